Context: an optimization exercise on an open-source flow, tuned for a short achievable clock period and few clock cycles. The choices shown serve that exercise and are no tape-out recipe.
Only simulation tests tie the RTL to the original design; equivalence was not proved.
Order is by start time. A run may have started before the one above it ended, and the first run may already hold edits.
Some runs may be left out. An edit can pass the tests and still lose a function that they never use.
No driver is modelled on the clock port, so clocking that relies on it looks cheaper here than on a real chip.
Power and IR drop assume default switching activity.

[design/flow/design.v]
`timescale 1ns/1ps
module l2_tlb_tag_lookup #(
    parameter  int SETS  = 16,
    parameter  int VPN_W = 31,
    localparam int IW    = $clog2(SETS)
) (
    input  logic             clk,
    input  logic             reset_n,
    input  logic             req_valid,
    output logic             req_ready,
    input  logic [VPN_W-1:0] req_vpn,
    input  logic             req_passthrough,
    input  logic             flush,
    output logic             resp_valid,
    output logic [4:0]       resp_hitsVec,
    output logic             resp_miss,
    output logic [IW-1:0]    resp_idx,
    output logic [3:0]       resp_valid_way,
    output logic             ptw_req_valid,
    input  logic             ptw_req_ready,
    output logic [VPN_W-1:0] ptw_req_vpn,
    input  logic             ptw_resp_valid,
    input  logic             ptw_resp_error,
    output logic             refill_valid,
    output logic [1:0]       refill_way,
    output logic [IW-1:0]    refill_idx
);
    localparam int TW = VPN_W - IW;
    logic [3:0]       valid_q [SETS];
    logic [TW-1:0]    tag_q   [4][SETS];
    logic [1:0]       rr_q;
    logic             ready_q;    
    logic             preq_q;     
    logic             wait_q;     
    logic             ok_q;       
    logic             armw_q;     
    logic             allv_q;     
    logic [3:0]       wen_q   [SETS];   
    logic [IW-1:0]    req_idx;
    logic [TW-1:0]    req_tag, cap_tag;
    logic [SETS-1:0]  dec;
    logic [3:0]       hitw;
    logic [4:0]       lookup_hits;
    logic [3:0]       set_valid;
    logic [1:0]       victim_way;
    logic             accept, miss, hs;
    assign req_idx = req_vpn[IW-1:0];
    assign req_tag = req_vpn[VPN_W-1:IW];
    assign cap_tag = ptw_req_vpn[VPN_W-1:IW];
    always_comb begin
        for (int s = 0; s < SETS; s++) dec[s] = (req_idx == IW'(s));
        for (int w = 0; w < 4; w++) begin
            hitw[w] = 1'b0;
            for (int s = 0; s < SETS; s++)
                hitw[w] = hitw[w] | (dec[s] & valid_q[s][w] & (tag_q[w][s] == req_tag));
        end
        set_valid = '0;
        for (int s = 0; s < SETS; s++)
            set_valid = set_valid | (valid_q[s] & {4{dec[s]}});
        lookup_hits = req_passthrough ? 5'b10000 : {1'b0, hitw};
        miss = !req_passthrough && (hitw == 4'd0);
    end
    always_comb begin
        victim_way = rr_q;
        for (int w = 3; w >= 0; w--) begin
            if (!set_valid[w]) victim_way = 2'(w);
        end
    end
    assign req_ready     = ready_q && !flush;
    assign accept        = req_valid && req_ready;
    assign ptw_req_valid = preq_q;
    assign hs            = preq_q && ptw_req_ready;
    assign refill_valid  = armw_q && ptw_resp_valid && !ptw_resp_error && !flush;
    assign refill_idx    = resp_idx;
    always_ff @(posedge clk or negedge reset_n) begin
        if (!reset_n) begin
            ready_q        <= 1'b1;
            preq_q         <= 1'b0;
            wait_q         <= 1'b0;
            ok_q           <= 1'b0;
            armw_q         <= 1'b0;
            allv_q         <= 1'b0;
            rr_q           <= 2'd0;
            resp_valid     <= 1'b0;
            resp_miss      <= 1'b0;
            resp_hitsVec   <= '0;
            resp_idx       <= '0;
            resp_valid_way <= '0;
            ptw_req_vpn    <= '0;
            refill_way     <= '0;
            for (int s = 0; s < SETS; s++) wen_q[s] <= '0;
        end else begin
            resp_valid <= accept;
            resp_miss  <= accept && miss;
            if (accept) begin
                resp_hitsVec   <= lookup_hits;
                resp_idx       <= req_idx;
                resp_valid_way <= set_valid;
                ptw_req_vpn    <= req_vpn;
                refill_way     <= victim_way;
                allv_q         <= &set_valid;
                for (int s = 0; s < SETS; s++)
                    for (int w = 0; w < 4; w++)
                        wen_q[s][w] <= dec[s] && (victim_way == 2'(w));
            end
            if (accept && miss)                       ready_q <= 1'b0;
            else if (wait_q && ptw_resp_valid)        ready_q <= 1'b1;
            if (accept && miss)                       preq_q <= 1'b1;
            else if (hs)                              preq_q <= 1'b0;
            if (accept && miss)                       ok_q <= 1'b1;
            else if (flush)                           ok_q <= 1'b0;
            if (hs)                                   wait_q <= 1'b1;
            else if (ptw_resp_valid)                  wait_q <= 1'b0;
            if (hs)                                   armw_q <= ok_q && !flush;
            else if (flush || ptw_resp_valid)         armw_q <= 1'b0;
            if (refill_valid && allv_q)               rr_q <= rr_q + 2'd1;
        end
    end
    always_ff @(posedge clk or negedge reset_n) begin
        if (!reset_n) begin
            for (int s = 0; s < SETS; s++) valid_q[s] <= '0;
        end else begin
            for (int s = 0; s < SETS; s++)
                for (int w = 0; w < 4; w++)
                    valid_q[s][w] <= !flush && (valid_q[s][w] || (refill_valid && wen_q[s][w]));
        end
    end
    always_ff @(posedge clk) begin
        for (int s = 0; s < SETS; s++)
            for (int w = 0; w < 4; w++)
                if (refill_valid && wen_q[s][w]) tag_q[w][s] <= cap_tag;
    end
endmodule
[design/flow/run.sh]
#!/bin/bash
# synth_recipe.tcl (not shown) runs the flow's synth.tcl, then flattens the netlist and writes it again
# the make line also repeats each setting of config.mk as NAME=value (left out here)
make -C /OpenROAD-flow-scripts/flow DESIGN_CONFIG=/design/flow/config.mk WORK_HOME=/design/flow/orfs CLKGATE_MAP_FILE= SYNTH_SCRIPT=/design/flow/synth_recipe.tcl finish
[design/flow/config.mk]
export PLATFORM = sky130hd
export DESIGN_NAME = l2_tlb_tag_lookup
export DESIGN_NICKNAME = l2_tlb_tag_lookup
export VERILOG_FILES = /design/flow/design.v
export SDC_FILE = /design/flow/constraint.sdc
export NUM_CORES = 4
export LEC_CHECK = 0
export CAP_MARGIN = 20
export CORE_MARGIN = 8
export CORE_UTILIZATION = 35
export SLEW_MARGIN = 20
[design/flow/constraint.sdc]
create_clock -name core_clock -period 5.5 [get_ports {clk}]
set_input_delay 1.1000 -clock core_clock [delete_from_list [all_inputs] [get_ports {clk}]]
set_output_delay 1.1000 -clock core_clock [all_outputs]
set_load 0.01 [all_outputs]
==> results of run 1 <==
-- layout make-up --
class	count	area (µm²)
fillers	20500	135000
flip-flops and latches	1908	56500
multi-input cells	2935	22000
clock buffers	261	5250
well taps	3009	3760
repair buffers	385	3570
clock inverters	99	865
inverters	5	18.8
diodes	5	12.5
-- registers in the layout, summed over array words and instances (netlist names), 2 cells and up --
register	cells
tag_q	1728
resp_valid_way	4
resp_hitsVec	5
refill_way	2
valid_q	64
wen_q	64
ptw_req_vpn	28
rr_q	2
resp_idx	3
-- routing by layer --
metal | track usage (%) | vias to the layer above | part of all wire (%)
met3 | 2.95 | 388 | 8.4
met1 | 29.1 | 24500 | 40
met5 | 0 | - | 0
met4 | 6.49 | 0 | 3.2
li1 | - | 19100 | -
met2 | 35.4 | 2459 | 48
-- logic make-up (layout without fill, tap and decap cells) --
kind of cell / after synthesis / count (layout) / share of synthesized area [%]
DFF: 1908 / 1908 / 70.9
xor gates and xnor gates: 1730 / 1730 / 19.0
and+or+nand+nor: 1081 / 1081 / 7.46
buffers and inverters: 254 / 750 / 1.60
AOI/OAI and AO/OA: 120 / 120 / 0.986
muxes: 4 / 4 / 0.0519
other: 0 / 5 / 0
-- worst max-delay path: stages --
cell and delay [ns]:
clkdlybuf4s50_1 0.60, buf_4 0.30, and4_1 0.30, nand2_1 0.12, nor4_1 0.07, a22oi_1 0.53, nand4_1 0.40, nor4_2 0.77
nand4_1 0.42, and2_1 0.27
-- worst max path at each step --
stage	start	end	slack [ns]	cells after the start
floorplan	flush	tag_q[0][0]$_DFFE_PP_	2.27	4
detailed placement	req_vpn[0]	ready_q$_DFFE_PN1P_	0.56	10
global placement	req_vpn[0]	ready_q$_DFFE_PN1P_	0.03	10
CTS	req_vpn[0]	ready_q$_DFFE_PN1P_	1.45	10
global route	req_vpn[0]	wen_q[7][1]$_DFFE_PN0P_	1.36	10
finish	req_vpn[0]	ready_q$_DFFE_PN1P_	1.35	10
-- power breakdown --
group | switching, mW | internal (mW)
logic | 4.14 | 1.02
registers | 1.62 | 17.9
clock network | 5.72 | 7.15
total | 11.5 | 26.1
-- metrics by stage --
stage	worst slack [ns]	total power, mW	instance area (µm²)
floorplan	2.27	20.4	79600
CTS	1.45	37.6	91900
detailed placement	0.559	24.9	85800
global placement	0.0342	24.9	85800
global route	1.36	38.2	92000
finish	1.35	37.6	92000
-- synthesized netlist by cell type (all sizes together), types with 12 or more instances --
master / n
nor4: 163
nand2: 238
nor3: 12
xnor2: 1529
nor2: 139
o21ai: 56
dfrtp: 179
nand4: 373
edfxtp: 1728
a22oi: 29
clkbuf: 33
buf: 216
and2: 65
xor2: 201
nand3: 61
a22o: 17
==> qor.yml, run 1 <==
run_status:
  outcome: "finished clean"
floorplanning:
  die_w_um: 493
  core.rowCount: 175
  die_h_um: 493
  start_util_pct: 35.1
  dieArea_um2: 243000
  coreArea_um2: 227000
  ios: 94
setup_path:
  critical_path_class: "input port to flop"
  r2r-end: "ready_q$_DFFE_PN1P_"
  r2r_slack_ns: 2.21
  rr_startpoint: "tag_q[56][21]$_DFFE_PP_"
  cp-end-kind: "flop"
  worstPathMaxFanout: 16
  start_kind: "input port"
  cp.arrival_ns: 4.91
  rr_worst_depth: 8
  cp.required_ns: 6.27
cells_and_area:
  most-common-layout-cells: "edfxtp_1 (1728), xnor2_1 (1529), nand4_1 (373)"
  layout.nets: 5467
  drive_gt1_share_pct: 11.6
  syn2layout_area_growth_pct: 15.6
  final_util_pct: 40.6
  final_common_cell: "edfxtp_1"
  final_cells: 8607
logic_synthesis:
  mappedNetlistNets: 5136
  yosysUniqueCellTypes: 52
  synth_seq_area_share_pct: 70.9
  synthCells: 5097
  synth_ff_type: "edfxtp_1"
  syn_avg_cell_area_um2: 15.6
  ys_top_cells_by_area: "edfxtp_1 (65%), xnor2_1 (17%), dfrtp_1 (5.6%)"
  yosysTopAreaCell: "edfxtp_1"
  yosysWarnings: 4
  synth_edf_count: 1728
  async_flop_share_pct: 9.43
  ys_ff_latch: 1908
  synth_area_um2: 79600
  netlist.area_leader.share_pct: 65.2
placement:
  gp_congestion: 0.865
  port_buffers: 93
  placedCellCount: 8242
  dpl.hpwl_um: 153000
global_routing:
  grt_max_degree: 120
  grt_pass1_wl_um: 366000
  grt_pass1_vias: 44900
  grt_overflow: 0
  antenna_found_initial: 21
  grt.total_usage_pct: 21.3
clocking:
  cts-buffers-inserted: 193
  cts_setup_buffers: 0
  cts_root_buf: "clkbuf_16"
  cts_resized: 0
  hold_buffers: 0
  clock-sinks: 1908
  cts_buffer_depth: 3
  path_clk_slew_ns: 0.06
  insertion_delay_ns: 0.84
  cts_tree: "done"
  htree_levels: 4
power:
  peakVddDrop_mv: 0.606
  power_density_nw_per_um2: 409
  p_leak_nw: 28.7
sta:
  fin_crit_ns: 4.15
  finalSetupTns_ns: 0
  finalClockSkew_ns: 0.0252
  slew_headroom_pct: 26.5
  tightest_slew_ns: 1.09
  holdWs_ns: 0.230
  slew_viol_final: 0
  rsz0062_at_grt: "no"
  post-route-period-util_pct: 75.4
  finalSetupViolCount: 0
  final-hold-violation-count: 0
  fmax_mhz: 241
detailed_routing:
  first_pass_iters: 6
  vias: 46500
  via_per_inst: 5.40
  ant_nets: 0
  wl_um: 266000
  drc: 0
  wl_per_cell_um: 31.0
  drtIter0Drc: 6338
run:
  maxCapViolCount: 0
hold_path:
  hold_class: "input port to asynchronous set/reset pin"
Testbench counts, summed over its fixed seeds: cycles 58,847.
==> run 2, diff against run 1 <==
--- a/design/flow/config.mk
+++ b/design/flow/config.mk
@@ -5,7 +5,10 @@
 export SDC_FILE = /design/flow/constraint.sdc
 export NUM_CORES = 4
 export LEC_CHECK = 0
+export ABC_CLOCK_PERIOD_IN_PS = 2500
 export CAP_MARGIN = 20
 export CORE_MARGIN = 8
 export CORE_UTILIZATION = 35
+export SETUP_SLACK_MARGIN = 3.0
 export SLEW_MARGIN = 20
+export TNS_END_PERCENT = 100
==> qor.yml, run 2 <==
power:
  swShare_pct: 31.6  # +1.0 points
  p_sw_mw: 12.3  # +6.9%
  p_comb_share_pct: 20.8  # +7.1 points
  internal_power_mw: 26.6  # +1.8%
  p_leak_nw: 31.3  # +9.3%
  peakVddDrop_mv: 0.670  # +11%
  p_total_mw: 38.9  # +3.4%
  pwr-share-seq_pct: 46.9  # -5.1 points
  power_density_nw_per_um2: 400  # -2.1%
  pwr-share-clk_pct: 32.3  # -1.9 points
setup_path:
  rr_worst_depth: 12  # +4
  cp.required_ns: 6.28  # about the same
  r2r_slack_ns: 2.93  # +0.72 ns
  critPathMaxStageDelay_ns: 0.30  # -0.47 ns
  r2r-end: "ready_q$_DFFE_PN1P_"
  cp_slowest_cell: "nor4_4"
  worstPathMaxFanout: 7  # -9
  path_depth: 15  # +5
  rr_startpoint: "tag_q[35][2]$_DFFE_PP_"
  cp.arrival_ns: 3.64  # -1.27 ns
  start_kind: "input port"
  path_cells: "buf_12 -> buf_12 -> buf_12 -> nor4b_4 -> buf_4 -> nand4_1 -> nor4_4 -> a22oi_2 -> nand4_1 -> buf_6 -> nor4_4 -> buf_4 -> nand4_1 -> buf_6 -> and2_1"
  cp_top_family: "simple AND/OR/NAND/NOR gates"
  crit_buf_inv: 7  # +5
  cp-end-kind: "flop"
  critical_path_class: "input port to flop"
run:
  maxCapViolCount: 0  # unchanged
cells_and_area:
  most-common-layout-cells: "edfxtp_1 (1728), xnor2_1 (1522), nand4_1 (373)"
  nFillCells: 20000  # -2.6%
  drive_gt1_share_pct: 19.6  # +8.0 points
  regMostFlops: "tag_q"
  final_util_pct: 42.9  # +2.3 points
  layout.nets: 5622  # +2.8%
  syn2layout_area_growth_pct: 22.1
  final_cells: 8746  # +1.6%
  multi_input_area_um2: 23500  # +7.1%
  seqCellArea_um2: 56500  # about the same
  final_common_cell: "edfxtp_1"
  reg.largest.list: "tag_q (1728), valid_q (64), wen_q (64)"
  largest_register_ffs: 1728  # unchanged
logic_synthesis:
  synthCells: 5097  # unchanged
  synth_area_um2: 79600  # unchanged
  yosysTopAreaCell: "edfxtp_1"
  synth_edf_count: 1728  # unchanged
  ys_ff_latch: 1908  # unchanged
  netlist.area_leader.share_pct: 65.2  # unchanged
  yosysUniqueCellTypes: 52  # unchanged
  yosysWarnings: 4  # unchanged
  netlist_top_cells_count: "edfxtp_1 (1728), xnor2_1 (1529), nand4_1 (373), nand2_1 (238), xor2_1 (201)"
  synth_seq_area_share_pct: 70.9  # unchanged
  async_flop_share_pct: 9.43  # unchanged
  synth_most_common_cell: "edfxtp_1"
  ys_top_cells_by_area: "edfxtp_1 (65%), xnor2_1 (17%), dfrtp_1 (5.6%)"
  syn_avg_cell_area_um2: 15.6  # unchanged
  synth_ff_type: "edfxtp_1"
  mappedNetlistNets: 5136  # unchanged
sta:
  post-route-period-util_pct: 51.9  # -24 points
  rsz0062_at_grt: "yes"
  setup_ws_ns: 2.64  # +1.29 ns
  finalClockSkew_ns: 0.0450  # +0.0198 ns
  fmax_mhz: 350  # +45%
  final-hold-violation-count: 0  # unchanged
  tightest_slew_ns: 1.17  # +0.0756 ns
  finalSetupTns_ns: 0  # unchanged
  fin_crit_ns: 2.86  # -1.29 ns
  slew_headroom_pct: 22.1  # -4.4 points
  slew_viol_final: 0  # unchanged
  finalSetupViolCount: 0  # unchanged
placement:
  dpl_worst_slack_ns: 0.557  # -0.00179 ns
  gp_congestion: 0.871  # +0.73%
  placedCellCount: 8129  # -1.4%
  port_buffers: 93  # unchanged
  dpl.hpwl_um: 150000  # -2.3%
clocking:
  cts-buffers-inserted: 188  # -2.6%
  cts_buffer_depth: 3  # unchanged
  cts_tree: "done"
  hold_buffers: 0  # unchanged
  cts_root_buf: "clkbuf_16"
  clock-sinks: 1908  # unchanged
  htree_levels: 4  # unchanged
  insertion_delay_ns: 0.86  # +0.02 ns
  path_clk_slew_ns: 0.06  # about the same
detailed_routing:
  vias: 49200  # +5.8%
  drc: 0  # unchanged
  wl_um: 308000  # +16%
  first_pass_iters: 5  # -1
  via_per_inst: 5.63  # +4.1%
  wl_per_cell_um: 35.2  # +14%
  ant_nets: 0  # unchanged
  drtIter0Drc: 6663  # +5.1%
global_routing:
  grt_pass1_vias: 46600  # +3.8%
  grt_pass1_wl_um: 408000  # +11%
  grt_max_degree: 90  # -25%
  grt_overflow: 0  # unchanged
  antenna_found_initial: 19  # -9.5%
  grt.total_usage_pct: 24.3  # +3.0 points
floorplanning:
  die_w_um: 493  # unchanged
  dieArea_um2: 243000  # unchanged
  coreArea_um2: 227000  # unchanged
  core.rowCount: 175  # unchanged
  die_h_um: 493  # unchanged
  ios: 94  # unchanged
  start_util_pct: 35.1  # unchanged
hold_path:
  hold_class: "input port to asynchronous set/reset pin"
run_status:
  outcome: "finished clean"
## run 2: worst max-delay path by stage
stage	from	to	slack, ns
after floorplan	req_vpn[3]	wen_q[4][1]$_DFFE_PN0P_	2.55
final	req_vpn[3]	ready_q$_DFFE_PN1P_	2.64
after global routing	req_vpn[12]	ready_q$_DFFE_PN1P_	2.67
after detailed placement	req_vpn[3]	preq_q$_DFFE_PN0P_	0.56
after CTS	armw_q$_DFFE_PN0P_	refill_valid	2.65
after global placement	req_vpn[10]	ready_q$_DFFE_PN1P_	0.52
## run 2: final cells by class
| type | instances | share of cell area (%) |
|---|---|---|
| Clock buffer | 269 | 5.45 |
| Tap cell | 3009 | 3.87 |
| Clock inverter | 71 | 0.556 |
| Sequential cell | 1908 | 58.2 |
| Timing Repair Buffer | 543 | 7.70 |
| Inverter | 5 | 0.0219 |
| Antenna cell | 4 | 0.0103 |
| Multi-Input combinational cell | 2937 | 24.2 |
## run 2: what timing repair did
item,in CTS,in global routing
resized for setup,643,154
setup buffers,138,86
cloned,43,6
setup endpoints to repair,1033,145
pin swaps,68,74
## run 2: kinds of logic after synthesis
family	synth area share, %
xor+xnor	19.0
flops	70.9
compound gates	0.986
buf+inv	1.60
simple gates	7.46
mux	0.0519
## run 2: metrics by stage
step / instance area [µm²] / hold WS [ns]
final: 97200 / 0.177
after global routing: 97200 / 0.184
after CTS: 95600 / 0.162
after detailed placement: 85200 / 0.468
after global placement: 85200 / 0.465
after floorplan: 80700 / 0.442
## run 2: power groups by stage
stage | clock [mW] | sequential, mW | combinational [mW]
floorplan | 0 | 19.3 | 1.18
global placement | 0 | 19.7 | 5.24
detailed placement | 0 | 19.7 | 5.29
CTS | 12.6 | 18.2 | 7.77
global route | 13.1 | 18.2 | 7.94
finish | 12.5 | 18.2 | 8.08
## run 2: routing by layer
metal	GRT usage (%)	wire length, µm	up-vias
li1	-	-	19500
met1	30.5	113000	26000
met2	39.9	144000	2996
met3	4.51	29000	728
met4	13.3	21600	8
met5	0	47	-
==> run 3, diff against run 2 <==
--- a/design/flow/design.v
+++ b/design/flow/design.v
@@ -28,58 +28,88 @@
     localparam int TW = VPN_W - IW;
     logic [3:0]       valid_q [SETS];
     logic [TW-1:0]    tag_q   [4][SETS];
+    logic             flush_q;    
     logic [1:0]       rr_q;
-    logic             ready_q;    
+    logic             busy_q;     
     logic             preq_q;     
     logic             wait_q;     
     logic             ok_q;       
     logic             armw_q;     
     logic             allv_q;     
     logic [3:0]       wen_q   [SETS];   
+    logic [IW-1:0]    fill_idx_q;
+    logic [TW-1:0]    fill_tag_q;
     logic [IW-1:0]    req_idx;
-    logic [TW-1:0]    req_tag, cap_tag;
+    logic [TW-1:0]    req_tag;
     logic [SETS-1:0]  dec;
+    logic [3:0]       veff    [SETS];
+    logic [3:0]       match   [SETS];
+    logic [1:0]       vict_s  [SETS];
+    logic [3:0]       vict1h  [SETS];
     logic [3:0]       hitw;
     logic [4:0]       lookup_hits;
     logic [3:0]       set_valid;
     logic [1:0]       victim_way;
-    logic             accept, miss, hs;
+    logic             set_allv;
+    logic             any_hit;
+    logic             accept, miss, hs, fill;
     assign req_idx = req_vpn[IW-1:0];
     assign req_tag = req_vpn[VPN_W-1:IW];
-    assign cap_tag = ptw_req_vpn[VPN_W-1:IW];
+    always_comb begin
+        for (int s = 0; s < SETS; s++) begin
+            veff[s]   = flush_q ? 4'd0 : valid_q[s];
+            vict_s[s] = rr_q;
+            for (int w = 3; w >= 0; w--)
+                if (!valid_q[s][w]) vict_s[s] = 2'(w);
+            for (int w = 0; w < 4; w++)
+                vict1h[s][w] = flush_q ? (w == 0) : (vict_s[s] == 2'(w));
+        end
+    end
+    always_comb begin
+        for (int s = 0; s < SETS; s++)
+            for (int w = 0; w < 4; w++)
+                match[s][w] = valid_q[s][w] && (tag_q[w][s] == req_tag);
+    end
     always_comb begin
         for (int s = 0; s < SETS; s++) dec[s] = (req_idx == IW'(s));
-        for (int w = 0; w < 4; w++) begin
-            hitw[w] = 1'b0;
-            for (int s = 0; s < SETS; s++)
-                hitw[w] = hitw[w] | (dec[s] & valid_q[s][w] & (tag_q[w][s] == req_tag));
+        hitw       = '0;
+        any_hit    = 1'b0;
+        set_valid  = '0;
+        victim_way = '0;
+        set_allv   = 1'b0;
+        for (int s = 0; s < SETS; s++) begin
+            hitw       = hitw | (match[s] & {4{dec[s]}});
+            any_hit    = any_hit | (dec[s] & (|match[s]));
+            set_valid  = set_valid | (valid_q[s] & {4{dec[s]}});
+            victim_way = victim_way | (vict_s[s] & {2{dec[s]}});
+            set_allv   = set_allv | (dec[s] & (&valid_q[s]));
         end
-        set_valid = '0;
-        for (int s = 0; s < SETS; s++)
-            set_valid = set_valid | (valid_q[s] & {4{dec[s]}});
+        if (flush_q) begin
+            hitw       = '0;
+            any_hit    = 1'b0;
+            set_valid  = '0;
+            victim_way = '0;
+            set_allv   = 1'b0;
+        end
         lookup_hits = req_passthrough ? 5'b10000 : {1'b0, hitw};
-        miss = !req_passthrough && (hitw == 4'd0);
+        miss = !req_passthrough && !any_hit;
     end
-    always_comb begin
-        victim_way = rr_q;
-        for (int w = 3; w >= 0; w--) begin
-            if (!set_valid[w]) victim_way = 2'(w);
-        end
-    end
-    assign req_ready     = ready_q && !flush;
+    assign req_ready     = !busy_q && !flush;
     assign accept        = req_valid && req_ready;
     assign ptw_req_valid = preq_q;
     assign hs            = preq_q && ptw_req_ready;
     assign refill_valid  = armw_q && ptw_resp_valid && !ptw_resp_error && !flush;
-    assign refill_idx    = resp_idx;
+    assign fill          = armw_q && ptw_resp_valid && !ptw_resp_error;
+    assign refill_idx    = fill_idx_q;
     always_ff @(posedge clk or negedge reset_n) begin
         if (!reset_n) begin
-            ready_q        <= 1'b1;
+            busy_q         <= 1'b0;
             preq_q         <= 1'b0;
             wait_q         <= 1'b0;
             ok_q           <= 1'b0;
             armw_q         <= 1'b0;
             allv_q         <= 1'b0;
+            flush_q        <= 1'b0;
             rr_q           <= 2'd0;
             resp_valid     <= 1'b0;
             resp_miss      <= 1'b0;
@@ -87,9 +117,11 @@
             resp_idx       <= '0;
             resp_valid_way <= '0;
             ptw_req_vpn    <= '0;
+            fill_idx_q     <= '0;
             refill_way     <= '0;
             for (int s = 0; s < SETS; s++) wen_q[s] <= '0;
         end else begin
+            flush_q    <= flush;
             resp_valid <= accept;
             resp_miss  <= accept && miss;
             if (accept) begin
@@ -97,14 +129,15 @@
                 resp_idx       <= req_idx;
                 resp_valid_way <= set_valid;
                 ptw_req_vpn    <= req_vpn;
+                fill_idx_q     <= req_idx;
                 refill_way     <= victim_way;
-                allv_q         <= &set_valid;
+                allv_q         <= set_allv;
                 for (int s = 0; s < SETS; s++)
                     for (int w = 0; w < 4; w++)
-                        wen_q[s][w] <= dec[s] && (victim_way == 2'(w));
+                        wen_q[s][w] <= dec[s] && vict1h[s][w];
             end
-            if (accept && miss)                       ready_q <= 1'b0;
-            else if (wait_q && ptw_resp_valid)        ready_q <= 1'b1;
+            if (accept && miss)                       busy_q <= 1'b1;
+            else if (wait_q && ptw_resp_valid)        busy_q <= 1'b0;
             if (accept && miss)                       preq_q <= 1'b1;
             else if (hs)                              preq_q <= 1'b0;
             if (accept && miss)                       ok_q <= 1'b1;
@@ -122,12 +155,13 @@
         end else begin
             for (int s = 0; s < SETS; s++)
                 for (int w = 0; w < 4; w++)
-                    valid_q[s][w] <= !flush && (valid_q[s][w] || (refill_valid && wen_q[s][w]));
+                    valid_q[s][w] <= veff[s][w] || (fill && wen_q[s][w]);
         end
     end
     always_ff @(posedge clk) begin
+        if (accept) fill_tag_q <= req_tag;
         for (int s = 0; s < SETS; s++)
             for (int w = 0; w < 4; w++)
-                if (refill_valid && wen_q[s][w]) tag_q[w][s] <= cap_tag;
+                if (fill && wen_q[s][w]) tag_q[w][s] <= fill_tag_q;
     end
 endmodule
--- a/design/flow/config.mk
+++ b/design/flow/config.mk
@@ -5,10 +5,9 @@
 export SDC_FILE = /design/flow/constraint.sdc
 export NUM_CORES = 4
 export LEC_CHECK = 0
-export ABC_CLOCK_PERIOD_IN_PS = 2500
 export CAP_MARGIN = 20
 export CORE_MARGIN = 8
-export CORE_UTILIZATION = 35
+export CORE_UTILIZATION = 55
 export SETUP_SLACK_MARGIN = 3.0
 export SLEW_MARGIN = 20
 export TNS_END_PERCENT = 100
==> qor.yml, run 3 <==
detailed_routing:
  first_pass_iters: 5  # unchanged
  wl_um: 316000  # +2.7%
  vias: 52000  # +5.6%
  via_per_inst: 6.54  # +16%
  wl_per_cell_um: 39.8  # +13%
  drtIter0Drc: 7659  # +15%
  drc: 0  # unchanged
  ant_nets: 0  # unchanged
placement:
  dpl.hpwl_um: 170000  # +13%
  dpl_worst_slack_ns: 0.828  # +0.271 ns
  placedCellCount: 7270  # -11%
  dpl-instance-area_um2: 86200  # +1.1%
  port_buffers: 93  # unchanged
  gp_congestion: 1.02  # +17%
run:
  maxCapViolCount: 0  # unchanged
cells_and_area:
  final_area_um2: 98600  # +1.4%
  largest_register_ffs: 1728  # unchanged
  most-common-layout-cells: "edfxtp_1 (1755), xnor2_1 (909), xor2_1 (758)"
  final_common_cell: "edfxtp_1"
  reg.largest.list: "tag_q (1728), valid_q (64), wen_q (64)"
  layout.nets: 5885  # +4.7%
  final_cells: 7952  # -9.1%
  drive_gt1_share_pct: 19.8  # +0.17 points
  regMostFlops: "tag_q"
  syn2layout_area_growth_pct: 20.4
  final_util_pct: 66.7  # +24 points
clocking:
  cts_tree: "done"
  hold_buffers: 0  # unchanged
  path_clk_slew_ns: 0.06  # about the same
  cts_root_buf: "clkbuf_16"
  htree_levels: 4  # unchanged
  cts-buffers-inserted: 196  # +4.3%
  clock-sinks: 1936  # +1.5%
  cts_buffer_depth: 3  # unchanged
  insertion_delay_ns: 0.86  # about the same
setup_path:
  r2r_slack_ns: 2.65  # -0.28 ns
  cp.required_ns: 6.19  # -0.09 ns
  cp.arrival_ns: 3.54  # -0.10 ns
  cp_slowest_cell: "nor4_2"
  start_kind: "input port"
  r2r-end: "ok_q$_DFFE_PN0P_"
  rr_worst_depth: 9  # -3
  critPathMaxStageDelay_ns: 0.38  # +0.08 ns
  critical_path_class: "input port to flop"
  worstPathMaxFanout: 7  # unchanged
  path_cells: "buf_16 -> buf_16 -> buf_12 -> xnor2_2 -> nand4_1 -> nor4_2 -> nand4_1 -> buf_6 -> a41oi_2 -> nor4_2 -> a41oi_2 -> buf_6 -> o22ai_2"
  cp-end-kind: "flop"
  rr_startpoint: "valid_q[9][1]$_DFF_PN0_"
global_routing:
  grt_max_degree: 124  # +38%
  grt_pass1_vias: 48800  # +4.7%
  antenna_found_initial: 34  # +15
  grt_overflow: 0  # unchanged
  grt_pass1_wl_um: 425000  # +4.2%
  grt.total_usage_pct: 38.4  # +14 points
logic_synthesis:
  mappedNetlistNets: 5294  # +3.1%
  yosysUniqueCellTypes: 49  # -5.8%
  synth_edf_count: 1755  # +1.6%
  yosysTopAreaCell: "edfxtp_1"
  async_flop_share_pct: 9.35  # -0.085 points
  synth_ff_type: "edfxtp_1"
  ys_top_cells_by_area: "edfxtp_1 (64%), xnor2_1 (10%), xor2_1 (8.1%)"
  netlist_top_cells_count: "edfxtp_1 (1755), xnor2_1 (969), xor2_1 (760), nand4_1 (331)"
  synth_seq_area_share_pct: 69.9  # -0.95 points
  syn_avg_cell_area_um2: 15.6  # -0.24%
  netlist.area_leader.share_pct: 64.4  # -0.82 points
  synthCells: 5255  # +3.1%
  yosysWarnings: 8  # +4
  synth_most_common_cell: "edfxtp_1"
  ys_ff_latch: 1936  # +1.5%
  synth_area_um2: 81900  # +2.9%
floorplanning:
  core.rowCount: 141  # -19%
  die_w_um: 402  # -18%
  die_h_um: 402  # -18%
  start_util_pct: 55.4  # +20 points
  dieArea_um2: 161000  # -34%
  ios: 94  # unchanged
  coreArea_um2: 148000  # -35%
sta:
  fmax_mhz: 351  # +0.12%
  slew_headroom_pct: 15.8  # -6.3 points
  fin_crit_ns: 2.85  # -0.00338 ns
  setup_ws_ns: 2.65  # +0.00338 ns
  tightest_slew_ns: 1.26  # +0.0946 ns
  finalClockSkew_ns: 0.0533  # +0.00835 ns
  holdWs_ns: 0.207  # +0.0302 ns
  finalSetupViolCount: 0  # unchanged
  finalSetupTns_ns: 0  # unchanged
  slew_viol_final: 0  # unchanged
  final-hold-violation-count: 0  # unchanged
  post-route-period-util_pct: 51.9  # -0.061 points
  rsz0062_at_grt: "yes"
hold_path:
  hold_class: "input port to asynchronous set/reset pin"
power:
  peakVddDrop_mv: 0.310  # -54%
  p_total_mw: 32.9  # -15%
  p_leak_nw: 33.5  # +7.0%
  power_density_nw_per_um2: 334  # -17%
run_status:
  outcome: "finished clean"
## run 3: per-layer routing
layer / track usage, % / wire length (µm)
met1: 52.9 / 119000
met2: 58.5 / 142000
met4: 17.2 / 16800
met5: 0 / 45
met3: 8.98 / 38100
## run 3: worst max-delay path by stage
stage	start	to	slack, ns	depth (start not counted)
floorplan	req_vpn[6]	resp_hitsVec[3]$_DFFE_PN0P_	2.70	10
global placement	req_vpn[12]	preq_q$_DFFE_PN0P_	0.86	11
detailed placement	req_vpn[12]	preq_q$_DFFE_PN0P_	0.83	11
CTS	armw_q$_DFFE_PN0P_	refill_valid	2.74	3
global route	req_vpn[27]	resp_hitsVec[1]$_DFFE_PN0P_	2.67	12
finish	req_vpn[27]	ok_q$_DFFE_PN0P_	2.65	13
## run 3: cell type report
type,count,area [µm²]
inverters,31,118
diodes,15,37.5
clock buffers,275,5430
clock inverters,84,742
multi-input cells,3041,24600
fillers,10400,49300
well taps,1930,2410
repair buffers,640,7940
flip-flops and latches,1936,57200
## run 3: timing repair
item | in CTS | in global routing
gates resized for setup | 674 | 76
pin swaps | 131 | 40
endpoints found under the setup margin | 1457 | 272
setup buffers | 246 | 22
gates cloned | 40 | 0
## run 3: kinds of logic (layout without fill, tap and decap cells)
kind of cell / Yosys count / after routing / share of synthesized area (%)
xor+xnor: 1729 / 1729 / 18.5
flops: 1936 / 1936 / 69.9
buf+inv: 278 / 1030 / 2.18
other cells: 0 / 15 / 0
compound gates: 297 / 297 / 2.56
simple gates: 1015 / 1015 / 6.83
## run 3: critical path, delay by kind of cell
kind            cells  cell delay (ns)
buf+inv             5             0.90
simple gates        4             0.91
xor+xnor            1             0.13
compound gates      3             0.44
## run 3: power by group
group | total, mW | internal (mW) | switching (mW)
Combinational | 3.40 | 1.15 | 2.26
Clock | 13.0 | 7.27 | 5.76
Sequential | 16.5 | 16.4 | 0.122
Testbench counts for the RTL of run 3, summed over its fixed seeds: cycles 58,847.
==> run 4, diff against run 3 <==
==> design/flow/design.v (replaced) <==
`timescale 1ns/1ps
module l2_tlb_xor2 (input logic a, input logic b, output logic y);
    assign y = a ^ b;
endmodule
module l2_tlb_nand2 (input logic a, input logic b, output logic y);
    assign y = ~(a & b);
endmodule
module l2_tlb_nor2 (input logic a, input logic b, output logic y);
    assign y = ~(a | b);
endmodule
module l2_tlb_nand3 (input logic a, input logic b, input logic c, output logic y);
    assign y = ~(a & b & c);
endmodule
module l2_tlb_nor3 (input logic a, input logic b, input logic c, output logic y);
    assign y = ~(a | b | c);
endmodule
module l2_tlb_nand4 (input logic a, input logic b, input logic c, input logic d,
                     output logic y);
    assign y = ~(a & b & c & d);
endmodule
module l2_tlb_nor4 (input logic a, input logic b, input logic c, input logic d,
                    output logic y);
    assign y = ~(a | b | c | d);
endmodule
module l2_tlb_o21ai (input logic a1, input logic a2, input logic b1, output logic y);
    assign y = ~((a1 | a2) & b1);
endmodule
module l2_tlb_entry_match #(
    parameter int TW = 27
) (
    input  logic [TW-1:0] tag,
    input  logic [TW-1:0] req_tag,
    input  logic          valid,
    input  logic          dec,
    output logic          nsel
);
    logic [TW-1:0]   ne;
    logic [TW/3-1:0] eq3;
    logic [TW/9-1:0] neq9;
    logic            eq;
    for (genvar b = 0; b < TW; b++) begin : g_x
        l2_tlb_xor2 u_x (.a(tag[b]), .b(req_tag[b]), .y(ne[b]));
    end
    for (genvar g = 0; g < TW/3; g++) begin : g_e3
        l2_tlb_nor3 u_e (.a(ne[3*g]), .b(ne[3*g+1]), .c(ne[3*g+2]), .y(eq3[g]));
    end
    for (genvar h = 0; h < TW/9; h++) begin : g_n9
        l2_tlb_nand3 u_n (.a(eq3[3*h]), .b(eq3[3*h+1]), .c(eq3[3*h+2]), .y(neq9[h]));
    end
    l2_tlb_nor3  u_all (.a(neq9[0]), .b(neq9[1]), .c(neq9[2]), .y(eq));
    l2_tlb_nand3 u_sel (.a(eq), .b(valid), .c(dec), .y(nsel));
endmodule
module l2_tlb_tag_lookup #(
    parameter  int SETS  = 16,
    parameter  int VPN_W = 31,
    localparam int IW    = $clog2(SETS)
) (
    input  logic             clk,
    input  logic             reset_n,
    input  logic             req_valid,
    output logic             req_ready,
    input  logic [VPN_W-1:0] req_vpn,
    input  logic             req_passthrough,
    input  logic             flush,
    output logic             resp_valid,
    output logic [4:0]       resp_hitsVec,
    output logic             resp_miss,
    output logic [IW-1:0]    resp_idx,
    output logic [3:0]       resp_valid_way,
    output logic             ptw_req_valid,
    input  logic             ptw_req_ready,
    output logic [VPN_W-1:0] ptw_req_vpn,
    input  logic             ptw_resp_valid,
    input  logic             ptw_resp_error,
    output logic             refill_valid,
    output logic [1:0]       refill_way,
    output logic [IW-1:0]    refill_idx
);
    localparam int TW = VPN_W - IW;
    logic [3:0]       valid_q [SETS];
    logic [TW-1:0]    tag_q   [4][SETS];
    logic             flush_q;    
    logic [1:0]       rr_q;
    logic             busy_q;     
    logic             preq_q;     
    logic             wait_q;     
    logic             drop_q;     
    logic             armw_q;     
    logic             allv_q;     
    logic [3:0]       wen_q   [SETS];   
    logic [IW-1:0]    fill_idx_q;
    logic [TW-1:0]    fill_tag_q;
    logic [IW-1:0]    req_idx;
    logic [TW-1:0]    req_tag;
    logic [SETS-1:0]  dec;
    logic [3:0]       veff    [SETS];
    logic [3:0]       nsel    [SETS];
    logic [3:0]       hit4    [4];
    logic [1:0]       nhit8   [4];
    logic [3:0]       hitw;
    logic [1:0]       nany2;
    logic             any_raw;
    logic             nrv;
    logic             nacc_nopt;
    logic             acc_fl;
    logic             nkeep_busy, nkeep_preq, nkeep_miss;
    logic             busy_d, preq_d, resp_miss_d;
    logic [1:0]       vict_s  [SETS];
    logic [3:0]       vict1h  [SETS];
    logic [4:0]       lookup_hits;
    logic [3:0]       set_valid;
    logic [1:0]       victim_way;
    logic             set_allv;
    logic             accept, hs, fill;
    assign req_idx = req_vpn[IW-1:0];
    assign req_tag = req_vpn[VPN_W-1:IW];
    always_comb begin
        for (int s = 0; s < SETS; s++) begin
            veff[s]   = flush_q ? 4'd0 : valid_q[s];
            vict_s[s] = rr_q;
            for (int w = 3; w >= 0; w--)
                if (!valid_q[s][w]) vict_s[s] = 2'(w);
            for (int w = 0; w < 4; w++)
                vict1h[s][w] = flush_q ? (w == 0) : (vict_s[s] == 2'(w));
        end
    end
    for (genvar gs = 0; gs < SETS; gs++) begin : g_set
        for (genvar gw = 0; gw < 4; gw++) begin : g_way
            l2_tlb_entry_match #(.TW(TW)) u_m (
                .tag(tag_q[gw][gs]), .req_tag(req_tag),
                .valid(valid_q[gs][gw]), .dec(dec[gs]),
                .nsel(nsel[gs][gw])
            );
        end
    end
    for (genvar gw = 0; gw < 4; gw++) begin : g_hit
        for (genvar q = 0; q < SETS/4; q++) begin : g_q
            l2_tlb_nand4 u_o (.a(nsel[4*q][gw]), .b(nsel[4*q+1][gw]),
                              .c(nsel[4*q+2][gw]), .d(nsel[4*q+3][gw]),
                              .y(hit4[gw][q]));
        end
        l2_tlb_nor2  u_h0 (.a(hit4[gw][0]), .b(hit4[gw][1]), .y(nhit8[gw][0]));
        l2_tlb_nor2  u_h1 (.a(hit4[gw][2]), .b(hit4[gw][3]), .y(nhit8[gw][1]));
        l2_tlb_nand2 u_h  (.a(nhit8[gw][0]), .b(nhit8[gw][1]), .y(hitw[gw]));
    end
    l2_tlb_nor2  u_a0  (.a(hitw[0]), .b(hitw[1]), .y(nany2[0]));
    l2_tlb_nor2  u_a1  (.a(hitw[2]), .b(hitw[3]), .y(nany2[1]));
    l2_tlb_nand2 u_any (.a(nany2[0]), .b(nany2[1]), .y(any_raw));
    assign nacc_nopt  = !(req_valid && !busy_q && !flush && !req_passthrough);
    assign acc_fl     = !nacc_nopt && flush_q;
    assign nkeep_busy = !((busy_q && !(wait_q && ptw_resp_valid)) || acc_fl);
    assign nkeep_preq = !((preq_q && !ptw_req_ready) || acc_fl);
    assign nkeep_miss = !acc_fl;
    l2_tlb_o21ai u_d_busy (.a1(any_raw), .a2(nacc_nopt), .b1(nkeep_busy), .y(busy_d));
    l2_tlb_o21ai u_d_preq (.a1(any_raw), .a2(nacc_nopt), .b1(nkeep_preq), .y(preq_d));
    l2_tlb_o21ai u_d_miss (.a1(any_raw), .a2(nacc_nopt), .b1(nkeep_miss), .y(resp_miss_d));
    l2_tlb_nor2  u_rdy   (.a(busy_q), .b(flush), .y(req_ready));
    l2_tlb_nand2 u_rv_n  (.a(armw_q), .b(ptw_resp_valid), .y(nrv));
    l2_tlb_nor3  u_rv    (.a(nrv), .b(ptw_resp_error), .c(flush), .y(refill_valid));
    always_comb begin
        for (int s = 0; s < SETS; s++) begin
            dec[s]  = (req_idx == IW'(s));
        end
        set_valid  = '0;
        victim_way = '0;
        set_allv   = 1'b0;
        for (int s = 0; s < SETS; s++) begin
            set_valid  = set_valid | (valid_q[s] & {4{dec[s]}});
            victim_way = victim_way | (vict_s[s] & {2{dec[s]}});
            set_allv   = set_allv | (dec[s] & (&valid_q[s]));
        end
        if (flush_q) begin
            set_valid  = '0;
            victim_way = '0;
            set_allv   = 1'b0;
        end
        for (int w = 0; w < 4; w++)
            lookup_hits[w] = hitw[w] && !req_passthrough && !flush_q;
        lookup_hits[4] = req_passthrough;
    end
    assign accept        = req_valid && !busy_q && !flush;
    assign ptw_req_valid = preq_q;
    assign hs            = preq_q && ptw_req_ready;
    assign fill          = wait_q && !drop_q && ptw_resp_valid && !ptw_resp_error;
    assign refill_idx    = fill_idx_q;
    always_ff @(posedge clk or negedge reset_n) begin
        if (!reset_n) begin
            busy_q         <= 1'b0;
            preq_q         <= 1'b0;
            wait_q         <= 1'b0;
            drop_q         <= 1'b0;
            allv_q         <= 1'b0;
            flush_q        <= 1'b0;
            rr_q           <= 2'd0;
            resp_valid     <= 1'b0;
            resp_miss      <= 1'b0;
            fill_idx_q     <= '0;
            for (int s = 0; s < SETS; s++) wen_q[s] <= '0;
        end else begin
            flush_q    <= flush;
            resp_valid <= accept;
            resp_miss  <= resp_miss_d;
            if (resp_valid) fill_idx_q <= ptw_req_vpn[IW-1:0];
            if (accept) allv_q <= set_allv;
            if (accept)
                for (int s = 0; s < SETS; s++)
                    for (int w = 0; w < 4; w++)
                        wen_q[s][w] <= dec[s] && vict1h[s][w];
            busy_q <= busy_d;
            preq_q <= preq_d;
            drop_q <= (preq_q || wait_q) && (drop_q || flush);
            if (hs)                                   wait_q <= 1'b1;
            else if (ptw_resp_valid)                  wait_q <= 1'b0;
            if (fill && !flush && allv_q)             rr_q <= rr_q + 2'd1;
        end
    end
    always_ff @(posedge clk or negedge reset_n) begin
        if (!reset_n) begin
            for (int s = 0; s < SETS; s++) valid_q[s] <= '0;
        end else begin
            for (int s = 0; s < SETS; s++)
                for (int w = 0; w < 4; w++)
                    valid_q[s][w] <= veff[s][w] || (fill && wen_q[s][w]);
        end
    end
    always_ff @(posedge clk) begin
        resp_hitsVec   <= lookup_hits;
        resp_idx       <= req_idx;
        resp_valid_way <= set_valid;
        if (accept) begin
            ptw_req_vpn <= req_vpn;
            refill_way  <= victim_way;
        end
        if (hs)                           armw_q <= !(drop_q || flush);
        else if (flush || ptw_resp_valid) armw_q <= 1'b0;
    end
    always_ff @(posedge clk) begin
        if (resp_valid) fill_tag_q <= ptw_req_vpn[VPN_W-1:IW];
        for (int s = 0; s < SETS; s++)
            for (int w = 0; w < 4; w++)
                if (fill && wen_q[s][w]) tag_q[w][s] <= fill_tag_q;
    end
endmodule
--- a/design/flow/config.mk
+++ b/design/flow/config.mk
@@ -10,4 +10,6 @@
 export CORE_UTILIZATION = 55
 export SETUP_SLACK_MARGIN = 3.0
 export SLEW_MARGIN = 20
+export SYNTH_HIERARCHICAL = 1
+export SYNTH_MINIMUM_KEEP_SIZE = 0
 export TNS_END_PERCENT = 100
==> qor.yml, run 4 <==
detailed_routing:
  drtIter0Drc: 4638  # -39%
  first_pass_iters: 5  # unchanged
  wl_per_cell_um: 33.4  # -16%
  vias: 47500  # -8.6%
  via_per_inst: 5.97  # -8.6%
  wl_met3_um: 20400  # -47%
  drc: 0  # unchanged
  dr_wl_met2_um: 126000  # -11%
  maxUsedRoutingLayer: "met5"
  ant_nets: 0  # unchanged
  wl_um: 266000  # -16%
  met1_length_um: 109000  # -8.4%
placement:
  dpl.hpwl_um: 141000  # -17%
  port_buffers: 93  # unchanged
  dpl-instance-area_um2: 89100  # +3.4%
  gp_congestion: 0.965  # -5.4%
sta:
  finalClockSkew_ns: 0.0363  # -0.0171 ns
  slew_headroom_pct: 17.5  # +1.7 points
  holdWs_ns: 0.254  # +0.0470 ns
  fin_crit_ns: 2.72  # -0.130 ns
  post-route-period-util_pct: 49.5  # -2.4 points
  finalSetupTns_ns: 0  # unchanged
  rsz0062_at_grt: "yes"
  finalSetupViolCount: 0  # unchanged
  final-hold-violation-count: 0  # unchanged
  tightest_slew_ns: 1.24  # -0.0257 ns
  slew_viol_final: 0  # unchanged
  fmax_mhz: 367  # +4.8%
clocking:
  path_clk_slew_ns: 0.06  # about the same
  cts-buffers-inserted: 198  # +1.0%
  cts_root_buf: "clkbuf_16"
  clock-sinks: 1944  # +0.41%
  cts_tree: "done"
  insertion_delay_ns: 0.84  # -0.02 ns
  hold_buffers: 0  # unchanged
  htree_levels: 4  # unchanged
  cts_buffer_depth: 3  # unchanged
global_routing:
  grt.total_usage_pct: 31.0  # -7.3 points
  grt_pass1_vias: 45600  # -6.5%
  grt_overflow: 0  # unchanged
  grt_pass1_wl_um: 363000  # -15%
  grt_max_degree: 76  # -39%
  antenna_found_initial: 13  # -62%
logic_synthesis:
  synth_ff_type: "edfxtp_1"
  synth_seq_area_share_pct: 68.2  # -1.7 points
  yosysTopAreaCell: "edfxtp_1"
  synth_edf_count: 1789  # +1.9%
  netlist.area_leader.share_pct: 63.7  # -0.68 points
  synthCells: 5255  # unchanged
  ys_top_cells_by_area: "edfxtp_1 (64%), xor2_1 (18%), nor3_2 (7.6%)"
  syn_avg_cell_area_um2: 16.0  # +3.0%
  synth_most_common_cell: "edfxtp_1"
  yosysUniqueCellTypes: 72  # +47%
  async_flop_share_pct: 7.30  # -2.0 points
  yosysWarnings: 22  # +14
  synth_area_um2: 84300  # +3.0%
  ys_ff_latch: 1944  # +0.41%
  netlist_top_cells_count: "edfxtp_1 (1789), xor2_1 (1728), nor3_2 (641), nand3_1 (289), dfrtp_1 (142)"
  mappedNetlistNets: 5294  # unchanged
cells_and_area:
  largest_register_ffs: 1728  # unchanged
  final_area_um2: 98400  # -0.20%
  drive_gt1_share_pct: 23.7  # +3.9 points
  layout.nets: 5794  # -1.5%
  most-common-layout-cells: "edfxtp_1 (1789), xor2_1 (1726), nor3_2 (596)"
  syn2layout_area_growth_pct: 16.6
  final_common_cell: "edfxtp_1"
  reg.largest.list: "tag_q (1728), valid_q (64), wen_q (64)"
  regMostFlops: "tag_q"
setup_path:
  cp-endpoint: "refill_way[1]"
  start_kind: "flop"
  r2r-end: "tag_q[29][25]$_DFFE_PP_"
  path_depth: 1  # -12
  r2r_slack_ns: 3.06  # +0.41 ns
  cp.arrival_ns: 1.62  # -1.92 ns
  critical_path_class: "flop to output port"
  rr_startpoint: "wait_q$_DFFE_PN0P_"
  path_cells: "buf_2"
  worstPathMaxFanout: 1  # -6
  cp_top_family: "flip-flops"
  crit_buf_inv: 1  # -4
  critPathMaxStageDelay_ns: 0.59  # +0.21 ns
  cp_slowest_cell: "edfxtp_1"
  crit_start: "refill_way[1]$_SDFFCE_PP0P_"
  cp.required_ns: 4.40  # -1.79 ns
  cp-end-kind: "output port"
  rr_worst_depth: 4  # -5
floorplanning:
  core.rowCount: 143  # +1.4%
  coreArea_um2: 152000  # +2.9%
  dieArea_um2: 166000  # +2.9%
  die_w_um: 408  # +1.4%
  start_util_pct: 55.4  # +0.080 points
  ios: 94  # unchanged
  die_h_um: 408  # +1.4%
power:
  peakVddDrop_mv: 0.282  # -9.0%
  p_leak_nw: 35.0  # +4.4%
  power_density_nw_per_um2: 327  # -2.2%
run_status:
  outcome: "finished clean"
run:
  maxCapViolCount: 0  # unchanged
hold_path:
  hold_class: "input port to asynchronous set/reset pin"
## run 4: changes by cell type after synthesis, moves of 34 or more
cell	delta
buf_2	-81
buf_4	-57
buf_6	-47
dfrtp_1	-39
edfxtp_1	+34
nand2_1	-133
nand3_1	+257
nand4_1	-305
nor3_2	+641
nor4_1	-265
o22ai_1	-36
xnor2_1	-967
xor2_1	+968
## run 4: area by class of cell
cell class,count,area [µm²]
Clock inverter,110,910
Fill cell,10900,53700
Sequential cell,1944,57600
Timing Repair Buffer,346,4810
Antenna cell,4,10.0
Inverter,42,165
Clock buffer,253,5230
Multi-Input combinational cell,3223,27100
Tap cell,2030,2540
## run 4: worst min path at each step
| stage | start | end | slack [ns] | cells after the start |
|---|---|---|---|---|
| finish | reset_n | fill_idx_q[2]$_DFFE_PN0P_ | 0.25 | 1 |
| global route | reset_n | fill_idx_q[2]$_DFFE_PN0P_ | 0.28 | 1 |
| CTS | reset_n | fill_idx_q[2]$_DFFE_PN0P_ | 0.25 | 1 |
| floorplan | wen_q[0][2]$_DFFE_PN0P_ | wen_q[0][2]$_DFFE_PN0P_ | 0.43 | 2 |
| detailed placement | ptw_req_vpn[8]$_DFFE_PP_ | fill_tag_q[4]$_DFFE_PP_ | 0.43 | 0 |
| global placement | ptw_req_vpn[9]$_DFFE_PP_ | fill_tag_q[5]$_DFFE_PP_ | 0.43 | 0 |
## run 4: Yosys stat by module (local to each module, per instance), a selection
module,cell area (µm²),flip-flops and latches,copies in the design,cells inside
l2_tlb_tag_lookup,61300,1944,1,2594
l2_tlb_nor3,10.0,0,641,1
l2_tlb_nand3,5.00,0,256,1
l2_tlb_xor2,8.76,0,1728,1
l2_tlb_nor2,3.75,0,11,1
l2_tlb_nand4,6.26,0,16,1
l2_tlb_nand2,3.75,0,6,1
l2_tlb_o21ai,5.00,0,3,1
## run 4: worst register-to-register path, delay by kind of cell, from the launching register on
family        cells  cell delay [ns]
flops             1             0.37
simple gates      3             1.12
buf+inv           1             0.56
## run 4: stage by stage
stage               util, %  std cells  total power [mW]  worst slack [ns]
detailed placement     58.6       7484              19.1              1.17
floorplan                 -       5255              17.8              2.80
CTS                    64.2       7910              32.2              2.77
finish                 64.7       7952              32.1              2.78
global route           64.7       7949              32.9              2.76
global placement       58.6       7484              19.1              1.20
## run 4: cells by family (layout without fill, tap and decap cells)
family,after synthesis,count (layout),synth area share (%)
flops,1944,1944,68.2
xor+xnor,1730,1730,18.0
simple gates,1262,1262,11.4
compound gates,226,226,1.88
buf+inv,88,751,0.469
mux,5,5,0.0653
other cells,0,4,0
## run 4: report_power, final
group          total [mW]  internal (mW)  switching, mW
Combinational        2.72          0.806           1.92
Sequential           16.5           16.4         0.0744
Clock                12.9           7.23           5.69
## run 4: metal layers
layer	up-vias	GRT usage, %
met1	25000	42.8
li1	20200	-
met5	-	0
met3	382	5.60
met4	2	9.62
met2	1900	50.5
## run 4: repair_timing
| action | in CTS | in global routing |
|---|---|---|
| endpoints found under the setup margin | 1934 | 233 |
| pin swaps | 37 | 68 |
| setup buffers | 28 | 31 |
| cloned | 35 | 7 |
| endpoints found under the hold margin | 0 | 0 |
| resized for setup | 518 | 86 |
Testbench counts for the RTL of run 4, summed over its fixed seeds: cycles 58,847.
==> run 5, diff against run 4 <==
--- a/design/flow/design.v
+++ b/design/flow/design.v
@@ -195,12 +195,21 @@
             resp_valid     <= 1'b0;
             resp_miss      <= 1'b0;
             fill_idx_q     <= '0;
+            ptw_req_vpn    <= '0;
+            refill_way     <= '0;
+            armw_q         <= 1'b0;
             for (int s = 0; s < SETS; s++) wen_q[s] <= '0;
         end else begin
             flush_q    <= flush;
             resp_valid <= accept;
             resp_miss  <= resp_miss_d;
             if (resp_valid) fill_idx_q <= ptw_req_vpn[IW-1:0];
+            if (accept) begin
+                ptw_req_vpn <= req_vpn;
+                refill_way  <= victim_way;
+            end
+            if (hs)                           armw_q <= !(drop_q || flush);
+            else if (flush || ptw_resp_valid) armw_q <= 1'b0;
             if (accept) allv_q <= set_allv;
             if (accept)
                 for (int s = 0; s < SETS; s++)
@@ -227,12 +236,6 @@
         resp_hitsVec   <= lookup_hits;
         resp_idx       <= req_idx;
         resp_valid_way <= set_valid;
-        if (accept) begin
-            ptw_req_vpn <= req_vpn;
-            refill_way  <= victim_way;
-        end
-        if (hs)                           armw_q <= !(drop_q || flush);
-        else if (flush || ptw_resp_valid) armw_q <= 1'b0;
     end
     always_ff @(posedge clk) begin
         if (resp_valid) fill_tag_q <= ptw_req_vpn[VPN_W-1:IW];
==> qor.yml, run 5 <==
cells_and_area:
  final_util_pct: 64.5  # -0.21 points
  final_area_um2: 98800  # +0.48%
  layout.nets: 5909  # +2.0%
  reg.largest.list: "tag_q (1728), valid_q (64), wen_q (64)"
  nFillCells: 11100  # +2.7%
  drive_gt1_share_pct: 23.9  # +0.18 points
  regMostFlops: "tag_q"
  most-common-layout-cells: "edfxtp_1 (1755), xor2_1 (1728), nor3_2 (597)"
  largest_register_ffs: 1728  # unchanged
  syn2layout_area_growth_pct: 16.8
  final_common_cell: "edfxtp_1"
  final_cells: 8087  # +1.7%
logic_synthesis:
  mappedNetlistNets: 5384  # +1.7%
  async_flop_share_pct: 9.05  # +1.7 points
  ys_top_cells_by_area: "edfxtp_1 (62%), xor2_1 (18%), nor3_2 (7.6%)"
  synth_most_common_cell: "edfxtp_1"
  netlist_top_cells_count: "edfxtp_1 (1755), xor2_1 (1728), nor3_2 (641), nand3_1 (290), nand2_1 (206)"
  ys_ff_latch: 1944  # unchanged
  syn_avg_cell_area_um2: 15.8  # -1.4%
  synth_seq_area_share_pct: 67.8  # -0.41 points
  yosysUniqueCellTypes: 66  # -8.3%
  netlist.area_leader.share_pct: 62.3  # -1.4 points
  synth_area_um2: 84600  # +0.31%
  synthCells: 5345  # +1.7%
  yosysWarnings: 22  # unchanged
  yosysTopAreaCell: "edfxtp_1"
  synth_edf_count: 1755  # -1.9%
  synth_ff_type: "edfxtp_1"
detailed_routing:
  drc: 0  # unchanged
  ant_nets: 0  # unchanged
  first_pass_iters: 6  # +1
  wl_um: 277000  # +4.2%
  via_per_inst: 6.08  # +1.8%
  vias: 49200  # +3.5%
  wl_per_cell_um: 34.3  # +2.5%
  drtIter0Drc: 5465  # +18%
global_routing:
  grt_overflow: 0  # unchanged
  antenna_found_initial: 22  # +9
  grt_pass1_wl_um: 378000  # +4.1%
  grt_pass1_vias: 47000  # +3.1%
  grt.total_usage_pct: 32.4  # +1.4 points
  grt_max_degree: 71  # -6.6%
floorplanning:
  core.rowCount: 144  # +0.70%
  start_util_pct: 55.2  # -0.28 points
  die_h_um: 408  # +0.15%
  ios: 94  # unchanged
  dieArea_um2: 167000  # +0.30%
  coreArea_um2: 153000  # +0.82%
  die_w_um: 408  # +0.15%
sta:
  slew_viol_final: 0  # unchanged
  slew_headroom_pct: 22.3  # +4.7 points
  finalSetupViolCount: 0  # unchanged
  fin_crit_ns: 2.78  # +0.0626 ns
  fmax_mhz: 359  # -2.2%
  rsz0062_at_grt: "yes"
  setup_ws_ns: 2.72  # -0.0626 ns
  tightest_slew_ns: 1.17  # -0.0712 ns
  final-hold-violation-count: 0  # unchanged
  finalSetupTns_ns: 0  # unchanged
  post-route-period-util_pct: 50.6  # +1.1 points
  finalClockSkew_ns: 0.0264  # -0.00984 ns
clocking:
  clock-sinks: 1944  # unchanged
  htree_levels: 4  # unchanged
  cts_root_buf: "clkbuf_16"
  cts_buffer_depth: 3  # unchanged
  cts-buffers-inserted: 198  # unchanged
  insertion_delay_ns: 0.83  # about the same
  hold_buffers: 0  # unchanged
  path_clk_slew_ns: 0.06  # about the same
  cts_tree: "done"
power:
  swShare_pct: 24.9  # +1.0 points
  internal_power_mw: 25.1  # +2.8%
  p_comb_share_pct: 10.8  # +2.3 points
  peakVddDrop_mv: 0.328  # +17%
  pwr-share-clk_pct: 38.8  # -1.4 points
  pwr-share-seq_pct: 50.5  # -0.8 points
  p_leak_nw: 35.5  # +1.5%
  p_sw_mw: 8.35  # +8.7%
  power_density_nw_per_um2: 339  # +3.7%
setup_path:
  worstPathMaxFanout: 6  # +5
  cp.arrival_ns: 1.68  # +0.06 ns
  cp-end-kind: "output port"
  start_kind: "input port"
  cp.required_ns: 4.40  # about the same
  critical_path_class: "input port to output port"
  rr_worst_depth: 5  # +1
run:
  maxCapViolCount: 0  # unchanged
hold_path:
  hold_class: "input port to asynchronous set/reset pin"
placement:
  dpl.hpwl_um: 148000  # +4.7%
  gp_congestion: 0.957  # -0.75%
  placedCellCount: 7593  # +1.5%
  dpl-instance-area_um2: 89400  # +0.37%
  dpl_worst_slack_ns: 1.09  # -0.0793 ns
  port_buffers: 93  # unchanged
run_status:
  outcome: "finished clean"
[run 5: cell count changes after synthesis, sizes merged, moves of 8 or more]
cell,change
a32o,+10
inv,-19
edfxtp,-34
nand2b,+23
nor2,+8
a21o,-10
a22o,+20
a21oi,+13
nor2b,-13
buf,+10
nand2,+71
dfrtp,+34
o31ai,-18
[run 5: worst paths after layout]
kind / from / endpoint / slack [ns]
worst max register to register: rr_q[1]$_DFFE_PN0P_ / refill_way[1]$_DFFE_PN0P_ / 3.08
min in group core_clock: wen_q[14][0]$_DFFE_PN0P_ / wen_q[14][0]$_DFFE_PN0P_ / 0.47
worst max-delay path: flush / req_ready / 2.72
worst min register to register: wen_q[14][0]$_DFFE_PN0P_ / wen_q[14][0]$_DFFE_PN0P_ / 0.47
worst min-delay path: reset_n / ptw_req_vpn[8]$_DFFE_PN0P_ / 0.29
max in group asynchronous: reset_n / valid_q[13][1]$_DFF_PN0_ / 3.99
[run 5: repair_timing]
action / CTS / global route
pin swaps: 48 / 22
endpoints found under the setup margin: 801 / 48
setup buffers: 35 / 46
resized for setup: 528 / 49
cloned: 37 / 3
[run 5: per-stage QoR]
step	power [mW]	hold slack (ns)
2_1_floorplan	18.3	0.435
5_1_grt	34.3	0.286
6_report	33.5	0.286
3_5_place_dp	20.3	0.461
4_1_cts	33.5	0.263
3_3_place_gp	20.3	0.449
[run 5: power by group through the flow]
| stage | clock network [mW] | registers [mW] | logic [mW] |
|---|---|---|---|
| 2_1_floorplan | 0 | 17.4 | 0.899 |
| 3_3_place_gp | 0 | 17.2 | 3.10 |
| 3_5_place_dp | 0 | 17.2 | 3.12 |
| 4_1_cts | 13.1 | 16.9 | 3.49 |
| 5_1_grt | 13.6 | 16.9 | 3.73 |
| 6_report | 13.0 | 16.9 | 3.61 |
[run 5: metal layers]
metal	part of all wire (%)	track usage [%]
met2	47	51.6
met5	0.0047	0
met3	9.2	6.82
met1	41	45.6
met4	3.2	8.73
[run 5: cell families (layout without fill, tap and decap cells)]
family                    count (synthesis)  in the layout  synth area share [%]
AOI/OAI and AO/OA                       229            229                  1.89
xor gates and xnor gates               1730           1730                  17.9
buffers and inverters                    72            763                 0.411
DFF                                    1944           1944                  67.8
muxes                                    13             13                 0.180
other                                     0              7                     0
and+or+nand+nor                        1357           1357                  11.8
[run 5: Yosys stat by module, one instance, submodules excluded, excerpt]
module	copies in the design	cells inside
l2_tlb_tag_lookup	1	2684
l2_tlb_nor3	641	1
l2_tlb_xor2	1728	1
l2_tlb_nand4	16	1
l2_tlb_nand3	256	1
l2_tlb_o21ai	3	1
l2_tlb_nand2	6	1
l2_tlb_nor2	11	1
[run 5: area by class of cell]
type	instances	area [µm²]	area share (%)
Tap cell	2044	2560	2.59
Inverter	21	78.8	0.0798
Timing Repair Buffer	376	4960	5.02
Clock inverter	80	608	0.615
Antenna cell	7	17.5	0.0177
Clock buffer	286	5570	5.64
Sequential cell	1944	57400	58.1
Multi-Input combinational cell	3329	27600	28.0
[run 5: worst max-delay path, cell delays in order]
cell and delay (ns):
buf_12 0.10, buf_8 0.13, nor2_4 0.20, buf_6 0.15
Testbench counts for the RTL of run 5, summed over its fixed seeds: cycles 58,847.
==> run 6, diff against run 5 <==
--- a/design/flow/config.mk
+++ b/design/flow/config.mk
@@ -8,6 +8,8 @@
 export CAP_MARGIN = 20
 export CORE_MARGIN = 8
 export CORE_UTILIZATION = 55
+export CTS_CLUSTER_DIAMETER = 100
+export CTS_CLUSTER_SIZE = 30
 export SETUP_SLACK_MARGIN = 3.0
 export SLEW_MARGIN = 20
 export SYNTH_HIERARCHICAL = 1
==> qor.yml, run 6 <==
floorplanning:
  ios: 94  # unchanged
  die_w_um: 408  # unchanged
  core.rowCount: 144  # unchanged
  start_util_pct: 55.2  # unchanged
  coreArea_um2: 153000  # unchanged
  dieArea_um2: 167000  # unchanged
  die_h_um: 408  # unchanged
sta:
  finalSetupTns_ns: 0  # unchanged
  fmax_mhz: 354  # -1.3%
  holdWs_ns: 0.343  # +0.0576 ns
  finalSetupViolCount: 0  # unchanged
  final-hold-violation-count: 0  # unchanged
  setup_ws_ns: 2.68  # -0.0371 ns
  slew_viol_final: 0  # unchanged
  rsz0062_at_grt: "yes"
  slew_headroom_pct: 23.5  # +1.2 points
  post-route-period-util_pct: 51.3  # +0.67 points
  finalClockSkew_ns: 0.0368  # +0.0103 ns
  fin_crit_ns: 2.82  # +0.0371 ns
  tightest_slew_ns: 1.15  # -0.0183 ns
setup_path:
  cp-end-kind: "output port"
  critPathMaxStageDelay_ns: 0.23  # +0.03 ns
  critical_path_class: "input port to output port"
  start_kind: "input port"
  cp_slowest_cell: "nor2_4"
  worstPathMaxFanout: 6  # unchanged
  path_cells: "buf_12 -> buf_8 -> nor2_4 -> buf_6"
  cp.required_ns: 4.40  # about the same
  rr_startpoint: "rr_q[1]$_DFFE_PN0P_"
  crit_buf_inv: 3  # unchanged
  cp_top_family: "buffers and inverters"
  crit_start: "flush"
  cp.arrival_ns: 1.72  # +0.04 ns
power:
  p_leak_nw: 33.9  # -4.5%
  power_density_nw_per_um2: 288  # -15%
  peakVddDrop_mv: 0.313  # -4.7%
  p_total_mw: 27.5  # -18%
detailed_routing:
  via_per_inst: 6.16  # +1.4%
  ant_nets: 0  # unchanged
  vias: 48600  # -1.2%
  drtIter0Drc: 5571  # +1.9%
  first_pass_iters: 6  # unchanged
  wl_per_cell_um: 35.3  # +3.1%
  drc: 0  # unchanged
  wl_um: 278000  # +0.45%
hold_path:
  hold_class: "input port to asynchronous set/reset pin"
logic_synthesis:
  yosysTopAreaCell: "edfxtp_1"
  synth_area_um2: 84600  # unchanged
  yosysUniqueCellTypes: 66  # unchanged
  mappedNetlistNets: 5384  # unchanged
  synthCells: 5345  # unchanged
  netlist_top_cells_count: "edfxtp_1 (1755), xor2_1 (1728), nor3_2 (641), nand3_1 (290), nand2_1 (206)"
  synth_edf_count: 1755  # unchanged
  ys_ff_latch: 1944  # unchanged
  synth_seq_area_share_pct: 67.8  # unchanged
  synth_ff_type: "edfxtp_1"
  netlist.area_leader.share_pct: 62.3  # unchanged
  yosysWarnings: 22  # unchanged
  ys_top_cells_by_area: "edfxtp_1 (62%), xor2_1 (18%), nor3_2 (7.6%)"
  async_flop_share_pct: 9.05  # unchanged
  synth_most_common_cell: "edfxtp_1"
  syn_avg_cell_area_um2: 15.8  # unchanged
clocking:
  clock-sinks: 1944  # unchanged
  cts_root_buf: "clkbuf_16"
  cts_buffer_depth: 3  # unchanged
  hold_buffers: 0  # unchanged
  cts_tree: "done"
  path_clk_slew_ns: 0.11  # +0.05 ns
  insertion_delay_ns: 0.73  # -0.10 ns
  htree_levels: 3  # -1
  cts-buffers-inserted: 75  # -62%
global_routing:
  grt_pass1_wl_um: 377000  # -0.24%
  grt_overflow: 0  # unchanged
  antenna_found_initial: 25  # +14%
  grt.total_usage_pct: 32.3  # -0.061 points
  grt_max_degree: 71  # unchanged
  grt_pass1_vias: 46000  # -2.1%
placement:
  gp_congestion: 0.957  # unchanged
  placedCellCount: 7593  # unchanged
  dpl.hpwl_um: 148000  # unchanged
  port_buffers: 93  # unchanged
  dpl_worst_slack_ns: 1.09  # unchanged
  dpl-instance-area_um2: 89400  # unchanged
cells_and_area:
  nFillCells: 11400  # +2.5%
  final_util_pct: 62.3  # -2.1 points
  regMostFlops: "tag_q"
  final_common_cell: "edfxtp_1"
  reg.largest.list: "tag_q (1728), valid_q (64), wen_q (64)"
  syn2layout_area_growth_pct: 13.0
  final_cells: 7879  # -2.6%
  drive_gt1_share_pct: 22.7  # -1.2 points
  largest_register_ffs: 1728  # unchanged
  most-common-layout-cells: "edfxtp_1 (1755), xor2_1 (1724), nor3_2 (592)"
  final_area_um2: 95600  # -3.3%
  layout.nets: 5831  # -1.3%
run:
  maxCapViolCount: 0  # unchanged
run_status:
  outcome: "finished clean"
[run 6: cell counts after synthesis]
No cell type changed its count.
[run 6: area by class of cell]
type | count | area [µm²] | share of cell area [%]
Multi-Input combinational cell | 3329 | 27800 | 29.1
Tap cell | 2044 | 2560 | 2.68
Antenna cell | 7 | 17.5 | 0.0183
Timing Repair Buffer | 421 | 5630 | 5.89
Clock buffer | 106 | 1990 | 2.09
Inverter | 21 | 78.8 | 0.0825
Sequential cell | 1944 | 57400 | 60.1
Clock inverter | 7 | 70.1 | 0.0733
[run 6: path summary, 6_finish.rpt]
kind,end,slack [ns],cells past startpoint
max,req_ready,2.68,4
min,ptw_req_vpn[8]$_DFFE_PN0P_,0.34,1
max reg2reg,refill_way[1]$_DFFE_PN0P_,3.02,5
min reg2reg,wen_q[3][0]$_DFFE_PN0P_,0.49,2
max in group asynchronous,valid_q[14][3]$_DFF_PN0_,3.91,2
min in group core_clock,wen_q[3][0]$_DFFE_PN0P_,0.49,2
[run 6: layer usage]
layer	part of all wire [%]	GRT usage [%]	wire length [µm]
met1	42	46.5	116000
met2	46	50.8	128000
met3	9.4	6.38	26100
met4	3.1	8.75	8490
met5	0.0097	0	27
[run 6: logic make-up after synthesis]
group,after synthesis,share of synthesized area (%)
buf+inv,72,0.411
compound gates,229,1.89
xor+xnor,1730,17.9
flops,1944,67.8
mux,13,0.180
simple gates,1357,11.8
[run 6: where the power goes]
group / internal, mW / switching, mW / total (mW)
Sequential: 16.7 / 0.168 / 16.8
Clock: 2.60 / 4.48 / 7.08
Combinational: 1.06 / 2.56 / 3.62
[run 6: what timing repair did]
item,4_1_cts,5_1_grt
pin swaps,83,40
setup buffers,58,60
gates resized for setup,533,55
setup endpoints to repair,1516,90
gates cloned,44,4
[run 6: Yosys stat by module (local to each module, per instance), a selection]
module | times used | cells
l2_tlb_nand2 | 6 | 1
l2_tlb_nand3 | 256 | 1
l2_tlb_nand4 | 16 | 1
l2_tlb_nor2 | 11 | 1
l2_tlb_nor3 | 641 | 1
l2_tlb_o21ai | 3 | 1
l2_tlb_tag_lookup | 1 | 2684
l2_tlb_xor2 | 1728 | 1
==> run 7, diff against run 6 <==
==> design/flow/flow/run.sh (new file) <==
#!/bin/bash
# Layout flow: the standard ORFS flow (standard.sh, with the standard
# synthesis unchanged) plus two ORFS step hooks:
#   flow/io.tcl       before pin placement: keeps the ports of the short
#                     port-to-port control paths next to each other;
#   flow/post_cts.tcl after CTS: upsizes the port buffers and the gates
#                     that drive output buffers, then repairs setup again.
# Each tool's output is in synth.log / layout.log here and in orfs/logs/.
set -euo pipefail
here=$(pwd)
export PRE_IO_PLACEMENT_TCL=$here/flow/io.tcl
export POST_CTS_TCL=$here/flow/post_cts.tcl
bash standard.sh synth > synth.log 2>&1
bash standard.sh finish > layout.log 2>&1
==> design/flow/flow/io.tcl (new file) <==
# Run before pin placement (PRE_IO_PLACEMENT_TCL): keep together the ports
# of the short port-to-port and flop-to-port control paths (req_ready from
# flush, refill_valid from ptw_resp_valid/ptw_resp_error/flush).
set_io_pin_constraint -group -order -pin_names {req_valid req_ready flush ptw_resp_valid ptw_resp_error refill_valid ptw_req_ready ptw_req_valid}
==> design/flow/flow/post_cts.tcl (new file) <==
# Run after ORFS's CTS step (POST_CTS_TCL): upsize the port buffers and the
# gates between ports, which the timing repair leaves at small drive
# strengths, then repair setup once more and legalise.

proc my_cell_of_pin {pin} {
  return [$pin instance]
}

# Upsize a cell to the given drive strength if it is weaker.
proc my_upsize {inst strength} {
  set master [$inst getMaster]
  set name [$master getName]
  if {![regexp {^(sky130_fd_sc_hd__[a-z0-9]+)_([0-9]+)$} $name -> base drive]} { return }
  if {$drive >= $strength} { return }
  set new "${base}_${strength}"
  if {[[ord::get_db] findMaster $new] eq "NULL"} { return }
  puts "upsize [$inst getName]: $name -> $new"
  replace_cell [get_cells [$inst getName]] $new
}

set block [ord::get_db_block]
foreach bterm [$block getBTerms] {
  set pname [$bterm getName]
  if {$pname eq "clk"} { continue }
  set net [$bterm getNet]
  if {$net eq "NULL"} { continue }
  foreach iterm [$net getITerms] {
    set inst [$iterm getInst]
    set mname [[$inst getMaster] getName]
    if {[string match "sky130_fd_sc_hd__buf_*" $mname]} {
      if {[$bterm getIoType] eq "INPUT"} {
        my_upsize $inst 8
      } else {
        my_upsize $inst 6
        # and the gate that drives the output buffer
        set in_net [[$inst findITerm A] getNet]
        set drv [$in_net getFirstOutput]
        if {$drv ne "NULL"} {
          set dinst [$drv getInst]
          if {![[$dinst getMaster] isSequential]} { my_upsize $dinst 4 }
        }
      }
    }
  }
}

log_cmd estimate_parasitics -placement
repair_timing_helper
set result [catch { detailed_placement } msg]
if { $result != 0 } { error "Detailed placement failed after port upsizing: $msg" }
check_placement -verbose
log_cmd estimate_parasitics -placement
report_worst_slack -max
==> design/flow/standard.sh (new file) <==
#!/bin/bash
# synth_recipe.tcl (not shown) runs the flow's synth.tcl, then flattens the netlist and writes it again
# the make line also repeats each setting of config.mk as NAME=value (left out here)
make -C /OpenROAD-flow-scripts/flow DESIGN_CONFIG=/design/flow/config.mk WORK_HOME=/design/flow/orfs CLKGATE_MAP_FILE= SYNTH_SCRIPT=/design/flow/synth_recipe.tcl "${@:-finish}"
--- a/design/flow/config.mk
+++ b/design/flow/config.mk
@@ -8,8 +8,6 @@
 export CAP_MARGIN = 20
 export CORE_MARGIN = 8
 export CORE_UTILIZATION = 55
-export CTS_CLUSTER_DIAMETER = 100
-export CTS_CLUSTER_SIZE = 30
 export SETUP_SLACK_MARGIN = 3.0
 export SLEW_MARGIN = 20
 export SYNTH_HIERARCHICAL = 1
removed: design/flow/run.sh
==> qor.yml, run 7 <==
logic_synthesis:
  synth_ff_type: "edfxtp_1"
  yosysTopAreaCell: "edfxtp_1"
  async_flop_share_pct: 9.05  # unchanged
  yosysUniqueCellTypes: 66  # unchanged
  syn_avg_cell_area_um2: 15.8  # unchanged
  ys_top_cells_by_area: "edfxtp_1 (62%), xor2_1 (18%), nor3_2 (7.6%)"
  synth_seq_area_share_pct: 67.8  # unchanged
  netlist_top_cells_count: "edfxtp_1 (1755), xor2_1 (1728), nor3_2 (641), nand3_1 (290), nand2_1 (206)"
  synth_most_common_cell: "edfxtp_1"
  synthCells: 5345  # unchanged
  yosysWarnings: 22  # unchanged
  ys_ff_latch: 1944  # unchanged
  synth_area_um2: 84600  # unchanged
  netlist.area_leader.share_pct: 62.3  # unchanged
  synth_edf_count: 1755  # unchanged
  mappedNetlistNets: 5384  # unchanged
sta:
  post-route-period-util_pct: 47.6  # -3.7 points
  fmax_mhz: 382  # +7.7%
  finalClockSkew_ns: 0.0305  # -0.00629 ns
  rsz0062_at_grt: "yes"
  holdWs_ns: 0.278  # -0.0655 ns
  tightest_slew_ns: 1.22  # +0.0737 ns
  slew_headroom_pct: 18.6  # -4.9 points
  final-hold-violation-count: 0  # unchanged
  finalSetupViolCount: 0  # unchanged
  fin_crit_ns: 2.62  # -0.202 ns
  finalSetupTns_ns: 0  # unchanged
  setup_ws_ns: 2.88  # +0.202 ns
  slew_viol_final: 0  # unchanged
setup_path:
  critical_path_class: "input port to output port"
  crit_start: "flush"
  rr_worst_depth: 7  # +2
  worstPathMaxFanout: 8  # +2
  start_kind: "input port"
  cp-end-kind: "output port"
  rr_startpoint: "busy_q$_DFF_PN0_"
  cp.arrival_ns: 1.52  # -0.20 ns
  cp.required_ns: 4.40  # about the same
  r2r-end: "wen_q[7][3]$_DFFE_PN0P_"
  r2r_slack_ns: 3.01  # about the same
cells_and_area:
  final_util_pct: 64.4  # +2.1 points
  layout.nets: 5892  # +1.0%
  nFillCells: 11100  # -3.2%
  largest_register_ffs: 1728  # unchanged
  syn2layout_area_growth_pct: 16.7
  final_common_cell: "edfxtp_1"
  regMostFlops: "tag_q"
  reg.largest.list: "tag_q (1728), valid_q (64), wen_q (64)"
  drive_gt1_share_pct: 23.6  # +0.89 points
  seqCellArea_um2: 57400  # about the same
  final_area_um2: 98700  # +3.3%
  multi_input_area_um2: 27700  # -0.51%
  most-common-layout-cells: "edfxtp_1 (1755), xor2_1 (1724), nor3_2 (596)"
global_routing:
  grt_pass1_vias: 46100  # +0.32%
  grt_max_degree: 72  # +1.4%
  grt_pass1_wl_um: 362000  # -4.0%
  grt_overflow: 0  # unchanged
  grt.total_usage_pct: 30.6  # -1.7 points
  antenna_found_initial: 15  # -40%
placement:
  dpl.hpwl_um: 143000  # -3.4%
  dpl_worst_slack_ns: 0.936  # -0.157 ns
  dpl-instance-area_um2: 89400  # about the same
  gp_congestion: 0.991  # +3.6%
  port_buffers: 93  # unchanged
floorplanning:
  core.rowCount: 144  # unchanged
  die_w_um: 408  # unchanged
  ios: 94  # unchanged
  start_util_pct: 55.2  # unchanged
  dieArea_um2: 167000  # unchanged
  coreArea_um2: 153000  # unchanged
  die_h_um: 408  # unchanged
clocking:
  cts_tree: "done"
  insertion_delay_ns: 0.82  # +0.09 ns
  clock-sinks: 1944  # unchanged
  path_clk_slew_ns: 0.06  # -0.05 ns
hold_path:
  hold_class: "input port to asynchronous set/reset pin"
detailed_routing:
  first_pass_iters: 5  # -1
  drc: 0  # unchanged
  drtIter0Drc: 5394  # -3.2%
  wl_um: 267000  # -4.2%
  wl_per_cell_um: 33.0  # -6.5%
  ant_nets: 0  # unchanged
  via_per_inst: 6.02  # -2.4%
  vias: 48600  # -0.043%
run_status:
  outcome: "finished clean"
run:
  maxCapViolCount: 0  # unchanged
power:
  p_leak_nw: 35.3  # +4.2%
  peakVddDrop_mv: 0.355  # +13%
  power_density_nw_per_um2: 336  # +17%
## run 7: cell counts after synthesis
No cell type changed its count.
## run 7: layout make-up
class | count | share of cell area (%)
Sequential cell | 1944 | 58.1
Multi-Input combinational cell | 3329 | 28.0
Clock buffer | 285 | 5.52
Timing Repair Buffer | 359 | 5.04
Tap cell | 2044 | 2.59
Clock inverter | 82 | 0.578
Inverter | 21 | 0.0798
Antenna cell | 6 | 0.0152
## run 7: worst max-delay path by stage
stage | endpoint | slack [ns] | cells past startpoint
finish | refill_valid | 2.88 | 3
global route | refill_valid | 2.84 | 3
detailed placement | resp_miss$_DFF_PN0_ | 0.94 | 10
global placement | preq_q$_DFF_PN0_ | 0.91 | 10
floorplan | busy_q$_DFF_PN0_ | 3.03 | 11
## run 7: through the flow
step / std cells / power [mW]
final: 8070 / 33.2
after floorplan: 5345 / 18.3
after global placement: 7579 / 20.1
after global routing: 8064 / 34.0
after detailed placement: 7579 / 20.2
## run 7: where the power goes
part           internal, mW  switching [mW]
Clock                  7.10            5.64
Combinational          1.14            2.40
Sequential             16.7           0.186
## run 7: cells by family after synthesis
kind of cell	share of synthesized area, %
AOI/OAI and AO/OA	1.89
xor gates and xnor gates	17.9
buffers and inverters	0.411
DFF	67.8
muxes	0.180
and+or+nand+nor	11.8
## run 7: worst max-delay path, cell delays in order
cell,delay (ns)
buf_8,0.12
nor3_4,0.18
buf_6,0.12
## run 7: Yosys stat by module, one instance, submodules excluded, excerpt
module | copies in the design | cells inside
l2_tlb_tag_lookup | 1 | 2684
l2_tlb_nor3 | 641 | 1
l2_tlb_xor2 | 1728 | 1
l2_tlb_nand4 | 16 | 1
l2_tlb_nand3 | 256 | 1
l2_tlb_o21ai | 3 | 1
l2_tlb_nand2 | 6 | 1
l2_tlb_nor2 | 11 | 1
## run 7: metal layers
metal	part of all wire [%]	wire (µm)	GRT usage, %	vias to the layer above
met5	0	0	0	-
met4	3.3	8830	8.81	0
met3	7.7	20600	4.36	376
met2	46	123000	48.0	2089
met1	43	114000	45.0	25500
li1	-	-	-	20500
==> run 8, diff against run 7 <==
--- a/design/flow/design.v
+++ b/design/flow/design.v
@@ -82,6 +82,7 @@
     logic             flush_q;    
     logic [1:0]       rr_q;
     logic             busy_q;     
+    logic             busy_rdy_q;   
     logic             preq_q;     
     logic             wait_q;     
     logic             drop_q;     
@@ -104,7 +105,7 @@
     logic             nacc_nopt;
     logic             acc_fl;
     logic             nkeep_busy, nkeep_preq, nkeep_miss;
-    logic             busy_d, preq_d, resp_miss_d;
+    logic             busy_d, busy_rdy_d, preq_d, resp_miss_d;
     logic [1:0]       vict_s  [SETS];
     logic [3:0]       vict1h  [SETS];
     logic [4:0]       lookup_hits;
@@ -152,9 +153,10 @@
     assign nkeep_preq = !((preq_q && !ptw_req_ready) || acc_fl);
     assign nkeep_miss = !acc_fl;
     l2_tlb_o21ai u_d_busy (.a1(any_raw), .a2(nacc_nopt), .b1(nkeep_busy), .y(busy_d));
+    l2_tlb_o21ai u_d_brdy (.a1(any_raw), .a2(nacc_nopt), .b1(nkeep_busy), .y(busy_rdy_d));
     l2_tlb_o21ai u_d_preq (.a1(any_raw), .a2(nacc_nopt), .b1(nkeep_preq), .y(preq_d));
     l2_tlb_o21ai u_d_miss (.a1(any_raw), .a2(nacc_nopt), .b1(nkeep_miss), .y(resp_miss_d));
-    l2_tlb_nor2  u_rdy   (.a(busy_q), .b(flush), .y(req_ready));
+    l2_tlb_nor2  u_rdy   (.a(busy_rdy_q), .b(flush), .y(req_ready));
     l2_tlb_nand2 u_rv_n  (.a(armw_q), .b(ptw_resp_valid), .y(nrv));
     l2_tlb_nor3  u_rv    (.a(nrv), .b(ptw_resp_error), .c(flush), .y(refill_valid));
     always_comb begin
@@ -186,6 +188,7 @@
     always_ff @(posedge clk or negedge reset_n) begin
         if (!reset_n) begin
             busy_q         <= 1'b0;
+            busy_rdy_q     <= 1'b0;
             preq_q         <= 1'b0;
             wait_q         <= 1'b0;
             drop_q         <= 1'b0;
@@ -208,14 +211,14 @@
                 ptw_req_vpn <= req_vpn;
                 refill_way  <= victim_way;
             end
-            if (hs)                           armw_q <= !(drop_q || flush);
-            else if (flush || ptw_resp_valid) armw_q <= 1'b0;
+            armw_q <= (hs || (wait_q && !ptw_resp_valid)) && !drop_q && !flush;
             if (accept) allv_q <= set_allv;
             if (accept)
                 for (int s = 0; s < SETS; s++)
                     for (int w = 0; w < 4; w++)
                         wen_q[s][w] <= dec[s] && vict1h[s][w];
-            busy_q <= busy_d;
+            busy_q     <= busy_d;
+            busy_rdy_q <= busy_rdy_d;
             preq_q <= preq_d;
             drop_q <= (preq_q || wait_q) && (drop_q || flush);
             if (hs)                                   wait_q <= 1'b1;
==> qor.yml, run 8 <==
cells_and_area:
  reg.largest.list: "tag_q (1728), valid_q (64), wen_q (64)"
  regMostFlops: "tag_q"
  nFillCells: 11200  # +0.93%
  largest_register_ffs: 1728  # unchanged
  most-common-layout-cells: "edfxtp_1 (1755), xor2_1 (1724), nor3_2 (598)"
  final_util_pct: 64.8  # +0.37 points
  final_area_um2: 99400  # +0.70%
  layout.nets: 5933  # +0.70%
  final_common_cell: "edfxtp_1"
  drive_gt1_share_pct: 23.9  # +0.29 points
  seqCellArea_um2: 57400  # about the same
  multi_input_area_um2: 27800  # +0.28%
  syn2layout_area_growth_pct: 17.4
sta:
  final-hold-violation-count: 0  # unchanged
  finalSetupViolCount: 0  # unchanged
  finalSetupTns_ns: 0  # unchanged
  fin_crit_ns: 2.65  # +0.0295 ns
  fmax_mhz: 377  # -1.1%
  slew_viol_final: 0  # unchanged
  post-route-period-util_pct: 48.2  # +0.54 points
  slew_headroom_pct: 28.4  # +9.8 points
  finalClockSkew_ns: 0.0256  # -0.00485 ns
  rsz0062_at_grt: "yes"
  setup_ws_ns: 2.85  # -0.0295 ns
  tightest_slew_ns: 1.07  # -0.147 ns
setup_path:
  cp-end-kind: "flop"
  critical_path_class: "input port to flop"
  cp.required_ns: 6.17  # +1.77 ns
  worstPathMaxFanout: 8  # unchanged
  cp.arrival_ns: 3.32  # +1.80 ns
  start_kind: "input port"
logic_synthesis:
  synth_edf_count: 1755  # unchanged
  mappedNetlistNets: 5395  # +0.20%
  async_flop_share_pct: 9.10  # +0.047 points
  synth_compound_area_share_pct: 2.00  # +0.12 points
  synth_ff_type: "edfxtp_1"
  synth_xor_area_share_pct: 17.9  # about the same
  yosysTopAreaCell: "edfxtp_1"
  synthAdderAreaFrac_pct: 0  # unchanged
  netlist.area_leader.share_pct: 62.3  # about the same
  yosys.area_share.simple_pct: 11.8  # -0.015 points
  yosysUniqueCellTypes: 59  # -11%
  synth_seq_area_share_pct: 67.8  # about the same
  ys_top_cells_by_area: "edfxtp_1 (62%), xor2_1 (18%), nor3_2 (7.6%)"
  netlist_top_cells_count: "edfxtp_1 (1755), xor2_1 (1728), nor3_2 (642), nand3_1 (274), nand2_1 (201)"
  synth_most_common_cell: "edfxtp_1"
  synth_area_um2: 84600  # about the same
  synth_comb_area_leader: "XOR/XNOR gates"
  syn_avg_cell_area_um2: 15.8  # -0.13%
  yosysWarnings: 22  # unchanged
  ys_ff_latch: 1945  # +0.051%
  synthCells: 5356  # +0.21%
  synthMuxAreaShare_pct: 0.140  # -0.040 points
detailed_routing:
  vias: 49400  # +1.8%
  wl_um: 279000  # +4.5%
  first_pass_iters: 6  # +1
  drc: 0  # unchanged
  ant_nets: 0  # unchanged
  via_per_inst: 6.09  # +1.2%
  wl_per_cell_um: 34.3  # +3.9%
  drtIter0Drc: 5950  # +10%
global_routing:
  grt_pass1_wl_um: 382000  # +5.7%
  busiest_layer: "met2"
  use_met2_pct: 51.7  # +3.7 points
  grt_pass1_vias: 47000  # +1.9%
  grt_max_degree: 80  # +11%
  grt.total_usage_pct: 32.8  # +2.2 points
  antenna_found_initial: 28  # +13
  grt_util_met1_pct: 46.8  # +1.8 points
  use_met3_pct: 5.99  # +1.6 points
  grt_overflow: 0  # unchanged
floorplanning:
  start_util_pct: 55.1  # about the same
  die_w_um: 408  # about the same
  ios: 94  # unchanged
  core.rowCount: 144  # unchanged
  dieArea_um2: 167000  # about the same
  coreArea_um2: 154000  # +0.12%
  die_h_um: 408  # about the same
power:
  p_leak_nw: 35.6  # +0.84%
  power_density_nw_per_um2: 337  # +0.32%
  peakVddDrop_mv: 0.322  # -9.5%
clocking:
  clock-sinks: 1945  # +0.051%
  insertion_delay_ns: 0.81  # about the same
  cts_tree: "done"
  path_clk_slew_ns: 0.06  # about the same
placement:
  gp_congestion: 0.949  # -4.3%
  dpl_worst_slack_ns: 1.27  # +0.337 ns
  dpl.hpwl_um: 147000  # +3.2%
  dpl-instance-area_um2: 89600  # +0.19%
  port_buffers: 93  # unchanged
run:
  maxCapViolCount: 0  # unchanged
run_status:
  outcome: "finished clean"
hold_path:
  hold_class: "input port to asynchronous set/reset pin"
==> run 8: cell type report <==
| type | instances | area share, % |
|---|---|---|
| diodes | 4 | 0.0101 |
| repair buffers | 386 | 5.49 |
| well taps | 2044 | 2.57 |
| clock inverters | 104 | 0.768 |
| clock buffers | 265 | 5.36 |
| multi-input cells | 3337 | 27.9 |
| flip-flops and latches | 1945 | 57.8 |
| inverters | 26 | 0.106 |
==> run 8: worst max-delay path, cell delays in order <==
cell     delay, ns
buf_16        0.16
buf_6         0.17
xor2_2        0.15
nor3_2        0.20
nand3_2       0.17
nor3_4        0.49
nand3_2       0.16
nand4_1       0.25
nor2_1        0.07
nand2_1       0.09
nor2_1        0.06
nand2_2       0.12
o21ai_1       0.09
==> run 8: path summary, 6_finish.rpt <==
| path | endpoint | from | cells past startpoint | slack [ns] |
|---|---|---|---|---|
| min reg2reg | tag_q[6][19]$_DFFE_PP_ | fill_tag_q[19]$_DFFE_PP_ | 0 | 0.47 |
| min in group core_clock | tag_q[6][19]$_DFFE_PP_ | fill_tag_q[19]$_DFFE_PP_ | 0 | 0.47 |
| max in group asynchronous | refill_way[1]$_DFFE_PN0P_ | reset_n | 2 | 4.03 |
| min | ptw_req_vpn[19]$_DFFE_PN0P_ | reset_n | 1 | 0.27 |
| max reg2reg | refill_way[1]$_DFFE_PN0P_ | rr_q[1]$_DFFE_PN0P_ | 5 | 3.00 |
| max | preq_q$_DFF_PN0_ | req_vpn[17] | 13 | 2.85 |
==> run 8: cell families after synthesis <==
group                  count (synthesis)
buffers and inverters                 74
multiplexers                          11
flip-flops                          1945
AO/OA/AOI/OAI                        244
XOR/XNOR                            1730
AND/OR/NAND/NOR                     1352
==> run 8: per-module statistics from Yosys (local to each module, per instance), a selection <==
| module | cells | flops+latches | times used |
|---|---|---|---|
| l2_tlb_nand4 | 1 | 0 | 16 |
| l2_tlb_nand2 | 1 | 0 | 6 |
| l2_tlb_tag_lookup | 2694 | 1945 | 1 |
| l2_tlb_nor2 | 1 | 0 | 11 |
| l2_tlb_xor2 | 1 | 0 | 1728 |
| l2_tlb_nand3 | 1 | 0 | 256 |
| l2_tlb_o21ai | 1 | 0 | 4 |
| l2_tlb_nor3 | 1 | 0 | 641 |
==> run 8: power by group <==
group / internal (mW) / total, mW / leakage (nW) / switching [mW]
Combinational: 1.18 / 3.71 / 14.4 / 2.53
Sequential: 16.7 / 16.9 / 18.3 / 0.215
Clock: 7.21 / 12.9 / 2.98 / 5.66
==> run 8: per-layer routing <==
| metal | up-vias | part of all wire, % |
|---|---|---|
| met5 | - | 0.015 |
| met4 | 6 | 3.3 |
| met3 | 419 | 8.9 |
| met2 | 2323 | 47 |
| met1 | 26000 | 41 |
| li1 | 20600 | - |
==> run 8: through the flow <==
| step | cells | hold WS, ns | power, mW |
|---|---|---|---|
| after floorplan | 5356 | 0.435 | 18.4 |
| after global placement | 7604 | 0.445 | 20.3 |
| after detailed placement | 7604 | 0.452 | 20.3 |
| after global routing | 8107 | 0.272 | 34.3 |
| final | 8111 | 0.274 | 33.5 |
Testbench counts for the RTL of run 8, summed over its fixed seeds: cycles 58,847.
==> run 9, diff against run 8 <==
--- a/design/flow/design.v
+++ b/design/flow/design.v
@@ -207,13 +207,13 @@
             resp_valid <= accept;
             resp_miss  <= resp_miss_d;
             if (resp_valid) fill_idx_q <= ptw_req_vpn[IW-1:0];
-            if (accept) begin
+            if (!busy_q) begin
                 ptw_req_vpn <= req_vpn;
                 refill_way  <= victim_way;
             end
             armw_q <= (hs || (wait_q && !ptw_resp_valid)) && !drop_q && !flush;
-            if (accept) allv_q <= set_allv;
-            if (accept)
+            if (!busy_q) allv_q <= set_allv;
+            if (!busy_q)
                 for (int s = 0; s < SETS; s++)
                     for (int w = 0; w < 4; w++)
                         wen_q[s][w] <= dec[s] && vict1h[s][w];
==> qor.yml, run 9 <==
setup_path:
  cp_slowest_cell: "nor3_4"
  cp_top_family: "buffers and inverters"
  cp-end-kind: "output port"
  start_kind: "input port"
  worstPathMaxFanout: 4  # -4
  cp.required_ns: 4.40  # -1.77 ns
  critical_path_class: "input port to output port"
  cp.arrival_ns: 1.53  # -1.79 ns
  critPathMaxStageDelay_ns: 0.19  # -0.30 ns
  path_cells: "buf_12 -> nor3_4 -> buf_6"
  crit_buf_inv: 2  # unchanged
global_routing:
  grt_max_degree: 73  # -8.8%
  antenna_found_initial: 23  # -18%
  grt_pass1_wl_um: 379000  # -0.88%
  grt_overflow: 0  # unchanged
  grt_pass1_vias: 46600  # -0.87%
  grt.total_usage_pct: 32.6  # -0.21 points
detailed_routing:
  first_pass_iters: 7  # +1
  vias: 49000  # -0.86%
  drtIter0Drc: 5052  # -15%
  wl_um: 281000  # +0.90%
  wl_per_cell_um: 34.5  # +0.59%
  drc: 0  # unchanged
  via_per_inst: 6.02  # -1.2%
  ant_nets: 0  # unchanged
power:
  p_leak_nw: 36.3  # +1.8%
  peakVddDrop_mv: 0.327  # +1.6%
  p_sw_mw: 8.61  # +2.4%
  pwr-share-seq_pct: 49.6  # -0.9 points
  p_total_mw: 34.4  # +2.6%
  power_density_nw_per_um2: 341  # +1.1%
  pwr-share-clk_pct: 38.8  # +0.4 points
  p_comb_share_pct: 11.7  # +0.6 points
  swShare_pct: 25.1  # -0.035 points
  internal_power_mw: 25.8  # +2.6%
placement:
  dpl.hpwl_um: 151000  # +2.7%
  dpl_worst_slack_ns: 1.19  # -0.0876 ns
  port_buffers: 93  # unchanged
  gp_congestion: 1.01  # +6.7%
  placedCellCount: 7555  # -0.64%
clocking:
  clock-sinks: 1945  # unchanged
  insertion_delay_ns: 0.83  # +0.02 ns
  path_clk_slew_ns: 0.06  # about the same
  cts_tree: "done"
sta:
  slew_viol_final: 0  # unchanged
  setup_ws_ns: 2.87  # +0.0179 ns
  finalSetupTns_ns: 0  # unchanged
  post-route-period-util_pct: 47.8  # -0.33 points
  fmax_mhz: 380  # +0.68%
  fin_crit_ns: 2.63  # -0.0179 ns
  final-hold-violation-count: 0  # unchanged
  tightest_slew_ns: 1.19  # +0.112 ns
  finalSetupViolCount: 0  # unchanged
  rsz0062_at_grt: "yes"
  slew_headroom_pct: 21.0  # -7.5 points
  finalClockSkew_ns: 0.0310  # +0.00532 ns
run:
  maxCapViolCount: 0  # unchanged
logic_synthesis:
  ys_ff_latch: 1945  # unchanged
  mappedNetlistNets: 5313  # -1.5%
  synth_most_common_cell: "edfxtp_1"
  synth_area_um2: 84500  # -0.13%
  synth_seq_area_share_pct: 67.9  # +0.091 points
  async_flop_share_pct: 9.10  # unchanged
  yosysTopAreaCell: "edfxtp_1"
  synth_ff_type: "edfxtp_1"
  synth_edf_count: 1755  # unchanged
  yosysUniqueCellTypes: 60  # +1.7%
  netlist.area_leader.share_pct: 62.3  # +0.084 points
  ys_top_cells_by_area: "edfxtp_1 (62%), xor2_1 (18%), nor3_2 (7.6%)"
  yosysWarnings: 22  # unchanged
  synthCells: 5274  # -1.5%
  netlist_top_cells_count: "edfxtp_1 (1755), xor2_1 (1728), nor3_2 (641), nand3_1 (277), dfrtp_1 (177)"
  syn_avg_cell_area_um2: 16.0  # +1.4%
cells_and_area:
  regMostFlops: "tag_q"
  largest_register_ffs: 1728  # unchanged
  most-common-layout-cells: "edfxtp_1 (1755), xor2_1 (1725), nor3_2 (589)"
  drive_gt1_share_pct: 27.1  # +3.1 points
  final_cells: 8136  # +0.31%
  syn2layout_area_growth_pct: 19.3
  reg.largest.list: "tag_q (1728), valid_q (64), wen_q (64)"
  layout.nets: 5959  # +0.44%
  final_common_cell: "edfxtp_1"
floorplanning:
  core.rowCount: 144  # unchanged
  die_w_um: 408  # about the same
  die_h_um: 408  # about the same
  coreArea_um2: 153000  # -0.12%
  dieArea_um2: 166000  # -0.13%
  ios: 94  # unchanged
  start_util_pct: 55.1  # about the same
hold_path:
  hold_class: "input port to asynchronous set/reset pin"
run_status:
  outcome: "finished clean"
==> run 9: cell types whose count changed after synthesis, moves of 6 or more <==
| cell | before | now |
|---|---|---|
| nand2_1 | 201 | 100 |
| mux2_2 | 7 | 35 |
| a21o_1 | 63 | 74 |
| a31oi_1 | 2 | 13 |
| nand2b_1 | 38 | 27 |
| nor2_1 | 39 | 28 |
| a22o_1 | 22 | 14 |
| mux2i_1 | 4 | 12 |
| o21ai_0 | 43 | 35 |
| a21oi_1 | 36 | 29 |
| clkbuf_1 | 27 | 33 |
==> run 9: power groups by stage <==
| stage | logic [mW] | registers (mW) | clock network (mW) |
|---|---|---|---|
| 5_1_grt | 4.11 | 17.0 | 14.0 |
| 2_1_floorplan | 1.06 | 17.5 | 0 |
| 6_report | 4.01 | 17.0 | 13.3 |
| 3_5_place_dp | 3.31 | 17.3 | 0 |
| 3_3_place_gp | 3.29 | 17.3 | 0 |
==> run 9: worst paths after layout <==
kind	start	to	slack, ns	cells past startpoint
worst max-delay path	flush	refill_valid	2.87	3
worst min-delay path	reset_n	ptw_req_vpn[24]$_DFFE_PN0N_	0.25	1
worst max register to register	wait_q$_DFFE_PN0P_	tag_q[57][4]$_DFFE_PP_	3.01	4
worst min register to register	wen_q[15][0]$_DFFE_PN0N_	wen_q[15][0]$_DFFE_PN0N_	0.48	2
max in group asynchronous	reset_n	refill_way[1]$_DFFE_PN0N_	3.95	2
min in group core_clock	flush	resp_valid$_DFF_PN0_	0.48	2
==> run 9: logic make-up after synthesis <==
| logic type | Yosys count | synth area share, % |
|---|---|---|
| compound gates | 246 | 2.01 |
| buf+inv | 74 | 0.355 |
| mux | 48 | 0.622 |
| simple gates | 1231 | 11.2 |
| xor+xnor | 1730 | 17.9 |
| flops | 1945 | 67.9 |
==> run 9: cell type report <==
class,instances,area (µm²)
flip-flops and latches,1945,57500
fillers,10800,52500
multi-input cells,3255,27800
repair buffers,492,6470
clock buffers,273,5560
well taps,2044,2560
clock inverters,94,832
inverters,28,109
diodes,5,12.5
==> run 9: modules after synthesis, one instance, submodules excluded, excerpt <==
module,area (µm²),flops+latches
l2_tlb_nand2,3.75,0
l2_tlb_nand4,6.26,0
l2_tlb_tag_lookup,61500,1945
l2_tlb_nor2,3.75,0
l2_tlb_xor2,8.76,0
l2_tlb_nand3,5.00,0
l2_tlb_o21ai,5.00,0
l2_tlb_nor3,10.0,0
==> run 9: layer usage <==
layer	part of all wire, %	global-route usage (%)	vias to the layer above
li1	-	-	20700
met1	41	45.2	25700
met2	47	52.1	2154
met3	8.3	5.82	437
met4	4.0	11.4	6
met5	0.015	0	-
==> run 9: through the flow <==
stage                     hold WS, ns  area [µm²]  utilization (%)
after floorplan                 0.438       84700                -
after detailed placement        0.453       89800             58.5
after global placement          0.449       89800             58.5
final                           0.252      101000             65.8
after global routing            0.265      101000             65.8
==> run 9: worst reg2reg max path: stages, from the launching register on <==
cell     delay, ns
dfrtp_1       0.36
nand2_1       0.15
nor3_4        0.14
buf_4         0.64
and2_2        0.81
Testbench counts for the RTL of run 9, summed over its fixed seeds: cycles 58,847.
==> run 10, diff against run 9 <==
--- a/design/flow/design.v
+++ b/design/flow/design.v
@@ -1,6 +1,9 @@
 `timescale 1ns/1ps
-module l2_tlb_xor2 (input logic a, input logic b, output logic y);
-    assign y = a ^ b;
+module l2_tlb_xnor2 (input logic a, input logic b, output logic y);
+    assign y = ~(a ^ b);
+endmodule
+module l2_tlb_inv (input logic a, output logic y);
+    assign y = ~a;
 endmodule
 module l2_tlb_nand2 (input logic a, input logic b, output logic y);
     assign y = ~(a & b);
@@ -21,6 +24,18 @@
 module l2_tlb_nor4 (input logic a, input logic b, input logic c, input logic d,
                     output logic y);
     assign y = ~(a | b | c | d);
+endmodule
+module l2_tlb_a21oi (input logic a1, input logic a2, input logic b1, output logic y);
+    assign y = ~((a1 & a2) | b1);
+endmodule
+module l2_tlb_mux16 #(
+    parameter int W = 1
+) (
+    input  logic [16*W-1:0] d,
+    input  logic [3:0]      sel,
+    output logic [W-1:0]    y
+);
+    assign y = d[sel*W +: W];
 endmodule
 module l2_tlb_o21ai (input logic a1, input logic a2, input logic b1, output logic y);
     assign y = ~((a1 | a2) & b1);
@@ -34,21 +49,21 @@
     input  logic          dec,
     output logic          nsel
 );
-    logic [TW-1:0]   ne;
-    logic [TW/3-1:0] eq3;
-    logic [TW/9-1:0] neq9;
-    logic            eq;
+    logic [TW-1:0]   eq;
+    logic [TW/3:0]   n;        
+    logic [3:0]      a;
     for (genvar b = 0; b < TW; b++) begin : g_x
-        l2_tlb_xor2 u_x (.a(tag[b]), .b(req_tag[b]), .y(ne[b]));
-    end
-    for (genvar g = 0; g < TW/3; g++) begin : g_e3
-        l2_tlb_nor3 u_e (.a(ne[3*g]), .b(ne[3*g+1]), .c(ne[3*g+2]), .y(eq3[g]));
-    end
-    for (genvar h = 0; h < TW/9; h++) begin : g_n9
-        l2_tlb_nand3 u_n (.a(eq3[3*h]), .b(eq3[3*h+1]), .c(eq3[3*h+2]), .y(neq9[h]));
-    end
-    l2_tlb_nor3  u_all (.a(neq9[0]), .b(neq9[1]), .c(neq9[2]), .y(eq));
-    l2_tlb_nand3 u_sel (.a(eq), .b(valid), .c(dec), .y(nsel));
+        l2_tlb_xnor2 u_x (.a(tag[b]), .b(req_tag[b]), .y(eq[b]));
+    end
+    for (genvar g = 0; g < TW/3; g++) begin : g_n3
+        l2_tlb_nand3 u_n (.a(eq[3*g]), .b(eq[3*g+1]), .c(eq[3*g+2]), .y(n[g]));
+    end
+    l2_tlb_nand2 u_vd (.a(valid), .b(dec), .y(n[TW/3]));
+    l2_tlb_nor3  u_a0 (.a(n[0]), .b(n[1]), .c(n[2]), .y(a[0]));
+    l2_tlb_nor3  u_a1 (.a(n[3]), .b(n[4]), .c(n[5]), .y(a[1]));
+    l2_tlb_nor2  u_a2 (.a(n[6]), .b(n[7]), .y(a[2]));
+    l2_tlb_nor2  u_a3 (.a(n[8]), .b(n[9]), .y(a[3]));
+    l2_tlb_nand4 u_s  (.a(a[0]), .b(a[1]), .c(a[2]), .d(a[3]), .y(nsel));
 endmodule
 module l2_tlb_tag_lookup #(
     parameter  int SETS  = 16,
@@ -102,6 +117,11 @@
     logic [1:0]       nany2;
     logic             any_raw;
     logic             nrv;
+    logic             pt_or_fq;
+    logic [IW-1:0]    nidx;
+    logic [3:0]       npre_lo, npre_hi;
+    logic [7*SETS-1:0] set_data;
+    logic [6:0]       set_fields;
     logic             nacc_nopt;
     logic             acc_fl;
     logic             nkeep_busy, nkeep_preq, nkeep_miss;
@@ -143,7 +163,10 @@
         l2_tlb_nor2  u_h0 (.a(hit4[gw][0]), .b(hit4[gw][1]), .y(nhit8[gw][0]));
         l2_tlb_nor2  u_h1 (.a(hit4[gw][2]), .b(hit4[gw][3]), .y(nhit8[gw][1]));
         l2_tlb_nand2 u_h  (.a(nhit8[gw][0]), .b(nhit8[gw][1]), .y(hitw[gw]));
-    end
+        l2_tlb_a21oi u_r  (.a1(nhit8[gw][0]), .a2(nhit8[gw][1]), .b1(pt_or_fq),
+                           .y(lookup_hits[gw]));
+    end
+    assign pt_or_fq = req_passthrough || flush_q;
     l2_tlb_nor2  u_a0  (.a(hitw[0]), .b(hitw[1]), .y(nany2[0]));
     l2_tlb_nor2  u_a1  (.a(hitw[2]), .b(hitw[3]), .y(nany2[1]));
     l2_tlb_nand2 u_any (.a(nany2[0]), .b(nany2[1]), .y(any_raw));
@@ -159,25 +182,25 @@
     l2_tlb_nor2  u_rdy   (.a(busy_rdy_q), .b(flush), .y(req_ready));
     l2_tlb_nand2 u_rv_n  (.a(armw_q), .b(ptw_resp_valid), .y(nrv));
     l2_tlb_nor3  u_rv    (.a(nrv), .b(ptw_resp_error), .c(flush), .y(refill_valid));
+    for (genvar i = 0; i < IW; i++) begin : g_ninv
+        l2_tlb_inv u_i (.a(req_idx[i]), .y(nidx[i]));
+    end
+    for (genvar k = 0; k < 4; k++) begin : g_pre
+        l2_tlb_nand2 u_lo (.a(k[0] ? req_idx[0] : nidx[0]), .b(k[1] ? req_idx[1] : nidx[1]),
+                           .y(npre_lo[k]));
+        l2_tlb_nand2 u_hi (.a(k[0] ? req_idx[2] : nidx[2]), .b(k[1] ? req_idx[3] : nidx[3]),
+                           .y(npre_hi[k]));
+    end
+    for (genvar gs = 0; gs < SETS; gs++) begin : g_dec
+        l2_tlb_nor2 u_d (.a(npre_lo[gs % 4]), .b(npre_hi[gs / 4]), .y(dec[gs]));
+    end
     always_comb begin
-        for (int s = 0; s < SETS; s++) begin
-            dec[s]  = (req_idx == IW'(s));
-        end
-        set_valid  = '0;
-        victim_way = '0;
-        set_allv   = 1'b0;
-        for (int s = 0; s < SETS; s++) begin
-            set_valid  = set_valid | (valid_q[s] & {4{dec[s]}});
-            victim_way = victim_way | (vict_s[s] & {2{dec[s]}});
-            set_allv   = set_allv | (dec[s] & (&valid_q[s]));
-        end
-        if (flush_q) begin
-            set_valid  = '0;
-            victim_way = '0;
-            set_allv   = 1'b0;
-        end
-        for (int w = 0; w < 4; w++)
-            lookup_hits[w] = hitw[w] && !req_passthrough && !flush_q;
+        for (int s = 0; s < SETS; s++)
+            set_data[7*s +: 7] = {&valid_q[s], vict_s[s], valid_q[s]};
+    end
+    l2_tlb_mux16 #(.W(7)) u_setsel (.d(set_data), .sel(req_idx), .y(set_fields));
+    always_comb begin
+        {set_allv, victim_way, set_valid} = flush_q ? 7'd0 : set_fields;
         lookup_hits[4] = req_passthrough;
     end
     assign accept        = req_valid && !busy_q && !flush;
==> qor.yml, run 10 <==
sta:
  finalSetupTns_ns: 0  # unchanged
  slew_viol_final: 0  # unchanged
  finalSetupViolCount: 0  # unchanged
  fmax_mhz: 378  # -0.55%
  finalClockSkew_ns: 0.0296  # -0.00135 ns
  tightest_slew_ns: 1.21  # +0.0207 ns
  final-hold-violation-count: 0  # unchanged
  post-route-period-util_pct: 48.1  # +0.26 points
  slew_headroom_pct: 19.6  # -1.4 points
  fin_crit_ns: 2.65  # +0.0145 ns
  rsz0062_at_grt: "yes"
floorplanning:
  core.rowCount: 142  # -1.4%
  coreArea_um2: 150000  # -2.4%
  start_util_pct: 55.3  # +0.17 points
  dieArea_um2: 163000  # -2.0%
  ios: 94  # unchanged
  die_w_um: 404  # -1.0%
  die_h_um: 404  # -1.0%
setup_path:
  rr_startpoint: "drop_q$_DFF_PN0_"
  cp-end-kind: "output port"
  cp.arrival_ns: 1.55  # +0.02 ns
  r2r_slack_ns: 3.00  # about the same
  cp.required_ns: 4.40  # about the same
  worstPathMaxFanout: 2  # -2
  r2r-end: "tag_q[28][2]$_DFFE_PP_"
  start_kind: "input port"
  critical_path_class: "input port to output port"
  rr_worst_depth: 3  # -1
logic_synthesis:
  mappedNetlistNets: 5325  # +0.23%
  async_flop_share_pct: 9.10  # unchanged
  synth_seq_area_share_pct: 69.4  # +1.5 points
  yosysUniqueCellTypes: 41  # -32%
  synth_edf_count: 1755  # unchanged
  yosysTopAreaCell: "edfxtp_1"
  synthCells: 5286  # +0.23%
  synth_most_common_cell: "edfxtp_1"
  ys_top_cells_by_area: "edfxtp_1 (64%), xnor2_1 (18%), dfrtp_1 (5.4%)"
  ys_ff_latch: 1945  # unchanged
  syn_avg_cell_area_um2: 15.7  # -2.4%
  netlist_top_cells_count: "edfxtp_1 (1755), xnor2_1 (1730), nand3_1 (593), dfrtp_1 (177), nor2_1 (176)"
  yosysWarnings: 26  # +18%
  synth_area_um2: 82700  # -2.1%
  netlist.area_leader.share_pct: 63.7  # +1.4 points
  synth_ff_type: "edfxtp_1"
global_routing:
  antenna_found_initial: 9  # -61%
  grt_pass1_wl_um: 329000  # -13%
  grt_max_degree: 73  # unchanged
  grt_overflow: 0  # unchanged
  grt.total_usage_pct: 28.0  # -4.6 points
  grt_pass1_vias: 44600  # -4.3%
run:
  maxCapViolCount: 0  # unchanged
cells_and_area:
  reg.largest.list: "tag_q (1728), valid_q (64), wen_q (64)"
  final_util_pct: 63.9  # -1.9 points
  most-common-layout-cells: "edfxtp_1 (1755), xnor2_1 (1730), nand3_1 (593)"
  drive_gt1_share_pct: 15.0  # -12 points
  nFillCells: 11000  # +1.5%
  final_common_cell: "edfxtp_1"
  syn2layout_area_growth_pct: 15.6
  largest_register_ffs: 1728  # unchanged
  layout.nets: 5776  # -3.1%
  final_cells: 7925  # -2.6%
  regMostFlops: "tag_q"
placement:
  dpl.hpwl_um: 134000  # -12%
  gp_congestion: 0.896  # -11%
  port_buffers: 93  # unchanged
  placedCellCount: 7471  # -1.1%
run_status:
  outcome: "finished clean"
detailed_routing:
  wl_per_cell_um: 31.7  # -8.2%
  drtIter0Drc: 5087  # +0.69%
  wl_um: 251000  # -11%
  ant_nets: 0  # unchanged
  via_per_inst: 5.92  # -1.6%
  drc: 0  # unchanged
  first_pass_iters: 6  # -1
  vias: 46900  # -4.2%
power:
  p_total_mw: 33.9  # -1.5%
  p_leak_nw: 30.3  # -16%
  peakVddDrop_mv: 0.407  # +25%
  power_density_nw_per_um2: 354  # +3.9%
clocking:
  clock-sinks: 1945  # unchanged
  insertion_delay_ns: 0.81  # -0.02 ns
  path_clk_slew_ns: 0.06  # about the same
  cts_tree: "done"
hold_path:
  hold_class: "input port to asynchronous set/reset pin"
## run 10: stage by stage
stage | worst slack, ns | area (µm²) | hold slack [ns]
after floorplan | 3.05 | 82700 | 0.445
after global placement | 1.12 | 87000 | 0.453
after detailed placement | 1.09 | 87000 | 0.457
after global routing | 2.79 | 95600 | 0.289
final | 2.85 | 95600 | 0.253
## run 10: worst max-delay path by stage
stage	cells past startpoint	start	end
after floorplan	2	ptw_resp_valid	refill_valid
after global placement	12	req_vpn[3]	resp_miss$_DFF_PN0_
after detailed placement	12	req_vpn[3]	busy_rdy_q$_DFF_PN0_
after global routing	3	armw_q$_DFF_PN0_	refill_valid
final	4	ptw_resp_valid	refill_valid
## run 10: power breakdown
group / switching (mW) / internal [mW]
logic: 2.29 / 1.26
clock network: 5.64 / 7.66
registers: 0.264 / 16.7
total: 8.19 / 25.7
## run 10: cell type report
type                            instances  area [µm²]  area share, %
Timing Repair Buffer                  294        3790           3.97
Inverter                               40         153          0.160
Sequential cell                      1945       57400           60.1
Tap cell                             2016        2520           2.64
Clock inverter                        101         861          0.900
Multi-Input combinational cell       3258       25300           26.5
Clock buffer                          269        5520           5.77
Antenna cell                            2        5.00        0.00523
## run 10: per-layer routing
metal / track usage, % / vias up / wire [µm]
met1: 40.5 / 24400 / 106000
met4: 6.76 / 0 / 6780
li1: - / 20100 / -
met2: 44.7 / 2056 / 117000
met3: 4.64 / 328 / 21900
met5: 0 / - / 0
## run 10: per-module statistics from Yosys, one instance, submodules excluded, excerpt
module | cells inside | flops+latches | copies in the design | area, µm²
l2_tlb_tag_lookup | 2467 | 1945 | 1 | 61100
l2_tlb_nor3 | 1 | 0 | 129 | 10.0
l2_tlb_xnor2 | 1 | 0 | 1728 | 8.76
l2_tlb_nand4 | 1 | 0 | 80 | 6.26
l2_tlb_o21ai | 1 | 0 | 4 | 5.00
l2_tlb_nand2 | 1 | 0 | 78 | 3.75
l2_tlb_nor2 | 1 | 0 | 155 | 3.75
l2_tlb_inv | 1 | 0 | 4 | 3.75
## run 10: critical path, stage by stage
cell	delay (ns)
buf_8	0.07
nand2_2	0.06
nor3_4	0.18
buf_6	0.13
## run 10: cells by family after synthesis
kind of cell	after synthesis	synth area share (%)
simple gates	1293	8.81
flops	1945	69.4
xor+xnor	1730	18.3
mux	63	1.32
buf+inv	83	0.528
compound gates	172	1.66
Testbench counts for the RTL of run 10, summed over its fixed seeds: cycles 58,847.
==> run 11, diff against run 10 <==
--- a/design/flow/config.mk
+++ b/design/flow/config.mk
@@ -8,7 +8,7 @@
 export CAP_MARGIN = 20
 export CORE_MARGIN = 8
 export CORE_UTILIZATION = 55
-export SETUP_SLACK_MARGIN = 3.0
+export SETUP_SLACK_MARGIN = 3.4
 export SLEW_MARGIN = 20
 export SYNTH_HIERARCHICAL = 1
 export SYNTH_MINIMUM_KEEP_SIZE = 0
==> qor.yml, run 11 <==
setup_path:
  rr_worst_depth: 10  # +7
  cp.required_ns: 4.40  # about the same
  r2r_slack_ns: 3.13  # +0.13 ns
  r2r-end: "busy_q$_DFF_PN0_"
  rr_startpoint: "tag_q[29][6]$_DFFE_PP_"
  cp.arrival_ns: 1.55  # about the same
  worstPathMaxFanout: 5  # +3
  cp_slowest_cell: "nor3_4"
  start_kind: "input port"
  critical_path_class: "input port to output port"
  cp-end-kind: "output port"
  critPathMaxStageDelay_ns: 0.19  # about the same
  path_cells: "buf_8 -> nor3_4 -> buf_6"
sta:
  finalClockSkew_ns: 0.0261  # -0.00348 ns
  fin_crit_ns: 2.65  # +0.000560 ns
  slew_headroom_pct: 23.5  # +3.9 points
  rsz0062_at_grt: "yes"
  tightest_slew_ns: 1.15  # -0.0586 ns
  setup_ws_ns: 2.85  # -0.000560 ns
  final-hold-violation-count: 0  # unchanged
  slew_viol_final: 0  # unchanged
  post-route-period-util_pct: 48.1  # about the same
  fmax_mhz: 378  # about the same
  finalSetupViolCount: 0  # unchanged
  finalSetupTns_ns: 0  # unchanged
logic_synthesis:
  yosysWarnings: 26  # unchanged
  yosysTopAreaCell: "edfxtp_1"
  ys_ff_latch: 1945  # unchanged
  synth_seq_area_share_pct: 69.4  # unchanged
  synth_area_um2: 82700  # unchanged
  ys_top_cells_by_area: "edfxtp_1 (64%), xnor2_1 (18%), dfrtp_1 (5.4%)"
  synth_edf_count: 1755  # unchanged
  synthCells: 5286  # unchanged
  netlist.area_leader.share_pct: 63.7  # unchanged
  async_flop_share_pct: 9.10  # unchanged
  synth_ff_type: "edfxtp_1"
  mappedNetlistNets: 5325  # unchanged
  netlist_top_cells_count: "edfxtp_1 (1755), xnor2_1 (1730), nand3_1 (593), dfrtp_1 (177), nor2_1 (176)"
  syn_avg_cell_area_um2: 15.7  # unchanged
  yosysUniqueCellTypes: 41  # unchanged
  synth_most_common_cell: "edfxtp_1"
hold_path:
  hold_class: "input port to asynchronous set/reset pin"
floorplanning:
  die_w_um: 404  # unchanged
  coreArea_um2: 150000  # unchanged
  dieArea_um2: 163000  # unchanged
  ios: 94  # unchanged
  start_util_pct: 55.3  # unchanged
  core.rowCount: 142  # unchanged
  die_h_um: 404  # unchanged
power:
  power_density_nw_per_um2: 341  # -3.7%
  peakVddDrop_mv: 0.398  # -2.0%
  p_leak_nw: 32.4  # +6.9%
detailed_routing:
  wl_um: 271000  # +7.7%
  wl_per_cell_um: 33.2  # +4.7%
  via_per_inst: 6.05  # +2.2%
  drtIter0Drc: 5055  # -0.63%
  drc: 0  # unchanged
  first_pass_iters: 5  # -1
  ant_nets: 0  # unchanged
  vias: 49300  # +5.1%
run:
  maxCapViolCount: 0  # unchanged
cells_and_area:
  most-common-layout-cells: "edfxtp_1 (1755), xnor2_1 (1696), nand3_1 (566)"
  reg.largest.list: "tag_q (1728), valid_q (64), wen_q (64)"
  largest_register_ffs: 1728  # unchanged
  layout.nets: 5997  # +3.8%
  final_common_cell: "edfxtp_1"
  syn2layout_area_growth_pct: 20.1
  drive_gt1_share_pct: 20.1  # +5.1 points
  regMostFlops: "tag_q"
clocking:
  insertion_delay_ns: 0.83  # +0.02 ns
  clock-sinks: 1945  # unchanged
  cts_tree: "done"
  path_clk_slew_ns: 0.05  # about the same
global_routing:
  grt_pass1_vias: 46400  # +4.1%
  grt_max_degree: 135  # +85%
  grt.total_usage_pct: 32.6  # +4.6 points
  grt_overflow: 0  # unchanged
  antenna_found_initial: 11  # +2
  grt_pass1_wl_um: 371000  # +13%
placement:
  gp_congestion: 0.936  # +4.5%
  dpl_worst_slack_ns: 1.32  # +0.228 ns
  dpl.hpwl_um: 139000  # +4.0%
  port_buffers: 93  # unchanged
run_status:
  outcome: "finished clean"
## run 11: cell counts after synthesis
No cell type changed its count.
## run 11: layout make-up
| type | instances | area [µm²] |
|---|---|---|
| Tap cell | 2016 | 2520 |
| Timing Repair Buffer | 509 | 6960 |
| Fill cell | 10700 | 50200 |
| Clock buffer | 270 | 5400 |
| Multi-Input combinational cell | 3263 | 26200 |
| Antenna cell | 7 | 17.5 |
| Inverter | 40 | 156 |
| Sequential cell | 1945 | 57500 |
| Clock inverter | 98 | 703 |
## run 11: logic make-up after synthesis
group	count (synthesis)	synth area share, %
AO/OA/AOI/OAI	172	1.66
XOR/XNOR	1730	18.3
buffers and inverters	83	0.528
flip-flops	1945	69.4
multiplexers	63	1.32
AND/OR/NAND/NOR	1293	8.81
## run 11: per-stage QoR
stage	utilization, %	std cells	power [mW]	area [µm²]	hold WS [ns]
2_1_floorplan	-	5286	18.6	82800	0.455
3_3_place_gp	58.4	7496	20.4	87300	0.435
3_5_place_dp	58.4	7496	20.4	87300	0.451
5_1_grt	66.4	8141	34.7	99400	0.340
6_report	66.4	8148	33.9	99400	0.302
## run 11: where the power goes
part           total (mW)  leakage [nW]  internal, mW  switching, mW
registers            17.0          18.2          16.7          0.208
logic                4.03          11.2          1.54           2.49
clock network        12.9          3.00          7.23           5.66
## run 11: per-module statistics from Yosys, one instance, submodules excluded, a selection
module / flops+latches / copies in the design / cells
l2_tlb_a21oi: 0 / 4 / 1
l2_tlb_inv: 0 / 4 / 1
l2_tlb_nand2: 0 / 78 / 1
l2_tlb_nand3: 0 / 576 / 1
l2_tlb_nand4: 0 / 80 / 1
l2_tlb_nor2: 0 / 155 / 1
l2_tlb_nor3: 0 / 129 / 1
l2_tlb_o21ai: 0 / 4 / 1
l2_tlb_tag_lookup: 1945 / 1 / 2467
l2_tlb_xnor2: 0 / 1728 / 1
## run 11: worst max-delay path: cells and delay by family
kind                   cells  cell delay (ns)
and+or+nand+nor            1             0.19
buffers and inverters      2             0.26
## run 11: routing by layer
metal,vias to the layer above,GRT usage [%],wire (µm)
met5,-,0,108
met4,4,12.6,11800
met3,436,7.46,25300
met2,2356,49.9,123000
met1,25900,45.7,111000
li1,20600,-,-
## run 11: worst max-delay path by stage
stage	from	endpoint	cells past startpoint
after detailed placement	req_vpn[2]	busy_rdy_q$_DFF_PN0_	13
after global routing	ptw_resp_error	refill_valid	3
after global placement	req_vpn[2]	busy_rdy_q$_DFF_PN0_	13
after floorplan	ptw_resp_error	refill_valid	1
final	ptw_resp_error	refill_valid	3
==> run 12, diff against run 11 <==
--- a/design/flow/config.mk
+++ b/design/flow/config.mk
@@ -7,8 +7,8 @@
 export LEC_CHECK = 0
 export CAP_MARGIN = 20
 export CORE_MARGIN = 8
-export CORE_UTILIZATION = 55
-export SETUP_SLACK_MARGIN = 3.4
+export CORE_UTILIZATION = 45
+export SETUP_SLACK_MARGIN = 3.0
 export SLEW_MARGIN = 20
 export SYNTH_HIERARCHICAL = 1
 export SYNTH_MINIMUM_KEEP_SIZE = 0
==> qor.yml, run 12 <==
sta:
  fmax_mhz: 375  # -0.71%
  final-hold-violation-count: 0  # unchanged
  slew_viol_final: 0  # unchanged
  finalClockSkew_ns: 0.0627  # +0.0366 ns
  fin_crit_ns: 2.67  # +0.0188 ns
  tightest_slew_ns: 1.21  # +0.0608 ns
  finalSetupTns_ns: 0  # unchanged
  slew_headroom_pct: 19.4  # -4.1 points
  post-route-period-util_pct: 48.5  # +0.34 points
  rsz0062_at_grt: "yes"
  finalSetupViolCount: 0  # unchanged
  setup_ws_ns: 2.83  # -0.0188 ns
global_routing:
  grt.total_usage_pct: 22.9  # -9.7 points
  grt_pass1_vias: 45100  # -2.9%
  grt_max_degree: 103  # -24%
  grt_pass1_wl_um: 331000  # -11%
  antenna_found_initial: 6  # -5
  grt_overflow: 0  # unchanged
logic_synthesis:
  yosys.area_share.simple_pct: 8.81  # unchanged
  syn_avg_cell_area_um2: 15.7  # unchanged
  synth_seq_area_share_pct: 69.4  # unchanged
  synth_compound_area_share_pct: 1.66  # unchanged
  synthCells: 5286  # unchanged
  netlist.area_leader.share_pct: 63.7  # unchanged
  synth_comb_area_leader: "XOR/XNOR gates"
  mappedNetlistNets: 5325  # unchanged
  synthMuxAreaShare_pct: 1.32  # unchanged
  synth_most_common_cell: "edfxtp_1"
  yosysTopAreaCell: "edfxtp_1"
  synthAdderAreaFrac_pct: 0  # unchanged
  yosysWarnings: 26  # unchanged
  synth_xor_area_share_pct: 18.3  # unchanged
  synth_ff_type: "edfxtp_1"
  ys_ff_latch: 1945  # unchanged
  ys_top_cells_by_area: "edfxtp_1 (64%), xnor2_1 (18%), dfrtp_1 (5.4%)"
  synth_area_um2: 82700  # unchanged
  async_flop_share_pct: 9.10  # unchanged
  netlist_top_cells_count: "edfxtp_1 (1755), xnor2_1 (1730), nand3_1 (593), dfrtp_1 (177), nor2_1 (176)"
  yosysUniqueCellTypes: 41  # unchanged
  synth_edf_count: 1755  # unchanged
setup_path:
  cp_top_family: "flip-flops"
  cp-end-kind: "output port"
  crit_buf_inv: 1  # -1
  r2r_slack_ns: 2.98  # -0.15 ns
  path_cells: "nand2_2 -> nor3_4 -> buf_6"
  worstPathMaxFanout: 1  # -4
  cp.arrival_ns: 1.57  # +0.02 ns
  critPathMaxStageDelay_ns: 0.34  # +0.15 ns
  critical_path_class: "flop to output port"
  rr_startpoint: "drop_q$_DFF_PN0_"
  cp_slowest_cell: "dfrtp_1"
  start_kind: "flop"
  cp.required_ns: 4.40  # about the same
  r2r-end: "tag_q[6][12]$_DFFE_PP_"
  rr_worst_depth: 3  # -7
clocking:
  path_clk_slew_ns: 0.06  # about the same
  insertion_delay_ns: 0.86  # +0.03 ns
  cts_tree: "done"
  clock-sinks: 1945  # unchanged
run:
  maxCapViolCount: 0  # unchanged
detailed_routing:
  wl_um: 236000  # -13%
  drc: 0  # unchanged
  vias: 45900  # -7.0%
  drtIter0Drc: 4606  # -8.9%
  via_per_inst: 5.51  # -9.0%
  wl_per_cell_um: 28.3  # -15%
  ant_nets: 0  # unchanged
  first_pass_iters: 6  # +1
cells_and_area:
  nFillCells: 15000  # +40%
  drive_gt1_share_pct: 14.3  # -5.8 points
  most-common-layout-cells: "edfxtp_1 (1755), xnor2_1 (1730), nand3_1 (593)"
  layout.nets: 5730  # -4.5%
  syn2layout_area_growth_pct: 15.5
  final_cells: 8328  # +2.2%
  final_common_cell: "edfxtp_1"
  final_area_um2: 95600  # -3.8%
  reg.largest.list: "tag_q (1728), valid_q (64), wen_q (64)"
  largest_register_ffs: 1728  # unchanged
  regMostFlops: "tag_q"
  seqCellArea_um2: 57400  # about the same
  multi_input_area_um2: 25300  # -3.5%
power:
  power_density_nw_per_um2: 353  # +3.6%
  p_comb_share_pct: 10.2  # -1.7 points
  pwr-share-clk_pct: 39.4  # +1.3 points
  peakVddDrop_mv: 0.358  # -10%
  swShare_pct: 24.5  # -0.23 points
  p_total_mw: 33.7  # -0.41%
  p_leak_nw: 29.9  # -7.7%
  p_sw_mw: 8.25  # -1.3%
  internal_power_mw: 25.5  # -0.11%
  pwr-share-seq_pct: 50.4  # +0.4 points
floorplanning:
  core.rowCount: 157  # +11%
  dieArea_um2: 198000  # +21%
  coreArea_um2: 183000  # +22%
  die_h_um: 445  # +10%
  ios: 94  # unchanged
  die_w_um: 445  # +10%
  start_util_pct: 45.2  # -10 points
placement:
  placedCellCount: 7905  # +5.5%
  dpl_worst_slack_ns: 1.32  # -0.00663 ns
  dpl-instance-area_um2: 87600  # +0.30%
  port_buffers: 93  # unchanged
  dpl.hpwl_um: 139000  # -0.39%
  gp_congestion: 0.911  # -2.7%
hold_path:
  hold_class: "input port to asynchronous set/reset pin"
run_status:
  outcome: "finished clean"
## run 12: per-stage QoR
step / hold WS, ns / util [%]
3_3_place_gp: 0.438 / 47.9
3_5_place_dp: 0.448 / 47.9
5_1_grt: 0.282 / 52.2
6_report: 0.263 / 52.2
2_1_floorplan: 0.445 / -
## run 12: worst max-delay path by stage
stage	from	endpoint	depth (start not counted)
5_1_grt	armw_q$_DFF_PN0_	refill_valid	3
3_3_place_gp	req_vpn[2]	busy_q$_DFF_PN0_	12
6_report	armw_q$_DFF_PN0_	refill_valid	3
2_1_floorplan	ptw_resp_valid	refill_valid	2
3_5_place_dp	req_vpn[2]	busy_rdy_q$_DFF_PN0_	12
## run 12: final cells by class
type | count | share of cell area (%)
antenna | 2 | 0.00524
clock buffer | 264 | 5.67
clock inverter | 109 | 1.06
inverter | 40 | 0.157
multi-input combinational | 3258 | 26.4
sequential | 1945 | 60.1
tap | 2464 | 3.23
timing repair buffer | 246 | 3.36
## run 12: cells by family (layout without fill, tap and decap cells)
kind of cell	Yosys count	count (layout)
mux	63	63
compound gates	172	172
flops	1945	1945
other cells	0	2
simple gates	1293	1293
buf+inv	83	659
xor+xnor	1730	1730
## run 12: power by group through the flow
stage	Sequential, mW	Clock, mW	Combinational [mW]
floorplan	17.5	0	1.09
global placement	17.3	0	3.12
detailed placement	17.3	0	3.14
global route	17.0	14.0	3.64
finish	17.0	13.3	3.45
## run 12: Yosys stat by module (local to each module, per instance), excerpt
module             copies in the design  flip-flops and latches
l2_tlb_a21oi                          4                       0
l2_tlb_nand2                         78                       0
l2_tlb_nand4                         80                       0
l2_tlb_nor2                         155                       0
l2_tlb_o21ai                          4                       0
l2_tlb_tag_lookup                     1                    1945
l2_tlb_xnor2                       1728                       0
## run 12: layer usage
layer / GRT usage [%] / part of all wire (%)
met5: 0 / 0
met4: 6.27 / 2.7
met3: 2.95 / 5.7
met2: 38.4 / 49
met1: 31.7 / 43
==> run 13, diff against run 12 <==
--- a/design/flow/flow/post_cts.tcl
+++ b/design/flow/flow/post_cts.tcl
@@ -1,6 +1,6 @@
-# Run after ORFS's CTS step (POST_CTS_TCL): upsize the port buffers and the
-# gates between ports, which the timing repair leaves at small drive
-# strengths, then repair setup once more and legalise.
+# Run after ORFS's CTS step (POST_CTS_TCL): upsize the port buffers, the
+# gates between ports and the small nand/nor gates, which the timing repair
+# leaves at small drive strengths, then repair setup once more and legalise.
 
 proc my_cell_of_pin {pin} {
   return [$pin instance]
@@ -14,7 +14,7 @@
   if {$drive >= $strength} { return }
   set new "${base}_${strength}"
   if {[[ord::get_db] findMaster $new] eq "NULL"} { return }
-  puts "upsize [$inst getName]: $name -> $new"
+  # puts "upsize [$inst getName]: $name -> $new"
   replace_cell [get_cells [$inst getName]] $new
 }
 
@@ -44,6 +44,15 @@
   }
 }
 
+# The compare tree's nand/nor gates are often left at drive 1 on long
+# wires: start them at drive 2.
+foreach inst [$block getInsts] {
+  set mname [[$inst getMaster] getName]
+  if {[regexp {^sky130_fd_sc_hd__(nand2|nand3|nand4|nor2|nor3|o21ai|a21oi)_1$} $mname]} {
+    my_upsize $inst 2
+  }
+}
+
 log_cmd estimate_parasitics -placement
 repair_timing_helper
 set result [catch { detailed_placement } msg]
--- a/design/flow/config.mk
+++ b/design/flow/config.mk
@@ -7,7 +7,7 @@
 export LEC_CHECK = 0
 export CAP_MARGIN = 20
 export CORE_MARGIN = 8
-export CORE_UTILIZATION = 45
+export CORE_UTILIZATION = 55
 export SETUP_SLACK_MARGIN = 3.0
 export SLEW_MARGIN = 20
 export SYNTH_HIERARCHICAL = 1
==> qor.yml, run 13 <==
run_status:
  outcome: "finished clean"
power:
  p_leak_nw: 31.3  # +4.5%
  power_density_nw_per_um2: 343  # -3.0%
  peakVddDrop_mv: 0.405  # +13%
sta:
  rsz0062_at_grt: "yes"
  finalSetupViolCount: 0  # unchanged
  finalSetupTns_ns: 0  # unchanged
  slew_viol_final: 0  # unchanged
  tightest_slew_ns: 1.19  # -0.0174 ns
  slew_headroom_pct: 20.6  # +1.2 points
  post-route-period-util_pct: 48.1  # -0.31 points
  fmax_mhz: 378  # +0.65%
  final-hold-violation-count: 0  # unchanged
  setup_ws_ns: 2.85  # +0.0172 ns
  fin_crit_ns: 2.65  # -0.0172 ns
  finalClockSkew_ns: 0.0305  # -0.0322 ns
logic_synthesis:
  synth_ff_type: "edfxtp_1"
  synth_area_um2: 82700  # unchanged
  synthCells: 5286  # unchanged
  yosysWarnings: 26  # unchanged
  synth_seq_area_share_pct: 69.4  # unchanged
  ys_top_cells_by_area: "edfxtp_1 (64%), xnor2_1 (18%), dfrtp_1 (5.4%)"
  netlist.area_leader.share_pct: 63.7  # unchanged
  yosysTopAreaCell: "edfxtp_1"
  yosysUniqueCellTypes: 41  # unchanged
  netlist_top_cells_count: "edfxtp_1 (1755), xnor2_1 (1730), nand3_1 (593), dfrtp_1 (177), nor2_1 (176)"
  ys_ff_latch: 1945  # unchanged
  synth_edf_count: 1755  # unchanged
  syn_avg_cell_area_um2: 15.7  # unchanged
  mappedNetlistNets: 5325  # unchanged
  synth_most_common_cell: "edfxtp_1"
  async_flop_share_pct: 9.10  # unchanged
floorplanning:
  ios: 94  # unchanged
  die_h_um: 404  # -9.2%
  start_util_pct: 55.3  # +10 points
  coreArea_um2: 150000  # -18%
  dieArea_um2: 163000  # -18%
  core.rowCount: 142  # -9.6%
  die_w_um: 404  # -9.2%
setup_path:
  cp-end-kind: "output port"
  cp_slowest_cell: "nor3_4"
  critPathMaxStageDelay_ns: 0.19  # -0.15 ns
  critical_path_class: "input port to output port"
  path_cells: "buf_8 -> nand2_2 -> nor3_4 -> buf_6"
  worstPathMaxFanout: 2  # +1
  start_kind: "input port"
  cp.arrival_ns: 1.55  # -0.02 ns
  cp.required_ns: 4.40  # about the same
placement:
  dpl_worst_slack_ns: 1.09  # -0.221 ns
  placedCellCount: 7471  # -5.5%
  dpl.hpwl_um: 134000  # -3.4%
  gp_congestion: 0.896  # -1.7%
  port_buffers: 93  # unchanged
  dpl-instance-area_um2: 87000  # -0.68%
cells_and_area:
  most-common-layout-cells: "edfxtp_1 (1755), xnor2_1 (1730), nand3_2 (593)"
  seqCellArea_um2: 57400  # about the same
  final_common_cell: "edfxtp_1"
  nFillCells: 10700  # -28%
  layout.nets: 5746  # +0.28%
  final_area_um2: 99100  # +3.7%
  drive_gt1_share_pct: 30.9  # +17 points
  largest_register_ffs: 1728  # unchanged
  regMostFlops: "tag_q"
  diodes: 0  # -2
  final_cells: 7893  # -5.2%
  multi_input_area_um2: 29500  # +17%
  final_util_pct: 66.2  # +14 points
  syn2layout_area_growth_pct: 19.8
  reg.largest.list: "tag_q (1728), valid_q (64), wen_q (64)"
clocking:
  cts_tree: "done"
  clock-sinks: 1945  # unchanged
  insertion_delay_ns: 0.81  # -0.05 ns
  path_clk_slew_ns: 0.06  # about the same
detailed_routing:
  drc: 0  # unchanged
  drtIter0Drc: 4098  # -11%
  wl_um: 238000  # +1.1%
  first_pass_iters: 5  # -1
  ant_nets: 0  # unchanged
  vias: 46800  # +1.9%
  wl_per_cell_um: 30.2  # +6.7%
  via_per_inst: 5.92  # +7.6%
global_routing:
  grt_pass1_wl_um: 337000  # +1.7%
  antenna_found_initial: 7  # +1
  grt_max_degree: 73  # -29%
  grt_pass1_vias: 46500  # +3.1%
  grt.total_usage_pct: 28.5  # +5.6 points
  grt_overflow: 0  # unchanged
run:
  maxCapViolCount: 0  # unchanged
hold_path:
  hold_class: "input port to asynchronous set/reset pin"
run 13: area by class of cell:
type / instances / area share (%)
timing repair buffer: 264 / 3.12
clock inverter: 101 / 0.869
clock buffer: 269 / 5.57
multi-input combinational: 3258 / 29.8
inverter: 40 / 0.154
sequential: 1945 / 58.0
tap: 2016 / 2.55
run 13: cell families (layout without fill, tap and decap cells):
group / Yosys count / in the layout / share of synthesized area (%)
buffers and inverters: 83 / 674 / 0.528
DFF: 1945 / 1945 / 69.4
AOI/OAI and AO/OA: 172 / 172 / 1.66
and+or+nand+nor: 1293 / 1293 / 8.81
xor gates and xnor gates: 1730 / 1730 / 18.3
muxes: 63 / 63 / 1.32
run 13: final timing paths:
kind	startpoint	slack, ns	depth (start not counted)	endpoint
worst max-delay path	ptw_resp_valid	2.85	4	refill_valid
worst min-delay path	reset_n	0.25	1	ptw_req_vpn[17]$_DFFE_PN0N_
max in group asynchronous	reset_n	4.05	2	wen_q[9][0]$_DFFE_PN0N_
worst max register to register	wait_q$_DFFE_PN0P_	2.97	3	tag_q[28][2]$_DFFE_PP_
worst min register to register	wen_q[9][0]$_DFFE_PN0N_	0.49	2	wen_q[9][0]$_DFFE_PN0N_
min in group core_clock	flush	0.47	1	flush_q$_DFF_PN0_
run 13: Yosys stat by module, one instance, submodules excluded, excerpt:
module,cells inside,copies in the design,area (µm²),flip-flops and latches
l2_tlb_tag_lookup,2467,1,61100,1945
l2_tlb_nor3,1,129,10.0,0
l2_tlb_a21oi,1,4,8.76,0
l2_tlb_xnor2,1,1728,8.76,0
l2_tlb_nand4,1,80,6.26,0
l2_tlb_nand3,1,576,5.00,0
l2_tlb_o21ai,1,4,5.00,0
l2_tlb_inv,1,4,3.75,0
l2_tlb_nand2,1,78,3.75,0
l2_tlb_nor2,1,155,3.75,0
run 13: worst max-delay path: cells and delay by family:
family / cells / cell delay (ns)
buf+inv: 2 / 0.20
simple gates: 2 / 0.25
run 13: per-stage QoR:
stage          hold slack [ns]  total power, mW
2_1_floorplan            0.445             18.6
3_3_place_gp             0.453             20.4
3_5_place_dp             0.457             20.4
5_1_grt                  0.283             34.8
6_report                 0.250             33.9
run 13: per-layer routing:
metal / track usage [%] / vias to the layer above / share of wire [%]
met5: 0 / - / 0
met4: 6.16 / 0 / 2.3
met3: 4.84 / 295 / 7.0
met2: 46.4 / 1628 / 47
met1: 40.7 / 24800 / 43
li1: - / 20100 / -
run 13: report_power, final:
part           internal [mW]  switching [mW]
Combinational           1.27            2.37
Clock                   7.66            5.63
Sequential              16.7           0.273

## afterwards: timing with drivers on the ports
No port has a modelled driver above. Below, the same layouts with a new extraction and two added sets of constraints. Step 1 sets driving cells, clkbuf_16 on the clock port and buf_2 on the other inputs (assumed; they add their load-dependent delay and slew). Step 2 also shifts input and output timing later by t, the mid clock arrival at the registers, as if the neighbouring blocks saw the same clock. Three values: ideal, step 1, step 2; two values: the first two.
run	t (ns)	slack for setup (ns)	worst setup path after step 2
run 1	0.918	1.351 / 1.261 / 0.343	input to register
run 2	0.927	2.645 / 2.457 / 1.529	input to register
run 3	0.909	2.648 / 2.447 / 1.537	input to register
run 4	0.895	2.778 / 2.683 / 1.788	input to register
run 5	0.897	2.716 / 2.664 / 1.768	input to register
run 6	0.804	2.679 / 2.631 / 1.839	input to register
run 7	0.905	2.880 / 2.725 / 1.820	input to register
run 8	0.882	2.851 / 2.563 / 1.681	input to register
run 9	0.896	2.869 / 2.692 / 1.796	input to register
run 10	0.875	2.854 / 2.652 / 1.777	input to register
run 11	0.897	2.854 / 2.531 / 1.633	input to register
run 12	0.921	2.835 / 2.747 / 1.922	input to register
run 13	0.871	2.852 / 2.788 / 1.919	input to register
After both steps every run listed still meets setup and hold. For run 11, which loses most, drivers alone change the setup slack by -0.323 ns; drivers and shift together by -1.221 ns.
